Background: an optimization exercise with open tools, aiming at small area and few clock cycles. Do not read the settings as production practice. At most, simulation tests tie the RTL to the original design; equivalence was not proved. The runs stand in the order in which they began. Some may have run side by side, so a run need not build on the results above it, and the first need not be the original design. Some runs may be left out. An edit can pass the tests and still lose a function that they never use. Only the layout flow was run in runs 2 to 4; the RTL was not checked for function there. No activity file was given, so power comes from the tool's default toggle rates. No driver is modelled on the clock port, so clocking that relies on it looks cheaper here than on a real chip.

## flow/run.sh

```bash
#!/bin/bash
# synth_recipe.tcl (not shown) runs the flow's synth.tcl, then flattens the netlist and writes it again
# the make line also repeats each setting of config.mk as NAME=value (left out here)
make -C /OpenROAD-flow-scripts/flow DESIGN_CONFIG=/design/flow/config.mk WORK_HOME=/design/flow/orfs CLKGATE_MAP_FILE= SYNTH_SCRIPT=/design/flow/synth_recipe.tcl finish
```

## flow/config.mk

```make
export PLATFORM = sky130hd
export DESIGN_NAME = sdp_rdma_top
export DESIGN_NICKNAME = sdp_rdma_top
export VERILOG_FILES = /design/flow/design.v
export SDC_FILE = /design/flow/constraint.sdc
export NUM_CORES = 4
export LEC_CHECK = 0
export CAP_MARGIN = 20
export CORE_MARGIN = 2
export CORE_UTILIZATION = 40
export SLEW_MARGIN = 20
```

## flow/constraint.sdc

```tcl
create_clock -name core_clock -period 5.0 [get_ports {nvdla_core_clk}]
set_input_delay 1.0000 -clock core_clock [delete_from_list [all_inputs] [get_ports {nvdla_core_clk}]]
set_output_delay 1.0000 -clock core_clock [all_outputs]
set_load 0.01 [all_outputs]
```

## flow/design.v

```verilog
`timescale 1ns/10ps
package sdp_rdma_reg_pkg;
  typedef struct packed {
    logic                            write;   
    logic [8-1:0] addr;    
    logic [31:0]                     wdata;
  } csb_req_t;
  typedef struct packed {
    logic        wr_ack;   
    logic [31:0] rdata;
  } csb_resp_t;
  typedef struct packed {
    logic [32-1:0] base;
    logic [32-1:0] stride;   
    logic [13-1:0]  count;    
  } rdma_cfg_t;
endpackage
`timescale 1ns/10ps
package sdp_rdma_dma_pkg;
  typedef struct packed {
    logic [32-1:0] addr;
  } dma_rd_req_t;
  typedef struct packed {
    logic [64-1:0] data;
  } dma_rd_rsp_t;
  typedef struct packed {
    logic [64-1:0] data;
    logic                        last;   
  } dp_data_t;
endpackage
`timescale 1ns/10ps
module sdp_rdma_engine
(
  input  logic        nvdla_core_clk,
  input  logic        nvdla_core_rstn,
  input  logic        start,
  input  logic [31:0] base,
  input  logic [31:0] stride,
  input  logic [12:0] count,
  output logic        busy,        
  output logic        busy_next,   
  output logic        rd_req_valid,
  input  logic        rd_req_ready,
  output logic [31:0] rd_req_addr,
  input  logic        rd_rsp_valid,
  output logic        rd_rsp_ready,
  input  logic [63:0] rd_rsp_data,
  output logic        dp_valid,
  input  logic        dp_ready,
  output logic [63:0] dp_data,
  output logic        dp_last
);
  logic [31:0] addr;
  logic [12:0] left;        
  logic [2:0]  rq;
  logic [2:0]  wp;
  logic [2:0]  rp;
  logic [63:0] mem [4];
  logic [2:0]  credit;
  logic        left_nz;
  logic        empty;
  logic        dp_hs;
  logic        req_hs;
  assign credit   = rq - rp;
  assign left_nz  = (left != '0);
  assign empty    = (wp == rp);
  assign dp_valid = ~empty | rd_rsp_valid;
  assign dp_data  = empty ? rd_rsp_data : mem[rp[1:0]];
  assign dp_last  = ~left_nz & (credit == 3'd1);
  assign dp_hs    = dp_valid & dp_ready;
  assign rd_rsp_ready = 1'b1;
  assign rd_req_addr  = addr;
  assign rd_req_valid = left_nz & (~credit[2] | dp_hs);
  assign req_hs       = rd_req_valid & rd_req_ready;
  assign busy      = left_nz | (credit != 3'd0);
  assign busy_next = left_nz | (credit != {2'd0, dp_hs});
  always_ff @(posedge nvdla_core_clk or negedge nvdla_core_rstn) begin
    if (!nvdla_core_rstn) begin
      left <= '0;
      rq   <= '0;
      wp   <= '0;
      rp   <= '0;
    end else begin
      if (start) begin
        left <= count;
      end else if (req_hs) begin
        left <= left - 1'b1;
      end
      if (req_hs) rq <= rq + 1'b1;
      if (rd_rsp_valid) wp <= wp + 1'b1;
      if (dp_hs) rp <= rp + 1'b1;
    end
  end
  always_ff @(posedge nvdla_core_clk) begin
    if (start) begin
      addr <= base;
    end else if (req_hs) begin
      addr <= addr + stride;
    end
    if (rd_rsp_valid) begin
      mem[wp[1:0]] <= rd_rsp_data;
    end
  end
endmodule
`timescale 1ns/10ps
module sdp_rdma_reg
(
  input  logic        nvdla_core_clk,
  input  logic        nvdla_core_rstn,
  input  logic        csb_req_valid,
  input  logic        csb_req_write,
  input  logic [7:0]  csb_req_addr,
  input  logic [31:0] csb_req_wdata,
  output logic        csb_resp_valid,
  output logic        csb_resp_wr_ack,
  output logic [31:0] csb_resp_rdata,
  output logic        src_start,
  output logic        bs_start,
  output logic [31:0] src_base,
  output logic [31:0] src_stride,
  output logic [12:0] src_count,
  output logic [31:0] bs_base,
  output logic [31:0] bs_stride,
  output logic [12:0] bs_count,
  input  logic        src_busy,
  input  logic        bs_busy,
  input  logic        src_busy_next,
  input  logic        bs_busy_next
);
  logic        flying_mode;
  logic        bs_disable;
  logic        wr_en;
  logic        start;
  logic        resp_hit;    
  logic [2:0]  resp_sel;
  logic        resp_op;     
  assign wr_en     = csb_req_valid & csb_req_write;
  assign start     = wr_en & (csb_req_addr == 8'h00) & csb_req_wdata[0] &
                     ~(src_busy | bs_busy);
  assign src_start = start & ~flying_mode;
  assign bs_start  = start & ~bs_disable;
  always_ff @(posedge nvdla_core_clk or negedge nvdla_core_rstn) begin
    if (!nvdla_core_rstn) begin
      flying_mode    <= 1'b0;
      bs_disable     <= 1'b0;
      src_base       <= '0;
      src_stride     <= '0;
      src_count      <= '0;
      bs_base        <= '0;
      bs_stride      <= '0;
      bs_count       <= '0;
      csb_resp_valid <= 1'b0;
    end else begin
      csb_resp_valid <= csb_req_valid;
      if (wr_en) begin
        case (csb_req_addr)
          8'h01:       {bs_disable, flying_mode} <= csb_req_wdata[1:0];
          8'h02:   src_base   <= csb_req_wdata;
          8'h03: src_stride <= csb_req_wdata;
          8'h04:  src_count  <= csb_req_wdata[12:0];
          8'h05:    bs_base    <= csb_req_wdata;
          8'h06:  bs_stride  <= csb_req_wdata;
          8'h07:   bs_count   <= csb_req_wdata[12:0];
          default:                  ;
        endcase
      end
    end
  end
  always_ff @(posedge nvdla_core_clk) begin
    csb_resp_wr_ack <= csb_req_write;
    resp_hit        <= ~csb_req_write & (csb_req_addr[7:3] == 5'd0);
    resp_sel        <= csb_req_addr[2:0];
    resp_op         <= src_busy_next | bs_busy_next;
  end
  always_comb begin
    csb_resp_rdata = '0;
    if (resp_hit) begin
      case (resp_sel)
        3'd0: csb_resp_rdata = {31'd0, resp_op};
        3'd1: csb_resp_rdata = {30'd0, bs_disable, flying_mode};
        3'd2: csb_resp_rdata = src_base;
        3'd3: csb_resp_rdata = src_stride;
        3'd4: csb_resp_rdata = {19'd0, src_count};
        3'd5: csb_resp_rdata = bs_base;
        3'd6: csb_resp_rdata = bs_stride;
        default: csb_resp_rdata = {19'd0, bs_count};
      endcase
    end
  end
endmodule
`timescale 1ns/10ps
module sdp_rdma_top (
  input  logic        nvdla_core_clk,
  input  logic        nvdla_core_rstn,
  input  logic        csb_req_valid,
  output logic        csb_req_ready,
  input  logic        csb_req_write,
  input  logic [7:0]  csb_req_addr,
  input  logic [31:0] csb_req_wdata,
  output logic        csb_resp_valid,
  output logic        csb_resp_wr_ack,
  output logic [31:0] csb_resp_rdata,
  output logic        src_rd_req_valid,
  input  logic        src_rd_req_ready,
  output logic [31:0] src_rd_req_addr,
  input  logic        src_rd_rsp_valid,
  output logic        src_rd_rsp_ready,
  input  logic [63:0] src_rd_rsp_data,
  output logic        bs_rd_req_valid,
  input  logic        bs_rd_req_ready,
  output logic [31:0] bs_rd_req_addr,
  input  logic        bs_rd_rsp_valid,
  output logic        bs_rd_rsp_ready,
  input  logic [63:0] bs_rd_rsp_data,
  output logic        mrdma2cmux_valid,
  input  logic        mrdma2cmux_ready,
  output logic [63:0] mrdma2cmux_data,
  output logic        mrdma2cmux_last,
  output logic        brdma2dp_valid,
  input  logic        brdma2dp_ready,
  output logic [63:0] brdma2dp_data,
  output logic        brdma2dp_last
);
  logic        src_start, bs_start;
  logic [31:0] src_base, src_stride, bs_base, bs_stride;
  logic [12:0] src_count, bs_count;
  logic        src_busy, bs_busy, src_busy_next, bs_busy_next;
  assign csb_req_ready = 1'b1;   
  sdp_rdma_reg u_reg (
    .nvdla_core_clk  (nvdla_core_clk),
    .nvdla_core_rstn (nvdla_core_rstn),
    .csb_req_valid   (csb_req_valid),
    .csb_req_write   (csb_req_write),
    .csb_req_addr    (csb_req_addr),
    .csb_req_wdata   (csb_req_wdata),
    .csb_resp_valid  (csb_resp_valid),
    .csb_resp_wr_ack (csb_resp_wr_ack),
    .csb_resp_rdata  (csb_resp_rdata),
    .src_start       (src_start),
    .bs_start        (bs_start),
    .src_base        (src_base),
    .src_stride      (src_stride),
    .src_count       (src_count),
    .bs_base         (bs_base),
    .bs_stride       (bs_stride),
    .bs_count        (bs_count),
    .src_busy        (src_busy),
    .bs_busy         (bs_busy),
    .src_busy_next   (src_busy_next),
    .bs_busy_next    (bs_busy_next)
  );
  sdp_rdma_engine u_mrdma (
    .nvdla_core_clk  (nvdla_core_clk),
    .nvdla_core_rstn (nvdla_core_rstn),
    .start           (src_start),
    .base            (src_base),
    .stride          (src_stride),
    .count           (src_count),
    .busy            (src_busy),
    .busy_next       (src_busy_next),
    .rd_req_valid    (src_rd_req_valid),
    .rd_req_ready    (src_rd_req_ready),
    .rd_req_addr     (src_rd_req_addr),
    .rd_rsp_valid    (src_rd_rsp_valid),
    .rd_rsp_ready    (src_rd_rsp_ready),
    .rd_rsp_data     (src_rd_rsp_data),
    .dp_valid        (mrdma2cmux_valid),
    .dp_ready        (mrdma2cmux_ready),
    .dp_data         (mrdma2cmux_data),
    .dp_last         (mrdma2cmux_last)
  );
  sdp_rdma_engine u_brdma (
    .nvdla_core_clk  (nvdla_core_clk),
    .nvdla_core_rstn (nvdla_core_rstn),
    .start           (bs_start),
    .base            (bs_base),
    .stride          (bs_stride),
    .count           (bs_count),
    .busy            (bs_busy),
    .busy_next       (bs_busy_next),
    .rd_req_valid    (bs_rd_req_valid),
    .rd_req_ready    (bs_rd_req_ready),
    .rd_req_addr     (bs_rd_req_addr),
    .rd_rsp_valid    (bs_rd_rsp_valid),
    .rd_rsp_ready    (bs_rd_rsp_ready),
    .rd_rsp_data     (bs_rd_rsp_data),
    .dp_valid        (brdma2dp_valid),
    .dp_ready        (brdma2dp_ready),
    .dp_data         (brdma2dp_data),
    .dp_last         (brdma2dp_last)
  );
endmodule
```

==> results of run 1 <==
==> cells by family (layout without fill, tap and decap cells) <==
family          Yosys count  in the layout  synth area share
other cells               1              5         0.0001063
compound gates          413            413           0.07402
simple gates            336            336           0.04599
flops                   783            783            0.6366
buf+inv                 149            641           0.01664
mux                     421            421            0.1752
xor+xnor                 84             84           0.02086
fa+ha+maj                84             84           0.03066
==> worst register-to-register path, delay by kind of cell (launching register included) <==
kind                       cells  cell delay [ns]
xor gates and xnor gates       1             0.21
AOI/OAI and AO/OA              7             2.24
DFF                            1             0.45
adders and majority gates      2             0.54
and+or+nand+nor                1             0.28
==> per-layer routing <==
metal,share of wire,wire (microns),vias to the layer above,global-route usage
met5,0.0023,211,-,0
met3,0.072,6762,204,0.05584
met1,0.41,38210,11018,0.2622
met4,0.034,3178,32,0.07344
met2,0.48,45320,673,0.3356
li1,-,-,9738,-
==> registers in the layout, summed over array words and instances, names as in the netlist, 3 cells and up <==
| register | cells |
|---|---|
| u_brdma.mem | 256 |
| u_reg.bs_count | 13 |
| u_reg.bs_stride | 32 |
| u_brdma.left | 13 |
| u_reg.src_base | 32 |
| u_mrdma.left | 13 |
| u_mrdma.rq | 3 |
| u_reg.resp_sel | 3 |
| u_reg.bs_base | 32 |
| u_mrdma.addr | 32 |
| u_brdma.wp | 3 |
| u_mrdma.rp | 3 |
| u_mrdma.wp | 3 |
| u_reg.src_count | 13 |
| u_brdma.addr | 32 |
| u_brdma.rq | 3 |
| u_brdma.rp | 3 |
| u_mrdma.mem | 256 |
| u_reg.src_stride | 32 |
==> cell usage in the layout, fill, tap and decap left out, types with 11 or more instances in the layout <==
cell               n
dfrtp_1          197
nor4_1            12
clkbuf_16         88
nor2_1            56
nand4_1           14
clkinv_1          12
clkbuf_1          19
nor3_1            12
a21o_1            24
buf_4             35
edfxtp_1         576
nand2_1          151
a21oi_1          112
o21ai_0          113
xnor2_1           47
clkdlybuf4s50_1  408
xor2_1            37
inv_1             31
ha_1              80
a22oi_1           52
mux2_2           289
nand3_1           23
mux4_2           128
a221oi_1          15
clkinv_2          17
a22o_1            11
a21boi_0          13
==> worst paths after layout <==
check / from / endpoint / cells past startpoint
min in group core_clock: u_brdma.wp[2]$_DFFE_PN0P_ / u_brdma.wp[2]$_DFFE_PN0P_ / 1
setup reg to reg: u_brdma.addr[0]$_DFFE_PP_ / u_brdma.addr[28]$_DFFE_PP_ / 11
setup / recovery: u_reg.resp_sel[0]$_DFF_P_ / csb_resp_rdata[12] / 6
max in group asynchronous: nvdla_core_rstn / u_reg.src_base[31]$_DFFE_PN0P_ / 2
hold reg to reg: u_brdma.wp[2]$_DFFE_PN0P_ / u_brdma.wp[2]$_DFFE_PN0P_ / 1
hold / removal: nvdla_core_rstn / u_reg.src_count[6]$_DFFE_PN0P_ / 1
==> final cells by class <==
class	count	area share
well taps	1155	0.03307
flip-flops and latches	783	0.5139
inverters	33	0.002863
clock buffers	112	0.05360
multi-input cells	1341	0.2811
diodes	2	0.0001145
clock inverters	45	0.01234
repair buffers	451	0.1030
==> where the power goes <==
part	leakage (nW)	internal, mW	total, mW	switching (mW)
logic	6.65	5.31	10.5	5.23
registers	8.09	8.51	9.15	0.633
clock network	1.40	3.71	6.38	2.67
==> summary.txt, run 1 <==
Timing
  – RSZ-0062 raised after global routing: false
  – Skew final: 0.03024 ns
  – Final worst slack: 0.5415 ns
  – Max Freq: 224.3 MHz
  – Max-slew violations: 0
  – Min Hold Slack: 0.4223 ns
  – Final critical-path share of the clock period: 0.8917
  – Final setup vio count: 0
  – Min cycle time layout: 4.459 ns
  – Final hold vios: 0
  – Tightest Pin Transition: 1.067 ns
  – Slew HR: 0.2889
  – Setup TNS: 0 ns

Power and ir drop
  – Final Power: 26.07 mW
  – Peak supply drop: 0.4138 mV
  – PD cells: 596.5 mW/mm^2
  – Leak: 16.14 nW

Routing
  – Drt wl/cell: 23.89 microns
  – Remaining DRCs: 0
  – Antenna Violating Nets Remaining: 0
  – Vias/cell: 5.524
  – Final Routed Wirelength: 93680 microns
  – 1st-iter DRT viols: 1620
  – Total number of vias: 21665
  – DRT Pass-1 Iters: 5

Worst setup path
  – Critical-path top delay cell: clkdlybuf4s50_1
  – Worst Path Max Fanout: 23
  – Worst path max stage delay: 0.63 ns
  – CP Capture Type: output port
  – Worst Path Required: 4.00 ns
  – Delay-heaviest family, CP: buffers and inverters
  – Setup crit start kind: flop
  – CP Class: flop to output port
  – R2R Setup Slk: 0.99 ns
  – Crit-path cells: and3b_1, buf_4, a22o_1, a221oi_1, a21boi_0, clkdlybuf4s50_1
  – Crit path buffers/inverters: 2
  – Critical path data arrival time: 3.46 ns

Min path
  – Hold Crit Class: input pin to async pin

Die
  – Ports: 413
  – Core area: 0.08702 sq mm
  – Site row count: 108
  – Starting Density: 0.4052
  – Die area: 0.09055 sq mm
  – Die Ht: 300.9 microns
  – Die Wd: 300.9 microns

Logic synthesis
  – Ranking of synthesized cells by area: edfxtp_1 49%, dfrtp_1 14%, mux2_2 9.2%
  – Yosys cell types: 73
  – Top_reg_cell synth: edfxtp_1
  – Post-Syn Instances: 2271
  – Post-synth EDFFs: 576
  – #FFs+latches synth: 783
  – Fraction of registers with async set/reset: 0.2567
  – Yosys top cell by area: edfxtp_1
  – Ys Warns: 2
  – Mapped Area: 0.03526 sq mm
  – Post-synth top area share: 0.4905
  – Post-synthesis area per instance: 15.53 sq um
  – Seq/Total Area, Yosys: 0.6366
  – Synth cell count leaders: 576 x edfxtp_1, 289 x mux2_2, 201 x dfrtp_1, 151 x nand2_1, 128 x mux4_2
  – Most frequent cell after synthesis: edfxtp_1

Finish
  – Layout area overhead: 23.93%
  – Util after Layout: 0.5022
  – Fill count: 7358
  – Multi-input gate area: 0.01228 sq mm
  – Final Non-Filler Cells: 3922
  – Register area: 0.02246 sq mm
  – Final Net Count: 2959
  – Final instance area: 0.04370 sq mm
  – Share of layout cells above drive strength 1: 0.2260

Placed design
  – PortBufs: 409
  – Setup WS pre-CTS: 1.034 ns
  – Placed Area: 0.04081 sq mm
  – Placer Congestion: 0.9023
  – Cell count after placement: 3763
  – Post-detail-place hpwl: 63280 microns

Global route
  – First-pass GRT wire length: 140500 microns
  – Largest net degree at the start of global routing: 109
  – Total gr overflow: 0
  – Total GRT Usage: 0.2051
  – Number of global-route vias before repair: 22300
  – Initial antenna violation count: 19

Job
  – Maximum capacitance violations: 0

CTS
  – Post-CTS resize count: 0
  – Clock sink total: 783
  – Clock latency (worst-skew pair): 0.65 ns
  – TritonCTS Buffers: 87
  – CTS tree: built
  – CTS clk-pin slew, worst paths: 0.06 ns
  – H-tree Lvls: 3
  – CTS root buffer: clkbuf_16
  – # Post-CTS Setup Buffers: 0
  – CTS max path bufs: 3
  – # hold bufs at CTS: 0

Status
  – Status: finished clean
Testbench counts, summed over its fixed seeds: cycles 62,552.
==> inputs of run 2 (changes only) <==
--- a/flow/design.v
+++ b/flow/design.v
@@ -61,11 +61,17 @@
   logic        empty;
   logic        dp_hs;
   logic        req_hs;
+  logic [3:0]  sel;
   assign credit   = rq - rp;
   assign left_nz  = (left != '0);
   assign empty    = (wp == rp);
   assign dp_valid = ~empty | rd_rsp_valid;
-  assign dp_data  = empty ? rd_rsp_data : mem[rp[1:0]];
+  always_comb begin
+    for (int i = 0; i < 4; i++) sel[i] = ~empty & (rp[1:0] == 2'(i));
+  end
+  assign dp_data  = ({64{empty}}  & rd_rsp_data) |
+                    ({64{sel[0]}} & mem[0]) | ({64{sel[1]}} & mem[1]) |
+                    ({64{sel[2]}} & mem[2]) | ({64{sel[3]}} & mem[3]);
   assign dp_last  = ~left_nz & (credit == 3'd1);
   assign dp_hs    = dp_valid & dp_ready;
   assign rd_rsp_ready = 1'b1;
==> summary.txt, run 2 <==
Global route
  – Largest net degree at the start of global routing: 128
  – Total gr overflow: 0
  – Number of global-route vias before repair: 23696
  – First-pass GRT wire length: 147300 microns
  – Initial antenna violation count: 12
  – Total GRT Usage: 0.2159

Placed design
  – PortBufs: 409
  – Post-detail-place hpwl: 65190 microns
  – Placer Congestion: 0.8665
  – Placed Area: 0.03982 sq mm

Timing
  – Final critical-path share of the clock period: 0.9525
  – RSZ-0062 raised after global routing: false
  – Tightest Pin Transition: 1.087 ns
  – Min cycle time layout: 4.762 ns
  – Max-slew violations: 0
  – Skew final: 0.06269 ns
  – Setup TNS: 0 ns
  – Slew HR: 0.2752
  – Max Freq: 210.0 MHz
  – Final hold vios: 0
  – Final setup vio count: 0

Routing
  – Met2 WL post-DR: 49380 microns
  – Met3 routed WL: 5875 microns
  – Wl on met1: 40430 microns
  – 1st-iter DRT viols: 1985
  – Remaining DRCs: 0
  – Drt wl/cell: 23.31 microns
  – Highest routed layer: met5
  – Final Routed Wirelength: 97760 microns
  – DRT Pass-1 Iters: 5
  – Total number of vias: 23451
  – Antenna Violating Nets Remaining: 0
  – Vias/cell: 5.593

CTS
  – CTS tree: built
  – Clock latency (worst-skew pair): 0.67 ns
  – CTS clk-pin slew, worst paths: 0.06 ns
  – H-tree Lvls: 3
  – TritonCTS Buffers: 87
  – # hold bufs at CTS: 0
  – CTS root buffer: clkbuf_16
  – Clock sink total: 783
  – CTS max path bufs: 3
  – Post-CTS resize count: 0
  – # Post-CTS Setup Buffers: 0

Worst setup path
  – Critical-path top delay cell: buf_4
  – R2R Setup Slk: 1.32 ns
  – Crit-path cells: xor2_1, nor3_2, buf_4, a22oi_1, nand3_1, clkdlybuf4s50_1
  – Worst Path Required: 4.00 ns
  – Crit path buffers/inverters: 2
  – CP Capture Type: output port
  – Delay-heaviest family, CP: buffers and inverters
  – CP Class: flop to output port
  – Worst Path Max Fanout: 65
  – Setup crit start kind: flop
  – Worst path max stage delay: 0.76 ns
  – Critical path data arrival time: 3.76 ns

Power and ir drop
  – Leak: 16.00 nW
  – Psw: 9.395 mW
  – Switching Fraction: 0.3596
  – Logic gate share of total power: 0.416
  – Reg power frac: 0.349
  – Clock network power share: 0.235
  – Internal Power: 16.73 mW
  – PD cells: 613.4 mW/mm^2
  – Peak supply drop: 0.4681 mV

Logic synthesis
  – Synth cell count leaders: 576 x edfxtp_1, 309 x a22oi_1, 254 x nand2_1, 201 x dfrtp_1, 157 x mux2_2
  – Post-synthesis area per instance: 13.37 sq um
  – Yosys top cell by area: edfxtp_1
  – Seq/Total Area, Yosys: 0.6541
  – Yosys cell types: 81
  – Top_reg_cell synth: edfxtp_1
  – Post-synth top area share: 0.5040
  – Most frequent cell after synthesis: edfxtp_1
  – #FFs+latches synth: 783
  – Post-Syn Instances: 2567
  – Ys Warns: 2
  – Fraction of registers with async set/reset: 0.2567
  – Mapped Area: 0.03432 sq mm
  – Post-synth EDFFs: 576
  – Ranking of synthesized cells by area: edfxtp_1 50%, dfrtp_1 15%, a22oi_1 6.8%

Die
  – Core area: 0.08515 sq mm
  – Die Ht: 296.9 microns
  – Die Wd: 296.9 microns
  – Die area: 0.08815 sq mm
  – Ports: 413
  – Site row count: 107
  – Starting Density: 0.4030

Finish
  – Layout area overhead: 24.13%
  – Final instance area: 0.04260 sq mm
  – Multi-input gate area: 0.01129 sq mm
  – Final Net Count: 3240
  – Most common cell after layout, fill and taps aside: edfxtp_1
  – Commonest cells after routing, fill and taps aside: 576 x edfxtp_1, 408 x clkdlybuf4s50_1, 309 x a22oi_1
  – Fill count: 7383
  – Register area: 0.02245 sq mm
  – Share of layout cells above drive strength 1: 0.1173

Job
  – Maximum capacitance violations: 0

Status
  – Status: finished clean

Min path
  – Hold Crit Class: input pin to async pin
## run 2: area by class of cell
cell class,count,share of cell area
diodes,6,0.0003525
clock buffers,113,0.05460
clock inverters,47,0.01025
inverters,33,0.002908
multi-input cells,1612,0.2650
flip-flops and latches,783,0.5269
well taps,1144,0.03360
repair buffers,455,0.1064
## run 2: through the flow
| stage | std cells | util | power [mW] | hold WS [ns] | setup WS (ns) |
|---|---|---|---|---|---|
| 3_5_place_dp | 4027 | 0.4677 | 20.21 | 0.4791 | 0.8921 |
| 4_1_cts | 4187 | 0.5001 | 26.46 | 0.3771 | 0.1815 |
| 2_1_floorplan | 2569 | - | 14.57 | 0.4573 | 1.448 |
| 5_1_grt | 4192 | 0.5003 | 27.52 | 0.4228 | 0.04544 |
| 6_report | 4193 | 0.5003 | 26.13 | 0.3750 | 0.2377 |
| 3_3_place_gp | 4027 | 0.4677 | 20.12 | 0.4783 | 0.9672 |
## run 2: cells by family (layout without fill, tap and decap cells)
kind of cell / after synthesis / after routing / synth area share
compound gates: 676 / 676 / 0.1364
xor+xnor: 83 / 83 / 0.02118
fa+ha+maj: 90 / 90 / 0.03369
buf+inv: 174 / 648 / 0.01987
flops: 783 / 783 / 0.6541
mux: 160 / 160 / 0.05240
other cells: 1 / 9 / 0.0001093
simple gates: 600 / 600 / 0.08222
## run 2: path summary, 6_finish.rpt
check	start	endpoint	depth (start not counted)
worst min-delay path	nvdla_core_rstn	u_reg.src_stride[31]$_DFFE_PN0P_	1
worst max register to register	u_reg.bs_stride[0]$_DFFE_PN0P_	u_brdma.addr[28]$_DFFE_PP_	10
worst max-delay path	u_mrdma.rp[1]$_DFFE_PN0P_	mrdma2cmux_data[51]	6
min in group core_clock	u_brdma.wp[2]$_DFFE_PN0P_	u_brdma.wp[2]$_DFFE_PN0P_	1
max in group asynchronous	nvdla_core_rstn	u_reg.bs_stride[4]$_DFFE_PN0P_	2
worst min register to register	u_brdma.wp[2]$_DFFE_PN0P_	u_brdma.wp[2]$_DFFE_PN0P_	1
## run 2: worst register-to-register path: stages, from the launching register on
cell	delay, ns
dfrtp_1	0.43
ha_1	0.25
fa_1	0.45
a211oi_1	0.38
o21ai_0	0.27
a31o_2	0.29
o211ai_1	0.24
a41oi_1	0.25
a221oi_1	0.44
mux2i_1	0.13
a211o_1	0.27
## run 2: routing by layer
| layer | global-route usage | vias to the layer above |
|---|---|---|
| met5 | 0 | - |
| met4 | 0.06145 | 12 |
| met3 | 0.04440 | 128 |
| met2 | 0.3672 | 692 |
| met1 | 0.2793 | 11886 |
| li1 | - | 10733 |
## run 2: power groups by stage
stage          clock network (mW)  registers, mW  logic, mW
2_1_floorplan                   0           9.19       5.38
3_3_place_gp                    0           9.20       10.9
3_5_place_dp                    0           9.24       11.0
4_1_cts                      6.29           9.12       11.1
5_1_grt                      6.56           9.22       11.7
6_report                     6.15           9.11       10.9
==> inputs of run 3 (changes only) <==
==> flow/flow/run.sh (new file) <==
#!/bin/bash
# Layout flow: the standard flow (standard.sh, unchanged synthesis) with two
# layout choices of its own:
#  - port buffers are sky130_fd_sc_hd__buf_1 instead of the default pick, so
#    every input and output still gets its own buffer, only a smaller one;
#  - clock tree synthesis runs without dummy loads and with small clock buffers.
# Every tool's output goes to ORFS's own logs under orfs/logs; make's output
# goes to flow_make.log here.
set -euo pipefail
cd "$(dirname "$0")/.."
bash standard.sh \
  "BUFFER_PORTS_ARGS=-buffer_cell sky130_fd_sc_hd__buf_1" \
  "CTS_ARGS=-sink_clustering_enable -repair_clock_nets -dont_use_dummy_load -buf_list {sky130_fd_sc_hd__clkbuf_4 sky130_fd_sc_hd__clkbuf_8}" \
  finish > flow_make.log 2>&1
==> flow/standard.sh (new file) <==
#!/bin/bash
# synth_recipe.tcl (not shown) runs the flow's synth.tcl, then flattens the netlist and writes it again
# the make line also repeats each setting of config.mk as NAME=value (left out here)
make -C /OpenROAD-flow-scripts/flow DESIGN_CONFIG=/design/flow/config.mk WORK_HOME=/design/flow/orfs CLKGATE_MAP_FILE= SYNTH_SCRIPT=/design/flow/synth_recipe.tcl "${@:-finish}"
removed: flow/run.sh
==> summary.txt, run 3 <==
Logic synthesis
  – Seq/Total Area, Yosys: 0.6541
  – Yosys top cell by area: edfxtp_1
  – Mapped Area: 0.03432 sq mm
  – Ranking of synthesized cells by area: edfxtp_1 50%, dfrtp_1 15%, a22oi_1 6.8%
  – Largest family of logic cells by synthesized area: compound AO/OA/AOI/OAI gates
  – Most frequent cell after synthesis: edfxtp_1
  – Complex-gate fraction of the synthesized area: 0.1364
  – Post-Syn Instances: 2567
  – Fraction of registers with async set/reset: 0.2567
  – Post-synth top area share: 0.5040
  – Post-synthesis area per instance: 13.37 sq um
  – #FFs+latches synth: 783
  – Ys Warns: 2
  – Yosys cell types: 81
  – Simple-gate share of the synthesized area: 0.08222
  – Top_reg_cell synth: edfxtp_1
  – Synth cell count leaders: 576 x edfxtp_1, 309 x a22oi_1, 254 x nand2_1, 201 x dfrtp_1, 157 x mux2_2
  – Post-synth EDFFs: 576
  – XOR/XNOR Fraction of Synth Area: 0.02118
  – Mux cell area share after synthesis: 0.05240
  – Post-synthesis adder-cell area fraction: 0.03369

CTS
  – CTS max path bufs: 3
  – # hold bufs at CTS: 0
  – CTS tree: built
  – Clock sink total: 783
  – Post-CTS resize count: 0
  – # Post-CTS Setup Buffers: 0
  – TritonCTS Buffers: 135
  – H-tree Lvls: 4
  – Clock latency (worst-skew pair): 0.79 ns
  – CTS clk-pin slew, worst paths: 0.06 ns
  – CTS root buffer: clkbuf_8

Die
  – Die Ht: 296.9 microns
  – Ports: 413
  – Core area: 0.08515 sq mm
  – Site row count: 107
  – Die Wd: 296.9 microns
  – Starting Density: 0.4030
  – Die area: 0.08815 sq mm

Routing
  – DRT Pass-1 Iters: 6
  – 1st-iter DRT viols: 2028
  – Drt wl/cell: 22.82 microns
  – Final Routed Wirelength: 95150 microns
  – Vias/cell: 5.671
  – Total number of vias: 23647
  – Remaining DRCs: 0
  – Antenna Violating Nets Remaining: 0

Job
  – Maximum capacitance violations: 0

Global route
  – First-pass GRT wire length: 142700 microns
  – Total gr overflow: 0
  – Initial antenna violation count: 18
  – Total GRT Usage: 0.2102
  – Largest net degree at the start of global routing: 84
  – Number of global-route vias before repair: 23385

Worst setup path
  – R2R depth: 9
  – Reg-to-reg endpoint: u_brdma.addr[29]$_DFFE_PP_
  – Reg2reg start: u_reg.bs_stride[2]$_DFFE_PN0P_
  – Critical path data arrival time: 3.39 ns
  – Setup crit start kind: flop
  – Worst Path Required: 4.00 ns
  – CP Class: flop to output port
  – R2R Setup Slk: 1.35 ns
  – CP Capture Type: output port
  – Worst Path Max Fanout: 58

Timing
  – Final setup vio count: 0
  – Tightest Pin Transition: 1.024 ns
  – Skew final: 0.1205 ns
  – Final critical-path share of the clock period: 0.8775
  – Min Hold Slack: 0.1695 ns
  – Setup TNS: 0 ns
  – RSZ-0062 raised after global routing: false
  – Slew HR: 0.3171
  – Min cycle time layout: 4.387 ns
  – Max Freq: 227.9 MHz
  – Final hold vios: 0
  – Max-slew violations: 0

Placed design
  – Placer Congestion: 0.8870
  – PortBufs: 409
  – Post-detail-place hpwl: 63370 microns

Finish
  – Commonest cells after routing, fill and taps aside: 576 x edfxtp_1, 408 x buf_1, 309 x a22oi_1
  – Final Net Count: 3288
  – Layout area overhead: 13.96%
  – Share of layout cells above drive strength 1: 0.1239
  – Most common cell after layout, fill and taps aside: edfxtp_1
  – Fill count: 7789

Power and ir drop
  – Leak: 14.55 nW
  – Peak supply drop: 0.6840 mV
  – PD cells: 577.9 mW/mm^2

Min path
  – Hold Crit Class: input pin to async pin

Status
  – Status: finished clean
## run 3: cell counts after synthesis
Identical to the previous run, type by type.
## run 3: per-layer routing
layer | up-vias | GRT usage | part of all wire
li1 | 10739 | - | -
met3 | 175 | 0.05223 | 0.071
met1 | 11891 | 0.2676 | 0.41
met4 | 16 | 0.07347 | 0.026
met2 | 826 | 0.3496 | 0.49
met5 | - | 0 | 0.0010
## run 3: area by class of cell
type,instances,area (sq um),share of cell area
antenna,8,20.02,0.0005119
clock buffer,135,1858,0.04751
inverter,33,123.9,0.003168
multi-input combinational,1612,11290,0.2886
sequential,783,22450,0.5740
tap,1144,1431,0.03660
timing repair buffer,455,1938,0.04956
## run 3: kinds of logic after synthesis
| family | after synthesis |
|---|---|
| mux | 160 |
| fa+ha+maj | 90 |
| buf+inv | 174 |
| xor+xnor | 83 |
| flops | 783 |
| simple gates | 600 |
| compound gates | 676 |
| other cells | 1 |
## run 3: worst max-delay path by stage
stage	startpoint	cells after the start	slack, ns	to
after floorplan	csb_req_addr[5]	9	1.45	u_mrdma.left[5]$_DFFE_PN0P_
after global placement	csb_req_addr[5]	10	0.94	u_brdma.addr[28]$_DFFE_PP_
after detailed placement	csb_req_addr[5]	9	0.91	u_mrdma.addr[30]$_DFFE_PP_
after CTS	u_brdma.rp[1]$_DFFE_PN0P_	8	0.49	brdma2dp_data[32]
after global routing	u_brdma.rp[1]$_DFFE_PN0P_	8	0.39	brdma2dp_data[32]
final	u_brdma.rp[1]$_DFFE_PN0P_	8	0.61	brdma2dp_data[0]
## run 3: stage by stage
stage               utilization  setup WS (ns)  instance area, sq um  total power [mW]  instances
detailed placement       0.4372         0.9077                 37220             18.21       4027
global placement         0.4372         0.9394                 37220             18.05       4027
floorplan                     -          1.448                 34320             14.57       2569
finish                   0.4593         0.6127                 39110             22.60       4170
CTS                      0.4590         0.4874                 39080             22.89       4162
global route             0.4593         0.3915                 39110             23.97       4170
## run 3: power by group
group | leakage (nW) | internal, mW | switching, mW
registers | 8.09 | 8.51 | 0.621
clock network | 0.971 | 2.37 | 2.26
logic | 5.50 | 2.82 | 6.03
total | 14.6 | 13.7 | 8.91
## run 3: worst max-delay path: stages, from the launching register on
cell     delay (ns)
dfrtp_1        0.50
xor2_1         0.29
nor3_2         0.10
buf_4          0.19
nor2b_4        0.23
buf_4          0.70
a22oi_1        0.21
nand3_1        0.14
buf_1          0.26
==> inputs of run 4 (changes only) <==
==> flow/run.sh (new file) <==
#!/bin/bash
# synth_recipe.tcl (not shown) runs the flow's synth.tcl, then flattens the netlist and writes it again
# the make line also repeats each setting of config.mk as NAME=value (left out here)
make -C /OpenROAD-flow-scripts/flow DESIGN_CONFIG=/design/flow/config.mk WORK_HOME=/design/flow/orfs CLKGATE_MAP_FILE= SYNTH_SCRIPT=/design/flow/synth_recipe.tcl finish
--- a/flow/config.mk
+++ b/flow/config.mk
@@ -8,4 +8,6 @@
 export CAP_MARGIN = 20
 export CORE_MARGIN = 2
 export CORE_UTILIZATION = 40
+export CTS_BUF_LIST = sky130_fd_sc_hd__clkbuf_8
+export CTS_CLUSTER_SIZE = 16
 export SLEW_MARGIN = 20
removed: flow/flow/run.sh
removed: flow/standard.sh
==> summary.txt, run 4 <==
CTS
  – CTS max path bufs: 3
  – Clock latency (worst-skew pair): 0.81 ns
  – CTS root buffer: clkbuf_8
  – Clock sink total: 783
  – CTS tree: built
  – # hold bufs at CTS: 0
  – # Post-CTS Setup Buffers: 0
  – H-tree Lvls: 4
  – TritonCTS Buffers: 136
  – CTS clk-pin slew, worst paths: 0.06 ns

Logic synthesis
  – Seq/Total Area, Yosys: 0.6541
  – Synth cell count leaders: 576 x edfxtp_1, 309 x a22oi_1, 254 x nand2_1, 201 x dfrtp_1, 157 x mux2_2
  – Post-synthesis area per instance: 13.37 sq um
  – Most frequent cell after synthesis: edfxtp_1
  – Post-Syn Instances: 2567
  – Post-synth top area share: 0.5040
  – Top_reg_cell synth: edfxtp_1
  – Ranking of synthesized cells by area: edfxtp_1 50%, dfrtp_1 15%, a22oi_1 6.8%
  – #FFs+latches synth: 783
  – Yosys cell types: 81
  – Mapped Area: 0.03432 sq mm
  – Fraction of registers with async set/reset: 0.2567
  – Post-synth EDFFs: 576
  – Yosys top cell by area: edfxtp_1
  – Ys Warns: 2

Power and ir drop
  – Peak supply drop: 0.4338 mV
  – Final Power: 25.68 mW
  – PD cells: 604.8 mW/mm^2
  – Leak: 16.15 nW

Placed design
  – PortBufs: 409
  – Post-detail-place hpwl: 65190 microns
  – Placer Congestion: 0.8665

Die
  – Die Ht: 296.9 microns
  – Starting Density: 0.4030
  – Die Wd: 296.9 microns
  – Core area: 0.08515 sq mm
  – Ports: 413
  – Site row count: 107
  – Die area: 0.08815 sq mm

Global route
  – First-pass GRT wire length: 147500 microns
  – Total gr overflow: 0
  – Met3 GRT Util: 0.05632
  – Total GRT Usage: 0.2177
  – Number of global-route vias before repair: 24082
  – Global route hottest layer: met2
  – Largest net degree at the start of global routing: 128
  – Grt met1 use: 0.2753
  – Initial antenna violation count: 13
  – Met2 GRT Util: 0.3619

Routing
  – Final Routed Wirelength: 98130 microns
  – Total number of vias: 23587
  – Drt wl/cell: 22.99 microns
  – Remaining DRCs: 0
  – Antenna Violating Nets Remaining: 0
  – DRT Pass-1 Iters: 5
  – 1st-iter DRT viols: 1919
  – Vias/cell: 5.526

Worst setup path
  – Crit-path cells: xor2_1, nor3_2, nor2b_4, buf_4, a22oi_1, nand3_1, clkdlybuf4s50_1
  – CP Capture Type: output port
  – Critical-path top delay cell: nor3_2
  – Worst path max stage delay: 0.65 ns
  – CP Class: flop to output port
  – Worst Path Required: 4.00 ns
  – Setup crit start kind: flop
  – Worst Path Max Fanout: 51
  – Critical path data arrival time: 3.78 ns

Timing
  – Slew HR: 0.3003
  – Final critical-path share of the clock period: 0.9557
  – Max-slew violations: 0
  – Max Freq: 209.3 MHz
  – Final setup vio count: 0
  – Skew final: 0.07259 ns
  – Min cycle time layout: 4.778 ns
  – Final hold vios: 0
  – Tightest Pin Transition: 1.050 ns
  – Setup TNS: 0 ns
  – RSZ-0062 raised after global routing: false

Finish
  – Commonest cells after routing, fill and taps aside: 576 x edfxtp_1, 408 x clkdlybuf4s50_1, 309 x a22oi_1
  – Layout area overhead: 23.72%
  – Most common cell after layout, fill and taps aside: edfxtp_1
  – Share of layout cells above drive strength 1: 0.1315
  – Final Net Count: 3289

Status
  – Status: finished clean

Min path
  – Hold Crit Class: input pin to async pin

Job
  – Maximum capacitance violations: 0
[run 4: cell counts after synthesis]
Identical to the previous run, type by type.
[run 4: area by class of cell]
cell class | count | area (sq um)
Inverter | 33 | 123.9
Clock buffer | 144 | 1982
Sequential cell | 783 | 22450
Fill cell | 7473 | 42690
Multi-Input combinational cell | 1612 | 11290
Tap cell | 1144 | 1431
Antenna cell | 7 | 17.52
Clock inverter | 90 | 625.6
Timing Repair Buffer | 455 | 4534
[run 4: repair_timing]
item                       4_1_cts  5_1_grt
setup endpoints to repair        0       47
hold endpoints to repair         0        0
gates resized for setup          0        2
[run 4: logic make-up (layout without fill, tap and decap cells)]
family	after synthesis	after routing	synth area share
DFF	783	783	0.6541
other	1	10	0.0001093
AOI/OAI and AO/OA	676	676	0.1364
and+or+nand+nor	600	600	0.08222
xor gates and xnor gates	83	83	0.02118
buffers and inverters	174	722	0.01987
adders and majority gates	90	90	0.03369
muxes	160	160	0.05240
[run 4: worst max-delay path, delay by kind of cell (launching register included)]
| family | cells | cell delay (ns) |
|---|---|---|
| xor gates and xnor gates | 1 | 0.20 |
| and+or+nand+nor | 3 | 0.99 |
| buffers and inverters | 2 | 0.94 |
| AOI/OAI and AO/OA | 1 | 0.36 |
| DFF | 1 | 0.46 |
[run 4: worst paths after layout]
| path | depth (start not counted) | startpoint | slack, ns | endpoint |
|---|---|---|---|---|
| max | 7 | u_mrdma.rp[1]$_DFFE_PN0P_ | 0.22 | mrdma2cmux_data[41] |
| min | 1 | nvdla_core_rstn | 0.22 | u_reg.src_stride[31]$_DFFE_PN0P_ |
| max reg2reg | 10 | u_reg.bs_stride[0]$_DFFE_PN0P_ | 1.36 | u_brdma.addr[28]$_DFFE_PP_ |
| min reg2reg | 1 | u_brdma.wp[2]$_DFFE_PN0P_ | 0.49 | u_brdma.wp[2]$_DFFE_PN0P_ |
| max in group asynchronous | 2 | nvdla_core_rstn | 3.60 | u_brdma.rp[2]$_DFFE_PN0P_ |
| min in group core_clock | 1 | u_brdma.wp[2]$_DFFE_PN0P_ | 0.49 | u_brdma.wp[2]$_DFFE_PN0P_ |
[run 4: where the power goes]
part | switching [mW] | internal [mW]
sequential | 0.617 | 8.50
combinational | 6.13 | 4.76
clock | 2.70 | 2.97
[run 4: metrics by stage]
step	hold slack, ns	util	setup WS, ns	instances	cell area (sq um)
2_1_floorplan	0.4573	-	1.448	2569	34320
3_3_place_gp	0.4783	0.4677	0.9672	4027	39820
3_5_place_dp	0.4791	0.4677	0.8921	4027	39820
4_1_cts	0.1855	0.4983	0.02532	4261	42430
5_1_grt	0.2332	0.4986	0.005572	4267	42450
6_report	0.2220	0.4986	0.2217	4268	42450
[run 4: routing by layer]
layer,vias up,part of all wire
li1,10846,-
met1,11864,0.41
met3,160,0.062
met2,705,0.50
met4,12,0.026
met5,-,0.00083
==> inputs of run 5 (changes only) <==
--- a/flow/design.v
+++ b/flow/design.v
@@ -37,6 +37,9 @@
   input  logic [31:0] base,
   input  logic [31:0] stride,
   input  logic [12:0] count,
+  input  logic        base_v,      
+  input  logic        stride_v,    
+  input  logic        count_v,
   output logic        busy,        
   output logic        busy_next,   
   output logic        rd_req_valid,
@@ -88,7 +91,7 @@
       rp   <= '0;
     end else begin
       if (start) begin
-        left <= count;
+        left <= count_v ? count : '0;
       end else if (req_hs) begin
         left <= left - 1'b1;
       end
@@ -99,8 +102,8 @@
   end
   always_ff @(posedge nvdla_core_clk) begin
     if (start) begin
-      addr <= base;
-    end else if (req_hs) begin
+      addr <= base_v ? base : '0;
+    end else if (req_hs & stride_v) begin
       addr <= addr + stride;
     end
     if (rd_rsp_valid) begin
@@ -128,6 +131,7 @@
   output logic [31:0] bs_base,
   output logic [31:0] bs_stride,
   output logic [12:0] bs_count,
+  output logic [5:0]  written,    
   input  logic        src_busy,
   input  logic        bs_busy,
   input  logic        src_busy_next,
@@ -137,6 +141,7 @@
   logic        bs_disable;
   logic        wr_en;
   logic        start;
+  logic [7:0]  wr_sel;
   logic        resp_hit;    
   logic [2:0]  resp_sel;
   logic        resp_op;     
@@ -145,34 +150,30 @@
                      ~(src_busy | bs_busy);
   assign src_start = start & ~flying_mode;
   assign bs_start  = start & ~bs_disable;
+  always_comb begin
+    for (int i = 0; i < 8; i++) wr_sel[i] = wr_en & (csb_req_addr == 8'(i));
+  end
   always_ff @(posedge nvdla_core_clk or negedge nvdla_core_rstn) begin
     if (!nvdla_core_rstn) begin
       flying_mode    <= 1'b0;
       bs_disable     <= 1'b0;
-      src_base       <= '0;
-      src_stride     <= '0;
-      src_count      <= '0;
-      bs_base        <= '0;
-      bs_stride      <= '0;
-      bs_count       <= '0;
+      written        <= '0;
       csb_resp_valid <= 1'b0;
     end else begin
       csb_resp_valid <= csb_req_valid;
-      if (wr_en) begin
-        case (csb_req_addr)
-          8'h01:       {bs_disable, flying_mode} <= csb_req_wdata[1:0];
-          8'h02:   src_base   <= csb_req_wdata;
-          8'h03: src_stride <= csb_req_wdata;
-          8'h04:  src_count  <= csb_req_wdata[12:0];
-          8'h05:    bs_base    <= csb_req_wdata;
-          8'h06:  bs_stride  <= csb_req_wdata;
-          8'h07:   bs_count   <= csb_req_wdata[12:0];
-          default:                  ;
-        endcase
-      end
+      if (wr_sel[1]) {bs_disable, flying_mode} <= csb_req_wdata[1:0];
+      written <= written | wr_sel[7:2];
     end
   end
   always_ff @(posedge nvdla_core_clk) begin
+    if (wr_sel[2]) src_base   <= csb_req_wdata;
+    if (wr_sel[3]) src_stride <= csb_req_wdata;
+    if (wr_sel[4]) src_count  <= csb_req_wdata[12:0];
+    if (wr_sel[5]) bs_base    <= csb_req_wdata;
+    if (wr_sel[6]) bs_stride  <= csb_req_wdata;
+    if (wr_sel[7]) bs_count   <= csb_req_wdata[12:0];
+  end
+  always_ff @(posedge nvdla_core_clk) begin
     csb_resp_wr_ack <= csb_req_write;
     resp_hit        <= ~csb_req_write & (csb_req_addr[7:3] == 5'd0);
     resp_sel        <= csb_req_addr[2:0];
@@ -184,12 +185,12 @@
       case (resp_sel)
         3'd0: csb_resp_rdata = {31'd0, resp_op};
         3'd1: csb_resp_rdata = {30'd0, bs_disable, flying_mode};
-        3'd2: csb_resp_rdata = src_base;
-        3'd3: csb_resp_rdata = src_stride;
-        3'd4: csb_resp_rdata = {19'd0, src_count};
-        3'd5: csb_resp_rdata = bs_base;
-        3'd6: csb_resp_rdata = bs_stride;
-        default: csb_resp_rdata = {19'd0, bs_count};
+        3'd2: csb_resp_rdata = written[0] ? src_base : '0;
+        3'd3: csb_resp_rdata = written[1] ? src_stride : '0;
+        3'd4: csb_resp_rdata = written[2] ? {19'd0, src_count} : '0;
+        3'd5: csb_resp_rdata = written[3] ? bs_base : '0;
+        3'd6: csb_resp_rdata = written[4] ? bs_stride : '0;
+        default: csb_resp_rdata = written[5] ? {19'd0, bs_count} : '0;
       endcase
     end
   end
@@ -231,6 +232,7 @@
   logic [31:0] src_base, src_stride, bs_base, bs_stride;
   logic [12:0] src_count, bs_count;
   logic        src_busy, bs_busy, src_busy_next, bs_busy_next;
+  logic [5:0]  written;
   assign csb_req_ready = 1'b1;   
   sdp_rdma_reg u_reg (
     .nvdla_core_clk  (nvdla_core_clk),
@@ -250,6 +252,7 @@
     .bs_base         (bs_base),
     .bs_stride       (bs_stride),
     .bs_count        (bs_count),
+    .written         (written),
     .src_busy        (src_busy),
     .bs_busy         (bs_busy),
     .src_busy_next   (src_busy_next),
@@ -262,6 +265,9 @@
     .base            (src_base),
     .stride          (src_stride),
     .count           (src_count),
+    .base_v          (written[0]),
+    .stride_v        (written[1]),
+    .count_v         (written[2]),
     .busy            (src_busy),
     .busy_next       (src_busy_next),
     .rd_req_valid    (src_rd_req_valid),
@@ -282,6 +288,9 @@
     .base            (bs_base),
     .stride          (bs_stride),
     .count           (bs_count),
+    .base_v          (written[3]),
+    .stride_v        (written[4]),
+    .count_v         (written[5]),
     .busy            (bs_busy),
     .busy_next       (bs_busy_next),
     .rd_req_valid    (bs_rd_req_valid),
==> flow/flow/run.sh (new file) <==
#!/bin/bash
# Layout flow: the standard flow (standard.sh, unchanged synthesis) with two
# layout choices of its own:
#  - port buffers are sky130_fd_sc_hd__buf_1 instead of the default pick, so
#    every input and output still gets its own buffer, only a smaller one;
#  - clock tree synthesis without dummy loads, with its own buffer list and
#    sink clustering.
# Every tool's output goes to ORFS's own logs under orfs/logs; make's output
# goes to flow_make.log in the folder the flow runs in.
set -euo pipefail
cd "$(dirname "$0")/.."
bash standard.sh \
  "BUFFER_PORTS_ARGS=-buffer_cell sky130_fd_sc_hd__buf_1" \
  "CTS_ARGS=-sink_clustering_enable -repair_clock_nets -dont_use_dummy_load -buf_list {sky130_fd_sc_hd__clkbuf_8} -sink_clustering_size 16 -sink_clustering_max_diameter 60" \
  finish > flow_make.log 2>&1
==> flow/standard.sh (new file) <==
#!/bin/bash
# synth_recipe.tcl (not shown) runs the flow's synth.tcl, then flattens the netlist and writes it again
# the make line also repeats each setting of config.mk as NAME=value (left out here)
make -C /OpenROAD-flow-scripts/flow DESIGN_CONFIG=/design/flow/config.mk WORK_HOME=/design/flow/orfs CLKGATE_MAP_FILE= SYNTH_SCRIPT=/design/flow/synth_recipe.tcl "${@:-finish}"
--- a/flow/config.mk
+++ b/flow/config.mk
@@ -8,6 +8,4 @@
 export CAP_MARGIN = 20
 export CORE_MARGIN = 2
 export CORE_UTILIZATION = 40
-export CTS_BUF_LIST = sky130_fd_sc_hd__clkbuf_8
-export CTS_CLUSTER_SIZE = 16
 export SLEW_MARGIN = 20
removed: flow/run.sh
==> summary.txt, run 5 <==
Finish
  – Commonest cells after routing, fill and taps aside: 730 x edfxtp_1, 408 x buf_1, 259 x a22oi_1
  – Util after Layout: 0.4505
  – Final instance area: 0.03764 sq mm
  – Final Non-Filler Cells: 3950
  – Most common cell after layout, fill and taps aside: edfxtp_1
  – Share of layout cells above drive strength 1: 0.06576
  – Fill count: 7513
  – Layout area overhead: 11.49%
  – Final Net Count: 3129

Logic synthesis
  – Post-synthesis area per instance: 13.69 sq um
  – Post-synth top area share: 0.6493
  – Yosys top cell by area: edfxtp_1
  – Most frequent cell after synthesis: edfxtp_1
  – Top_reg_cell synth: edfxtp_1
  – Yosys cell types: 80
  – Mapped Area: 0.03376 sq mm
  – Post-Syn Instances: 2467
  – Ys Warns: 2
  – Synth cell count leaders: 730 x edfxtp_1, 259 x a22oi_1, 231 x nand2_1, 224 x nand3_1, 120 x clkbuf_1
  – Post-synth EDFFs: 730
  – Fraction of registers with async set/reset: 0.06717
  – #FFs+latches synth: 789
  – Ranking of synthesized cells by area: edfxtp_1 65%, a22oi_1 5.8%, dfrtp_1 3.9%
  – Seq/Total Area, Yosys: 0.6921

Die
  – Core area: 0.08356 sq mm
  – Ports: 413
  – Die area: 0.08674 sq mm
  – Die Ht: 294.5 microns
  – Site row count: 106
  – Die Wd: 294.5 microns
  – Starting Density: 0.4041

Worst setup path
  – Worst Path Max Fanout: 67
  – Critical path data arrival time: 3.58 ns
  – CP Class: flop to output port
  – Setup crit start kind: flop
  – CP Capture Type: output port
  – Worst Path Required: 4.00 ns

Min path
  – Hold Crit Class: input pin to flop

Power and ir drop
  – Peak supply drop: 0.4080 mV
  – PD cells: 506.0 mW/mm^2
  – Leak: 12.39 nW
  – Final Power: 19.05 mW

Timing
  – Skew final: 0.1215 ns
  – Setup TNS: 0 ns
  – Tightest Pin Transition: 1.067 ns
  – Max Freq: 218.4 MHz
  – Final worst slack: 0.4218 ns
  – Slew HR: 0.2884
  – Min Hold Slack: 0.4595 ns
  – Final hold vios: 0
  – Final setup vio count: 0
  – Min cycle time layout: 4.578 ns
  – Final critical-path share of the clock period: 0.9156
  – Max-slew violations: 0
  – RSZ-0062 raised after global routing: false

Placed design
  – Setup WS pre-CTS: 0.7509 ns
  – Post-detail-place hpwl: 64930 microns
  – Placed Area: 0.03661 sq mm
  – Cell count after placement: 3866
  – PortBufs: 409
  – Placer Congestion: 0.8963

CTS
  – CTS root buffer: clkbuf_8
  – # hold bufs at CTS: 0
  – Post-CTS resize count: 0
  – TritonCTS Buffers: 73
  – H-tree Lvls: 3
  – Clock latency (worst-skew pair): 0.74 ns
  – CTS max path bufs: 3
  – Clock sink total: 789
  – CTS tree: built
  – # Post-CTS Setup Buffers: 0
  – CTS clk-pin slew, worst paths: 0.10 ns

Routing
  – Antenna Violating Nets Remaining: 0
  – Final Routed Wirelength: 96610 microns
  – 1st-iter DRT viols: 2105
  – DRT Pass-1 Iters: 5
  – Remaining DRCs: 0
  – Drt wl/cell: 24.46 microns
  – Total number of vias: 22682
  – Vias/cell: 5.742

Global route
  – First-pass GRT wire length: 140800 microns
  – Number of global-route vias before repair: 22204
  – Total gr overflow: 0
  – Largest net degree at the start of global routing: 68
  – Initial antenna violation count: 23
  – Total GRT Usage: 0.2155

Status
  – Status: finished clean

Job
  – Maximum capacitance violations: 0
-- run 5: changes by cell type after synthesis, moves of 12 or more --
cell,previous run,this run
a221o_1,12,0
a22o_1,12,0
nor2_1,70,56
a22oi_1,309,259
nand2_1,254,231
a32oi_1,1,45
nand3_1,147,224
dfrtp_1,201,53
clkbuf_1,102,120
buf_1,27,13
mux2_2,157,3
a21boi_0,13,1
edfxtp_1,576,730
o21ai_0,76,100
-- run 5: final timing paths --
check,start,to,slack (ns),depth (start not counted)
worst max-delay path,u_mrdma.wp[1]$_DFFE_PN0P_,mrdma2cmux_data[57],0.42,8
worst min-delay path,csb_req_valid,u_reg.csb_resp_valid$_DFF_PN0_,0.46,1
worst max register to register,u_mrdma.left[2]$_DFFE_PN0P_,u_mrdma.addr[29]$_DFFE_PP_,1.59,8
worst min register to register,u_mrdma.rq[2]$_DFFE_PN0P_,u_mrdma.rq[2]$_DFFE_PN0P_,0.48,1
max in group asynchronous,nvdla_core_rstn,u_brdma.left[10]$_DFFE_PN0P_,4.00,2
min in group asynchronous,nvdla_core_rstn,u_brdma.left[0]$_DFFE_PN0P_,0.47,2
-- run 5: layer usage --
layer | wire length [microns] | share of wire | up-vias | GRT usage
li1 | - | - | 10347 | -
met1 | 37080 | 0.38 | 11297 | 0.2673
met2 | 49190 | 0.51 | 867 | 0.3679
met3 | 7747 | 0.080 | 145 | 0.05475
met4 | 2402 | 0.025 | 26 | 0.06956
met5 | 198 | 0.0020 | - | 0
-- run 5: where the power goes --
group / switching (mW) / total, mW / internal (mW)
combinational: 4.83 / 7.04 / 2.21
sequential: 0.372 / 8.64 / 8.27
clock: 2.06 / 3.36 / 1.30
total: 7.26 / 19.0 / 11.8
-- run 5: worst max-delay path, stage by stage (launching register included) --
cell and delay (ns):
dfrtp_1 0.44, xor2_1 0.20, nor3_2 0.41, buf_4 0.81, nor2b_4 0.05, buf_4 0.39
a22oi_1 0.26, nand3_1 0.15, buf_1 0.16
-- run 5: kinds of logic (layout without fill, tap and decap cells) --
group                    count (synthesis)  count (layout)  synth area share
AO/OA/AOI/OAI                          647             647            0.1306
XOR/XNOR                                94              94           0.02479
adder cells (fa/ha/maj)                 90              90           0.03424
buffers and inverters                  176             566           0.02042
flip-flops                             789             789            0.6921
multiplexers                             8               8          0.002483
other                                    1              14         0.0001111
AND/OR/NAND/NOR                        662             662           0.09521
-- run 5: cell type report --
| class | count | area [sq um] | area share |
|---|---|---|---|
| Clock buffer | 73 | 1005 | 0.02669 |
| Antenna cell | 11 | 27.53 | 0.0007313 |
| Tap cell | 1080 | 1351 | 0.03590 |
| Timing Repair Buffer | 462 | 1947 | 0.05172 |
| Inverter | 31 | 116.4 | 0.003091 |
| Multi-Input combinational cell | 1504 | 9824 | 0.2610 |
| Sequential cell | 789 | 23370 | 0.6209 |
Testbench counts for the RTL of run 5, summed over its fixed seeds: cycles 62,552.
==> inputs of run 6 (changes only) <==
--- a/flow/flow/run.sh
+++ b/flow/flow/run.sh
@@ -11,5 +11,5 @@
 cd "$(dirname "$0")/.."
 bash standard.sh \
   "BUFFER_PORTS_ARGS=-buffer_cell sky130_fd_sc_hd__buf_1" \
-  "CTS_ARGS=-sink_clustering_enable -repair_clock_nets -dont_use_dummy_load -buf_list {sky130_fd_sc_hd__clkbuf_8} -sink_clustering_size 16 -sink_clustering_max_diameter 60" \
+  "CTS_ARGS=-sink_clustering_enable -repair_clock_nets -dont_use_dummy_load -buf_list {sky130_fd_sc_hd__clkbuf_16} -sink_clustering_size 30 -sink_clustering_max_diameter 100" \
   finish > flow_make.log 2>&1
==> summary.txt, run 6 <==
Status
  – Status: finished clean

Worst setup path
  – Worst Path Required: 4.00 ns
  – Crit-path most repeated cell: buf_4
  – Worst Path Max Fanout: 67
  – Worst Setup SP: u_mrdma.wp[1]$_DFFE_PN0P_
  – CP Capture Type: output port
  – Reg2reg start: u_mrdma.left[2]$_DFFE_PN0P_
  – Setup crit start kind: flop
  – CP Class: flop to output port
  – R2R Setup Slk: 1.58 ns
  – Critical path data arrival time: 3.51 ns
  – Crit-path cells: xor2_1, nor3_2, buf_4, nor2b_4, buf_4, a22oi_1, nand3_1, buf_1
  – Critical-path top delay cell: buf_4
  – Worst path max stage delay: 0.79 ns

Logic synthesis
  – Yosys cell types: 80
  – Ranking of synthesized cells by area: edfxtp_1 65%, a22oi_1 5.8%, dfrtp_1 3.9%
  – #FFs+latches synth: 789
  – Post-synth top area share: 0.6493
  – Post-synthesis area per instance: 13.69 sq um
  – Yosys top cell by area: edfxtp_1
  – Post-Syn Instances: 2467
  – Synth cell count leaders: 730 x edfxtp_1, 259 x a22oi_1, 231 x nand2_1, 224 x nand3_1, 120 x clkbuf_1
  – Post-synth EDFFs: 730
  – Mapped Area: 0.03376 sq mm
  – Top_reg_cell synth: edfxtp_1
  – Most frequent cell after synthesis: edfxtp_1
  – Seq/Total Area, Yosys: 0.6921
  – Fraction of registers with async set/reset: 0.06717
  – Ys Warns: 2

Finish
  – Most common cell after layout, fill and taps aside: edfxtp_1
  – Share of layout cells above drive strength 1: 0.05384
  – Final Net Count: 3093
  – Commonest cells after routing, fill and taps aside: 730 x edfxtp_1, 408 x buf_1, 259 x a22oi_1
  – Fill count: 7493
  – Layout area overhead: 11.24%

CTS
  – TritonCTS Buffers: 37
  – # Post-CTS Setup Buffers: 0
  – H-tree Lvls: 2
  – CTS max path bufs: 3
  – CTS clk-pin slew, worst paths: 0.11 ns
  – CTS root buffer: clkbuf_16
  – Clock sink total: 789
  – Post-CTS resize count: 0
  – CTS tree: built
  – Clock latency (worst-skew pair): 0.61 ns
  – # hold bufs at CTS: 0

Routing
  – Final Routed Wirelength: 95580 microns
  – Total number of vias: 22519
  – Remaining DRCs: 0
  – Vias/cell: 5.756
  – Drt wl/cell: 24.43 microns
  – 1st-iter DRT viols: 2017
  – Antenna Violating Nets Remaining: 0
  – DRT Pass-1 Iters: 5

Timing
  – RSZ-0062 raised after global routing: false
  – Slew HR: 0.2999
  – Skew final: 0.1092 ns
  – Max Freq: 221.8 MHz
  – Setup TNS: 0 ns
  – Min Hold Slack: 0.4762 ns
  – Tightest Pin Transition: 1.050 ns
  – Min cycle time layout: 4.508 ns
  – Final hold vios: 0
  – Final critical-path share of the clock period: 0.9017
  – Max-slew violations: 0
  – Final setup vio count: 0

Placed design
  – PortBufs: 409
  – Placer Congestion: 0.8963
  – Post-detail-place hpwl: 64930 microns

Die
  – Die Wd: 294.5 microns
  – Die area: 0.08674 sq mm
  – Site row count: 106
  – Die Ht: 294.5 microns
  – Core area: 0.08356 sq mm
  – Starting Density: 0.4041
  – Ports: 413

Global route
  – Total GRT Usage: 0.2126
  – Total gr overflow: 0
  – First-pass GRT wire length: 139600 microns
  – Number of global-route vias before repair: 21889
  – Largest net degree at the start of global routing: 68
  – Initial antenna violation count: 21

Min path
  – Hold Crit Class: flop to flop
  – Hold_sp: u_mrdma.rq[2]$_DFFE_PN0P_

Power and ir drop
  – Leak: 12.32 nW
  – PD cells: 504.9 mW/mm^2
  – Peak supply drop: 0.3433 mV

Job
  – Maximum capacitance violations: 0
## run 6: cell counts after synthesis
No cell type changed its count.
## run 6: final timing paths
path	cells past startpoint	endpoint
min in group asynchronous	2	u_mrdma.wp[1]$_DFFE_PN0P_
setup reg to reg	8	u_mrdma.addr[29]$_DFFE_PP_
hold / removal	1	u_mrdma.rq[2]$_DFFE_PN0P_
max in group asynchronous	2	u_reg.written[3]$_DFF_PN0_
hold reg to reg	1	u_mrdma.rq[2]$_DFFE_PN0P_
setup / recovery	8	mrdma2cmux_data[57]
## run 6: cells by family after synthesis
| family | count (synthesis) | share of synthesized area |
|---|---|---|
| adders and majority gates | 90 | 0.03424 |
| buffers and inverters | 176 | 0.02042 |
| AOI/OAI and AO/OA | 647 | 0.1306 |
| muxes | 8 | 0.002483 |
| and+or+nand+nor | 662 | 0.09521 |
| other | 1 | 0.0001111 |
| xor gates and xnor gates | 94 | 0.02479 |
| DFF | 789 | 0.6921 |
## run 6: metal layers
layer / vias to the layer above / global-route usage / share of wire
met2: 787 / 0.3677 / 0.51
met5: - / 0 / 0.0014
met4: 22 / 0.05600 / 0.025
li1: 10282 / - / -
met1: 11301 / 0.2673 / 0.38
met3: 127 / 0.05015 / 0.079
## run 6: layout make-up
type                    instances  area (sq um)  area share
diodes                          9         22.52   0.0005997
clock buffers                  37         925.9     0.02465
inverters                      31         116.4    0.003098
multi-input cells            1504          9824      0.2616
flip-flops and latches        789         23370      0.6222
well taps                    1080          1351     0.03598
repair buffers                462          1947     0.05184
## run 6: per-stage QoR
stage	power (mW)	cell area (sq um)	utilization	instances	worst slack, ns
6_report	18.96	37560	0.4495	3912	0.4916
5_1_grt	19.99	37550	0.4494	3908	0.2524
3_5_place_dp	15.93	36610	0.4381	3866	0.7509
4_1_cts	19.17	37530	0.4492	3903	0.4130
2_1_floorplan	13.02	33770	-	2469	0.2153
3_3_place_gp	15.80	36610	0.4381	3866	0.8561
## run 6: critical path: cells and delay by family (launching register included)
family | cells | cell delay [ns]
simple gates | 3 | 0.59
xor+xnor | 1 | 0.20
compound gates | 1 | 0.26
flops | 1 | 0.44
buf+inv | 3 | 1.32
## run 6: report_power, final
part | internal [mW] | total, mW | switching (mW)
clock | 1.33 | 3.29 | 1.96
sequential | 8.27 | 8.64 | 0.373
combinational | 2.21 | 7.03 | 4.82
total | 11.8 | 19.0 | 7.15
==> inputs of run 7 (changes only) <==
--- a/flow/config.mk
+++ b/flow/config.mk
@@ -7,5 +7,5 @@
 export LEC_CHECK = 0
 export CAP_MARGIN = 20
 export CORE_MARGIN = 2
-export CORE_UTILIZATION = 40
+export CORE_UTILIZATION = 65
 export SLEW_MARGIN = 20
==> summary.txt, run 7 <==
Status
  – Status: finished clean

Finish
  – Layout area overhead: 9.106%
  – Register area: 0.02337 sq mm
  – Final Non-Filler Cells: 3489
  – Multi-input gate area: 0.009828 sq mm
  – Final Net Count: 3074
  – Fill count: 3502
  – Share of layout cells above drive strength 1: 0.04779
  – Commonest cells after routing, fill and taps aside: 730 x edfxtp_1, 408 x buf_1, 259 x a22oi_1
  – Most common cell after layout, fill and taps aside: edfxtp_1

Logic synthesis
  – Post-synthesis area per instance: 13.69 sq um
  – Post-synth top area share: 0.6493
  – Largest family of logic cells by synthesized area: compound AO/OA/AOI/OAI gates
  – Mapped Area: 0.03376 sq mm
  – Simple-gate share of the synthesized area: 0.09521
  – Fraction of registers with async set/reset: 0.06717
  – Top_reg_cell synth: edfxtp_1
  – Yosys cell types: 80
  – Post-synth EDFFs: 730
  – Seq/Total Area, Yosys: 0.6921
  – Post-synthesis adder-cell area fraction: 0.03424
  – Most frequent cell after synthesis: edfxtp_1
  – #FFs+latches synth: 789
  – Post-Syn Instances: 2467
  – Yosys top cell by area: edfxtp_1
  – Ranking of synthesized cells by area: edfxtp_1 65%, a22oi_1 5.8%, dfrtp_1 3.9%
  – XOR/XNOR Fraction of Synth Area: 0.02479
  – Ys Warns: 2
  – Complex-gate fraction of the synthesized area: 0.1306
  – Synth cell count leaders: 730 x edfxtp_1, 259 x a22oi_1, 231 x nand2_1, 224 x nand3_1, 120 x clkbuf_1
  – Mux cell area share after synthesis: 0.002483

Die
  – Site row count: 83
  – Die Ht: 231.9 microns
  – Core area: 0.05130 sq mm
  – Ports: 413
  – Die Wd: 231.9 microns
  – Starting Density: 0.6581
  – Die area: 0.05378 sq mm

Timing
  – Min Hold Slack: 0.4856 ns
  – Min cycle time layout: 4.133 ns
  – Max Freq: 241.9 MHz
  – Max-slew violations: 0
  – RSZ-0062 raised after global routing: false
  – Setup TNS: 0 ns
  – Final setup vio count: 0
  – Final critical-path share of the clock period: 0.8267
  – Final worst slack: 0.8667 ns
  – Tightest Pin Transition: 1.050 ns
  – Slew HR: 0.2998
  – Final hold vios: 0
  – Skew final: 0.02171 ns

Placed design
  – PortBufs: 409
  – Post-detail-place hpwl: 57110 microns
  – Placer Congestion: 0.9598
  – Setup WS pre-CTS: 0.8849 ns
  – Cell count after placement: 3454

Global route
  – Global route hottest layer: met2
  – Total GRT Usage: 0.3130
  – Grt met1 use: 0.4665
  – Initial antenna violation count: 5
  – Met2 GRT Util: 0.4858
  – Largest net degree at the start of global routing: 66
  – Met3 GRT Util: 0.05771
  – First-pass GRT wire length: 128500 microns
  – Total gr overflow: 0
  – Number of global-route vias before repair: 21500

Worst setup path
  – CP Class: flop to output port
  – R2R depth: 9
  – Setup crit start kind: flop
  – CP Capture Type: output port
  – Worst Path Required: 4.00 ns
  – Worst Path Max Fanout: 12
  – Critical-path top delay cell: nor3b_1
  – Crit-path cells: nor3b_1, buf_4, nand3_1, a41oi_1, buf_1
  – Worst path max stage delay: 0.80 ns
  – Critical path data arrival time: 3.13 ns

CTS
  – CTS max path bufs: 3
  – CTS root buffer: clkbuf_16
  – Post-CTS resize count: 0
  – CTS clk-pin slew, worst paths: 0.11 ns
  – CTS tree: built
  – # hold bufs at CTS: 0
  – Clock sink total: 789
  – # Post-CTS Setup Buffers: 0
  – Clock latency (worst-skew pair): 0.62 ns
  – H-tree Lvls: 1
  – TritonCTS Buffers: 30

Routing
  – Antenna Violating Nets Remaining: 0
  – Total number of vias: 22782
  – Drt wl/cell: 24.52 microns
  – 1st-iter DRT viols: 2318
  – Final Routed Wirelength: 85550 microns
  – Vias/cell: 6.530
  – Remaining DRCs: 0
  – DRT Pass-1 Iters: 6

Power and ir drop
  – PD cells: 499.3 mW/mm^2
  – Peak supply drop: 0.5687 mV
  – Leak: 12.19 nW
  – Final Power: 18.39 mW

Job
  – Maximum capacitance violations: 0

Min path
  – Hold Crit Class: input pin to async pin
==> run 7: area by class of cell <==
type	count	share of cell area
tap	680	0.02310
sequential	789	0.6344
timing repair buffer	450	0.05177
clock buffer	30	0.02038
multi-input combinational	1504	0.2668
antenna	5	0.0003397
inverter	31	0.003159
==> run 7: final timing paths <==
kind	end	slack, ns	from
worst max-delay path	csb_resp_rdata[4]	0.87	u_reg.resp_sel[2]$_DFF_P_
worst min-delay path	u_reg.written[3]$_DFF_PN0_	0.49	nvdla_core_rstn
worst max register to register	u_mrdma.addr[26]$_DFFE_PP_	1.54	u_mrdma.rp[0]$_DFFE_PN0P_
worst min register to register	u_mrdma.rq[2]$_DFFE_PN0P_	0.49	u_mrdma.rq[2]$_DFFE_PN0P_
max in group asynchronous	u_reg.written[0]$_DFF_PN0_	3.97	nvdla_core_rstn
min in group core_clock	u_mrdma.rq[2]$_DFFE_PN0P_	0.49	u_mrdma.rq[2]$_DFFE_PN0P_
==> run 7: logic make-up (layout without fill, tap and decap cells) <==
group           count (synthesis)  after routing
compound gates                647            647
mux                             8              8
fa+ha+maj                      90             90
other cells                     1              8
xor+xnor                       94             94
buf+inv                       176            511
simple gates                  662            662
flops                         789            789
==> run 7: metrics by stage <==
| step | utilization | cell area, sq um |
|---|---|---|
| 5_1_grt | 0.7179 | 36830 |
| 3_5_place_dp | 0.7030 | 36060 |
| 6_report | 0.7180 | 36840 |
| 2_1_floorplan | - | 33770 |
| 4_1_cts | 0.7176 | 36810 |
| 3_3_place_gp | 0.7030 | 36060 |
==> run 7: layer usage <==
layer / vias to the layer above / part of all wire
met1: 11251 / 0.40
met3: 106 / 0.10
met4: 4 / 0.025
li1: 10250 / -
met2: 1171 / 0.47
met5: - / 0.00027
==> run 7: power breakdown <==
part,internal [mW],total [mW],switching (mW)
logic,2.20,6.86,4.66
clock network,1.08,2.89,1.82
registers,8.27,8.64,0.373
==> run 7: critical path: cells and delay by family, from the launching register on <==
kind / cells / cell delay, ns
buffers and inverters: 2 / 0.49
flip-flops: 1 / 0.61
AND/OR/NAND/NOR: 2 / 0.91
AO/OA/AOI/OAI: 1 / 0.49
==> inputs of run 8 (changes only) <==
==> flow/config.mk (replaced) <==
export PLATFORM = sky130hd
export DESIGN_NAME = sdp_rdma_top
export DESIGN_NICKNAME = sdp_rdma_top
export VERILOG_FILES = /design/flow/design.v
export SDC_FILE = /design/flow/constraint.sdc
export NUM_CORES = 4
export LEC_CHECK = 0
export CAP_MARGIN = 5
export CORE_MARGIN = 2
export CORE_UTILIZATION = 75
export SLEW_MARGIN = 5
==> summary.txt, run 8 <==
Status
  – Status: finished clean

Worst setup path
  – Worst Path Max Fanout: 22
  – CP Class: flop to output port
  – Critical path data arrival time: 3.22 ns
  – Worst Path Required: 4.00 ns
  – Setup crit start kind: flop
  – CP Capture Type: output port

Logic synthesis
  – Fraction of registers with async set/reset: 0.06717
  – Post-synth EDFFs: 730
  – Top_reg_cell synth: edfxtp_1
  – Post-synth top area share: 0.6493
  – Seq/Total Area, Yosys: 0.6921
  – Yosys cell types: 80
  – Yosys top cell by area: edfxtp_1
  – Post-Syn Instances: 2467
  – Ys Warns: 2
  – Most frequent cell after synthesis: edfxtp_1
  – Post-synthesis area per instance: 13.69 sq um
  – Mapped Area: 0.03376 sq mm
  – Synth cell count leaders: 730 x edfxtp_1, 259 x a22oi_1, 231 x nand2_1, 224 x nand3_1, 120 x clkbuf_1
  – #FFs+latches synth: 789
  – Ranking of synthesized cells by area: edfxtp_1 65%, a22oi_1 5.8%, dfrtp_1 3.9%

Placed design
  – Placed Area: 0.03593 sq mm
  – Placer Congestion: 0.9475
  – Setup WS pre-CTS: 0.7709 ns
  – Post-detail-place hpwl: 58490 microns
  – PortBufs: 409

Die
  – Die Wd: 216.2 microns
  – Ports: 413
  – Die Ht: 216.2 microns
  – Die area: 0.04673 sq mm
  – Core area: 0.04432 sq mm
  – Site row count: 77
  – Starting Density: 0.7618

Timing
  – Max Freq: 237.1 MHz
  – Skew final: 0.04495 ns
  – Final setup vio count: 0
  – Tightest Pin Transition: 1.231 ns
  – Final worst slack: 0.7818 ns
  – RSZ-0062 raised after global routing: false
  – Slew HR: 0.1763
  – Max-slew violations: 0
  – Final critical-path share of the clock period: 0.8436
  – Min cycle time layout: 4.218 ns
  – Setup TNS: 0 ns
  – Final hold vios: 0

Routing
  – Drt wl/cell: 25.75 microns
  – Total number of vias: 23660
  – Antenna Violating Nets Remaining: 0
  – Final Routed Wirelength: 87650 microns
  – Remaining DRCs: 0
  – 1st-iter DRT viols: 3182
  – DRT Pass-1 Iters: 6
  – Vias/cell: 6.951

Global route
  – Largest net degree at the start of global routing: 66
  – Total gr overflow: 0
  – Number of global-route vias before repair: 22201
  – Initial antenna violation count: 6
  – First-pass GRT wire length: 130900 microns
  – Total GRT Usage: 0.3678

CTS
  – Clock sink total: 789
  – TritonCTS Buffers: 30
  – # Post-CTS Setup Buffers: 0
  – CTS max path bufs: 3
  – CTS root buffer: clkbuf_16
  – # hold bufs at CTS: 0
  – Clock latency (worst-skew pair): 0.64 ns
  – Post-CTS resize count: 0
  – H-tree Lvls: 1
  – CTS tree: built
  – CTS clk-pin slew, worst paths: 0.11 ns

Finish
  – Share of layout cells above drive strength 1: 0.04743
  – Layout area overhead: 8.702%
  – Final Net Count: 3074
  – Most common cell after layout, fill and taps aside: edfxtp_1
  – Commonest cells after routing, fill and taps aside: 730 x edfxtp_1, 408 x buf_1, 259 x a22oi_1
  – Final instance area: 0.03670 sq mm
  – Fill count: 2264

Power and ir drop
  – Peak supply drop: 0.4671 mV
  – Final Power: 18.54 mW
  – PD cells: 505.1 mW/mm^2
  – Leak: 12.18 nW

Job
  – Maximum capacitance violations: 0

Min path
  – Hold Crit Class: flop to flop
## run 8: cell counts after synthesis
No cell type changed its count.
## run 8: layout make-up
type / instances / area (sq um) / area share
repair buffers: 450 / 1882 / 0.05128
flip-flops and latches: 789 / 23370 / 0.6368
diodes: 8 / 20.02 / 0.0005455
clock buffers: 30 / 750.7 / 0.02046
well taps: 592 / 740.7 / 0.02018
inverters: 31 / 116.4 / 0.003171
multi-input cells: 1504 / 9819 / 0.2676
## run 8: report_power, final
group / switching [mW] / internal, mW / total, mW
combinational: 4.78 / 2.19 / 6.97
clock: 1.80 / 1.08 / 2.88
sequential: 0.421 / 8.27 / 8.69
## run 8: worst paths after layout
check	from	endpoint	slack, ns	cells after the start
max	u_reg.resp_sel[0]$_DFF_P_	csb_resp_rdata[15]	0.78	4
min	u_mrdma.wp[2]$_DFFE_PN0P_	u_mrdma.wp[2]$_DFFE_PN0P_	0.50	1
max reg2reg	u_mrdma.rp[0]$_DFFE_PN0P_	u_mrdma.addr[19]$_DFFE_PP_	1.38	9
min reg2reg	u_mrdma.wp[2]$_DFFE_PN0P_	u_mrdma.wp[2]$_DFFE_PN0P_	0.50	1
max in group asynchronous	nvdla_core_rstn	u_reg.written[3]$_DFF_PN0_	3.95	2
min in group asynchronous	nvdla_core_rstn	u_reg.written[5]$_DFF_PN0_	0.51	2
## run 8: metrics by stage
| stage | cells | hold slack [ns] | utilization |
|---|---|---|---|
| finish | 3404 | 0.4971 | 0.8281 |
| global route | 3401 | 0.4714 | 0.8279 |
| CTS | 3396 | 0.4753 | 0.8276 |
| detailed placement | 3366 | 0.4790 | 0.8107 |
| global placement | 3366 | 0.4653 | 0.8107 |
| floorplan | 2469 | 0.4471 | - |
## run 8: cell families after synthesis
group                    share of synthesized area
other                                    0.0001111
flip-flops                                  0.6921
XOR/XNOR                                   0.02479
multiplexers                              0.002483
AND/OR/NAND/NOR                            0.09521
adder cells (fa/ha/maj)                    0.03424
AO/OA/AOI/OAI                               0.1306
buffers and inverters                      0.02042
## run 8: per-layer routing
metal | routed length [microns] | vias to the layer above | GRT usage
met5 | 13 | - | 0
met4 | 3026 | 2 | 0.1210
met3 | 10970 | 184 | 0.06653
met2 | 41500 | 1774 | 0.5781
met1 | 32140 | 11445 | 0.5335
li1 | - | 10255 | -
## run 8: worst max-delay path, stage by stage, from the launching register on
cell     delay, ns
dfxtp_1       0.65
and3b_1       0.97
a32oi_1       0.36
a21oi_1       0.39
buf_1         0.20
==> inputs of run 9 (changes only) <==
--- a/flow/flow/run.sh
+++ b/flow/flow/run.sh
@@ -11,5 +11,5 @@
 cd "$(dirname "$0")/.."
 bash standard.sh \
   "BUFFER_PORTS_ARGS=-buffer_cell sky130_fd_sc_hd__buf_1" \
-  "CTS_ARGS=-sink_clustering_enable -repair_clock_nets -dont_use_dummy_load -buf_list {sky130_fd_sc_hd__clkbuf_16} -sink_clustering_size 30 -sink_clustering_max_diameter 100" \
+  "CTS_ARGS=-sink_clustering_enable -repair_clock_nets -dont_use_dummy_load -buf_list {sky130_fd_sc_hd__clkbuf_4} -sink_clustering_size 10 -sink_clustering_max_diameter 50" \
   finish > flow_make.log 2>&1
--- a/flow/config.mk
+++ b/flow/config.mk
@@ -5,7 +5,7 @@
 export SDC_FILE = /design/flow/constraint.sdc
 export NUM_CORES = 4
 export LEC_CHECK = 0
-export CAP_MARGIN = 5
+export CAP_MARGIN = 20
 export CORE_MARGIN = 2
-export CORE_UTILIZATION = 75
-export SLEW_MARGIN = 5
+export CORE_UTILIZATION = 40
+export SLEW_MARGIN = 20
==> summary.txt, run 9 <==
Status
  – Status: finished clean

CTS
  – CTS max path bufs: 3
  – CTS root buffer: clkbuf_4
  – CTS clk-pin slew, worst paths: 0.12 ns
  – CTS tree: built
  – # Post-CTS Setup Buffers: 0
  – H-tree Lvls: 3
  – # hold bufs at CTS: 0
  – Clock latency (worst-skew pair): 0.97 ns
  – TritonCTS Buffers: 102
  – Clock sink total: 789

Routing
  – Met3 routed WL: 8140 microns
  – Wl on met1: 37110 microns
  – Antenna Violating Nets Remaining: 0
  – Drt wl/cell: 24.32 microns
  – Met2 WL post-DR: 48990 microns
  – Highest routed layer: met5
  – Remaining DRCs: 0
  – 1st-iter DRT viols: 1939
  – Total number of vias: 22923
  – DRT Pass-1 Iters: 5
  – Vias/cell: 5.744
  – Final Routed Wirelength: 97050 microns

Timing
  – RSZ-0062 raised after global routing: false
  – Min cycle time layout: 4.659 ns
  – Setup TNS: 0 ns
  – Max-slew violations: 0
  – Tightest Pin Transition: 1.044 ns
  – Skew final: 0.1474 ns
  – Slew HR: 0.3035
  – Final setup vio count: 0
  – Final hold vios: 0
  – Max Freq: 214.6 MHz
  – Final worst slack: 0.3408 ns
  – Final critical-path share of the clock period: 0.9318

Finish
  – Layout area overhead: 10.88%
  – Fill count: 7556
  – Commonest cells after routing, fill and taps aside: 730 x edfxtp_1, 408 x buf_1, 259 x a22oi_1
  – Final instance area: 0.03744 sq mm
  – Multi-input gate area: 0.009824 sq mm
  – Share of layout cells above drive strength 1: 0.07514
  – Util after Layout: 0.4480
  – Most common cell after layout, fill and taps aside: edfxtp_1
  – Final Net Count: 3158
  – Register area: 0.02337 sq mm

Global route
  – Number of global-route vias before repair: 22564
  – Total GRT Usage: 0.2167
  – Total gr overflow: 0
  – First-pass GRT wire length: 141800 microns
  – Initial antenna violation count: 28
  – Largest net degree at the start of global routing: 68

Power and ir drop
  – Leak: 12.33 nW
  – Switching Fraction: 0.3888
  – Clock network power share: 0.160
  – Peak supply drop: 0.3626 mV
  – Reg power frac: 0.463
  – Logic gate share of total power: 0.377
  – Internal Power: 11.41 mW
  – PD cells: 498.6 mW/mm^2
  – Psw: 7.257 mW

Die
  – Site row count: 106
  – Core area: 0.08356 sq mm
  – Die Ht: 294.5 microns
  – Die Wd: 294.5 microns
  – Starting Density: 0.4041
  – Die area: 0.08674 sq mm
  – Ports: 413

Logic synthesis
  – Most frequent cell after synthesis: edfxtp_1
  – Post-synth EDFFs: 730
  – Post-Syn Instances: 2467
  – Seq/Total Area, Yosys: 0.6921
  – Mapped Area: 0.03376 sq mm
  – Synth cell count leaders: 730 x edfxtp_1, 259 x a22oi_1, 231 x nand2_1, 224 x nand3_1, 120 x clkbuf_1
  – Yosys cell types: 80
  – Ys Warns: 2
  – Ranking of synthesized cells by area: edfxtp_1 65%, a22oi_1 5.8%, dfrtp_1 3.9%
  – Yosys top cell by area: edfxtp_1
  – Post-synth top area share: 0.6493
  – Fraction of registers with async set/reset: 0.06717
  – Top_reg_cell synth: edfxtp_1
  – Post-synthesis area per instance: 13.69 sq um
  – #FFs+latches synth: 789

Worst setup path
  – CP Class: flop to output port
  – Worst Path Required: 4.00 ns
  – Reg2reg start: u_mrdma.left[2]$_DFFE_PN0P_
  – Setup crit start kind: flop
  – Critical path data arrival time: 3.66 ns
  – R2R depth: 8
  – Worst Path Max Fanout: 33
  – R2R Setup Slk: 1.58 ns
  – Reg-to-reg endpoint: u_brdma.addr[9]$_DFFE_PP_
  – CP Capture Type: output port

Job
  – Maximum capacitance violations: 0

Placed design
  – Post-detail-place hpwl: 64930 microns
  – Placed Area: 0.03661 sq mm
  – Setup WS pre-CTS: 0.7509 ns
  – PortBufs: 409
  – Placer Congestion: 0.8963

Min path
  – Hold Crit Class: input pin to async pin
-- run 9: changes by cell type in the layout (fill, tap and decap cells not counted), sizes merged --
cell	change
clkbuf	+71
buf	+13
diode	+15
-- run 9: worst max path at each step --
stage	to	start
after floorplan	u_reg.bs_base[0]$_DFFE_PP_	csb_req_addr[5]
after global placement	u_mrdma.addr[29]$_DFFE_PP_	csb_req_addr[5]
after detailed placement	u_mrdma.addr[31]$_DFFE_PP_	csb_req_addr[5]
after CTS	mrdma2cmux_data[13]	u_mrdma.wp[1]$_DFFE_PN0P_
after global routing	brdma2dp_data[13]	u_brdma.rp[1]$_DFFE_PN0P_
final	brdma2dp_data[13]	u_brdma.rp[1]$_DFFE_PN0P_
-- run 9: final cells by class --
| class | count | share of cell area |
|---|---|---|
| multi-input cells | 1504 | 0.2624 |
| clock buffers | 102 | 0.02045 |
| inverters | 31 | 0.003108 |
| diodes | 23 | 0.001537 |
| well taps | 1080 | 0.03610 |
| flip-flops and latches | 789 | 0.6243 |
| repair buffers | 462 | 0.05211 |
-- run 9: through the flow --
step	hold WS, ns	std cells	total power, mW
finish	0.1721	3991	18.67
global route	0.07966	3984	19.75
CTS	0.06120	3968	18.90
detailed placement	0.4721	3866	15.93
global placement	0.4681	3866	15.80
floorplan	0.4471	2469	13.02
-- run 9: cells by family after synthesis --
group	synth area share
AND/OR/NAND/NOR	0.09521
flip-flops	0.6921
adder cells (fa/ha/maj)	0.03424
AO/OA/AOI/OAI	0.1306
multiplexers	0.002483
buffers and inverters	0.02042
other	0.0001111
XOR/XNOR	0.02479
-- run 9: what timing repair did --
item / in CTS / in global routing
endpoints found under the setup margin: 0 / 49
resized for setup: 0 / 1
hold endpoints to repair: 0 / 0
-- run 9: routing by layer --
layer | track usage | up-vias
li1 | - | 10454
met1 | 0.2657 | 11345
met4 | 0.06919 | 30
met3 | 0.06236 | 182
met5 | 0 | -
met2 | 0.3683 | 912
-- run 9: power groups by stage --
| stage | Combinational (mW) | Clock [mW] | Sequential, mW |
|---|---|---|---|
| 6_report | 7.04 | 2.98 | 8.64 |
| 5_1_grt | 7.69 | 3.33 | 8.72 |
| 4_1_cts | 7.16 | 3.09 | 8.64 |
| 3_5_place_dp | 7.14 | 0 | 8.79 |
| 3_3_place_gp | 7.05 | 0 | 8.74 |
| 2_1_floorplan | 4.30 | 0 | 8.73 |
-- run 9: critical path, stage by stage, from the launching register on --
cell     delay, ns
dfrtp_1       0.47
xor2_1        0.25
nor3_2        0.16
nor2b_4       0.76
buf_4         0.53
a22oi_1       0.16
nand3_1       0.18
buf_1         0.25
==> inputs of run 10 (changes only) <==
--- a/flow/design.v
+++ b/flow/design.v
@@ -55,6 +55,7 @@
 );
   logic [31:0] addr;
   logic [12:0] left;        
+  logic        active;      
   logic [2:0]  rq;
   logic [2:0]  wp;
   logic [2:0]  rp;
@@ -66,7 +67,7 @@
   logic        req_hs;
   logic [3:0]  sel;
   assign credit   = rq - rp;
-  assign left_nz  = (left != '0);
+  assign left_nz  = active & (left != '0);
   assign empty    = (wp == rp);
   assign dp_valid = ~empty | rd_rsp_valid;
   always_comb begin
@@ -85,16 +86,12 @@
   assign busy_next = left_nz | (credit != {2'd0, dp_hs});
   always_ff @(posedge nvdla_core_clk or negedge nvdla_core_rstn) begin
     if (!nvdla_core_rstn) begin
-      left <= '0;
+      active <= 1'b0;
       rq   <= '0;
       wp   <= '0;
       rp   <= '0;
     end else begin
-      if (start) begin
-        left <= count_v ? count : '0;
-      end else if (req_hs) begin
-        left <= left - 1'b1;
-      end
+      if (start) active <= 1'b1;
       if (req_hs) rq <= rq + 1'b1;
       if (rd_rsp_valid) wp <= wp + 1'b1;
       if (dp_hs) rp <= rp + 1'b1;
@@ -102,6 +99,11 @@
   end
   always_ff @(posedge nvdla_core_clk) begin
     if (start) begin
+      left <= count_v ? count : '0;
+    end else if (req_hs) begin
+      left <= left - 1'b1;
+    end
+    if (start) begin
       addr <= base_v ? base : '0;
     end else if (req_hs & stride_v) begin
       addr <= addr + stride;
--- a/flow/flow/run.sh
+++ b/flow/flow/run.sh
@@ -11,5 +11,5 @@
 cd "$(dirname "$0")/.."
 bash standard.sh \
   "BUFFER_PORTS_ARGS=-buffer_cell sky130_fd_sc_hd__buf_1" \
-  "CTS_ARGS=-sink_clustering_enable -repair_clock_nets -dont_use_dummy_load -buf_list {sky130_fd_sc_hd__clkbuf_4} -sink_clustering_size 10 -sink_clustering_max_diameter 50" \
+  "CTS_ARGS=-sink_clustering_enable -repair_clock_nets -dont_use_dummy_load -buf_list {sky130_fd_sc_hd__clkbuf_16} -sink_clustering_size 30 -sink_clustering_max_diameter 100" \
   finish > flow_make.log 2>&1
--- a/flow/config.mk
+++ b/flow/config.mk
@@ -7,5 +7,5 @@
 export LEC_CHECK = 0
 export CAP_MARGIN = 20
 export CORE_MARGIN = 2
-export CORE_UTILIZATION = 40
+export CORE_UTILIZATION = 70
 export SLEW_MARGIN = 20
==> summary.txt, run 10 <==
Power and ir drop
  – Leak: 12.04 nW
  – Final Power: 17.72 mW
  – Peak supply drop: 0.7497 mV
  – PD cells: 484.1 mW/mm^2

Logic synthesis
  – Post-Syn Instances: 2412
  – Yosys top cell by area: edfxtp_1
  – Seq/Total Area, Yosys: 0.7015
  – Most frequent cell after synthesis: edfxtp_1
  – Top_reg_cell synth: edfxtp_1
  – Fraction of registers with async set/reset: 0.03666
  – Ys Warns: 2
  – Yosys cell types: 70
  – Synth cell count leaders: 756 x edfxtp_1, 257 x a22oi_1, 217 x nand2_1, 182 x nand3_1, 172 x a21oi_1
  – Post-synth top area share: 0.6763
  – Mapped Area: 0.03357 sq mm
  – Post-synthesis area per instance: 13.92 sq um
  – #FFs+latches synth: 791
  – Post-synth EDFFs: 756
  – Ranking of synthesized cells by area: edfxtp_1 68%, a22oi_1 5.7%, ha_1 3.1%

Routing
  – Antenna Violating Nets Remaining: 0
  – 1st-iter DRT viols: 2785
  – Vias/cell: 6.681
  – Total number of vias: 22594
  – Remaining DRCs: 0
  – Final Routed Wirelength: 82840 microns
  – DRT Pass-1 Iters: 6
  – Drt wl/cell: 24.50 microns

CTS
  – Clock latency (worst-skew pair): 0.64 ns
  – CTS tree: built
  – CTS clk-pin slew, worst paths: 0.11 ns
  – Clock sink total: 791
  – CTS root buffer: clkbuf_16
  – H-tree Lvls: 1
  – Post-CTS resize count: 0
  – CTS max path bufs: 3
  – TritonCTS Buffers: 30
  – # Post-CTS Setup Buffers: 0
  – # hold bufs at CTS: 0

Job
  – Maximum capacitance violations: 0

Worst setup path
  – CP Class: flop to output port
  – Crit-path most repeated cell: buf_4
  – Worst Path Max Fanout: 62
  – Worst path max stage delay: 0.62 ns
  – Critical-path top delay cell: nor3_2
  – Worst Setup SP: u_mrdma.rp[1]$_DFFE_PN0P_
  – CP Capture Type: output port
  – Critical path data arrival time: 3.50 ns
  – Worst Path Required: 4.00 ns
  – Crit-path cells: xor2_1, nor3_2, buf_4, nor2b_4, buf_4, a22oi_1, nand3_1, buf_1
  – Reg2reg start: u_mrdma.left[0]$_DFFE_PP_
  – Setup crit start kind: flop

Min path
  – Hold Crit Class: input pin to async pin

Placed design
  – Post-detail-place hpwl: 55480 microns
  – Placer Congestion: 0.9181
  – PortBufs: 409

Finish
  – Multi-input gate area: 0.009465 sq mm
  – Commonest cells after routing, fill and taps aside: 756 x edfxtp_1, 408 x buf_1, 257 x a22oi_1
  – Share of layout cells above drive strength 1: 0.04639
  – Most common cell after layout, fill and taps aside: edfxtp_1
  – Final Net Count: 3027
  – Fill count: 2996
  – Register area: 0.02355 sq mm
  – Layout area overhead: 9.024%

Global route
  – Initial antenna violation count: 10
  – Number of global-route vias before repair: 21117
  – Largest net degree at the start of global routing: 66
  – Total GRT Usage: 0.3239
  – Total gr overflow: 0
  – First-pass GRT wire length: 123400 microns

Status
  – Status: finished clean

Timing
  – Max Freq: 222.4 MHz
  – Min cycle time layout: 4.496 ns
  – Tightest Pin Transition: 1.083 ns
  – Skew final: 0.04023 ns
  – Final critical-path share of the clock period: 0.8993
  – Setup TNS: 0 ns
  – Final hold vios: 0
  – Min Hold Slack: 0.4702 ns
  – RSZ-0062 raised after global routing: false
  – Final setup vio count: 0
  – Max-slew violations: 0
  – Slew HR: 0.2780

Die
  – Die Ht: 223.0 microns
  – Die area: 0.04972 sq mm
  – Site row count: 80
  – Core area: 0.04755 sq mm
  – Starting Density: 0.7061
  – Die Wd: 223.0 microns
  – Ports: 413
==> run 10: cell types whose count changed after synthesis, moves of 12 or more <==
cell      before  now
a21o_1        37   25
a21oi_1      111  172
clkbuf_1     120  108
dfrtp_1       53   29
edfxtp_1     730  756
nand2_1      231  217
nand3_1      224  182
o21ai_0      100   58
==> run 10: critical path: cells and delay by family (launching register included) <==
kind,cells,cell delay (ns)
flip-flops,1,0.48
buffers and inverters,3,1.11
XOR/XNOR,1,0.19
AO/OA/AOI/OAI,1,0.28
AND/OR/NAND/NOR,3,0.80
==> run 10: logic make-up after synthesis <==
group	after synthesis	share of synthesized area
muxes	5	0.001677
buffers and inverters	173	0.02031
and+or+nand+nor	586	0.08237
adders and majority gates	88	0.03369
xor gates and xnor gates	101	0.02635
DFF	791	0.7015
AOI/OAI and AO/OA	667	0.1340
other	1	0.0001117
==> run 10: report_power, final <==
group / internal, mW / leakage [nW] / switching (mW)
logic: 1.93 / 4.36 / 4.46
clock network: 1.08 / 0.370 / 1.82
registers: 8.17 / 7.31 / 0.265
total: 11.2 / 12.0 / 6.54
==> run 10: through the flow <==
stage / util / instances / instance area (sq um) / setup WS [ns]
after floorplan: - / 2414 / 33580 / 0.2354
after global placement: 0.7535 / 3344 / 35830 / 1.052
after detailed placement: 0.7536 / 3344 / 35830 / 1.023
after CTS: 0.7693 / 3374 / 36580 / 0.4673
after global routing: 0.7696 / 3379 / 36590 / 0.2921
final: 0.7698 / 3382 / 36600 / 0.5035
==> run 10: layout make-up <==
| class | count | area share |
|---|---|---|
| flip-flops and latches | 791 | 0.6435 |
| multi-input cells | 1450 | 0.2586 |
| repair buffers | 455 | 0.05244 |
| well taps | 615 | 0.02102 |
| clock buffers | 30 | 0.02051 |
| inverters | 33 | 0.003385 |
| diodes | 8 | 0.0005470 |
==> run 10: worst paths after layout <==
check | slack (ns) | depth (start not counted) | to
hold / removal | 0.47 | 1 | u_brdma.wp[0]$_DFFE_PN0P_
setup reg to reg | 1.00 | 10 | u_brdma.addr[13]$_DFFE_PP_
setup / recovery | 0.50 | 8 | mrdma2cmux_data[41]
max in group asynchronous | 3.95 | 1 | u_reg.written[3]$_DFF_PN0_
min in group core_clock | 0.49 | 1 | u_brdma.wp[2]$_DFFE_PN0P_
hold reg to reg | 0.49 | 1 | u_brdma.wp[2]$_DFFE_PN0P_
==> run 10: routing by layer <==
metal | global-route usage | share of wire | vias up
li1 | - | - | 10101
met1 | 0.4823 | 0.40 | 11072
met2 | 0.4852 | 0.45 | 1270
met3 | 0.07625 | 0.11 | 143
met4 | 0.09742 | 0.031 | 8
met5 | 0 | 0.00058 | -
Testbench counts for the RTL of run 10, summed over its fixed seeds: cycles 62,552.
==> inputs of run 11 (changes only) <==
--- a/flow/flow/run.sh
+++ b/flow/flow/run.sh
@@ -11,5 +11,5 @@
 cd "$(dirname "$0")/.."
 bash standard.sh \
   "BUFFER_PORTS_ARGS=-buffer_cell sky130_fd_sc_hd__buf_1" \
-  "CTS_ARGS=-sink_clustering_enable -repair_clock_nets -dont_use_dummy_load -buf_list {sky130_fd_sc_hd__clkbuf_16} -sink_clustering_size 30 -sink_clustering_max_diameter 100" \
+  "CTS_ARGS=-sink_clustering_enable -repair_clock_nets -dont_use_dummy_load -buf_list {sky130_fd_sc_hd__clkbuf_16} -sink_clustering_buffer sky130_fd_sc_hd__clkbuf_8 -sink_clustering_size 16 -sink_clustering_max_diameter 60" \
   finish > flow_make.log 2>&1
==> summary.txt, run 11 <==
Timing
  – Final worst slack: 0.5178 ns
  – Max-slew violations: 0
  – Slew HR: 0.2639
  – Tightest Pin Transition: 1.104 ns
  – Skew final: 0.05408 ns
  – Setup TNS: 0 ns
  – Final critical-path share of the clock period: 0.8964
  – Final setup vio count: 0
  – Max Freq: 223.1 MHz
  – Min Hold Slack: 0.4871 ns
  – Min cycle time layout: 4.482 ns
  – Final hold vios: 0
  – RSZ-0062 raised after global routing: false

Worst setup path
  – CP Class: flop to output port
  – Setup crit start kind: flop
  – CP Capture Type: output port
  – Critical path data arrival time: 3.48 ns
  – Worst Path Max Fanout: 62
  – Worst Path Required: 4.00 ns

CTS
  – Clock sink total: 791
  – Post-CTS resize count: 0
  – # Post-CTS Setup Buffers: 0
  – CTS tree: built
  – TritonCTS Buffers: 57
  – # hold bufs at CTS: 0
  – CTS max path bufs: 3
  – Clock latency (worst-skew pair): 0.60 ns
  – CTS clk-pin slew, worst paths: 0.08 ns
  – H-tree Lvls: 2
  – CTS root buffer: clkbuf_16

Die
  – Die Ht: 223.0 microns
  – Die Wd: 223.0 microns
  – Starting Density: 0.7061
  – Die area: 0.04972 sq mm
  – Ports: 413
  – Core area: 0.04755 sq mm
  – Site row count: 80

Routing
  – DRT Pass-1 Iters: 6
  – Final Routed Wirelength: 83490 microns
  – Vias/cell: 6.658
  – Total number of vias: 22696
  – Drt wl/cell: 24.49 microns
  – 1st-iter DRT viols: 2666
  – Remaining DRCs: 0
  – Antenna Violating Nets Remaining: 0

Finish
  – Fill count: 2974
  – Util after Layout: 0.7717
  – Commonest cells after routing, fill and taps aside: 756 x edfxtp_1, 408 x buf_1, 257 x a22oi_1
  – Final Net Count: 3054
  – Layout area overhead: 9.292%
  – Final Non-Filler Cells: 3409
  – Most common cell after layout, fill and taps aside: edfxtp_1
  – Share of layout cells above drive strength 1: 0.05564

Min path
  – Hold Crit Class: flop to flop

Global route
  – Total GRT Usage: 0.3276
  – First-pass GRT wire length: 124200 microns
  – Largest net degree at the start of global routing: 66
  – Initial antenna violation count: 10
  – Total gr overflow: 0
  – Number of global-route vias before repair: 21180

Placed design
  – Placer Congestion: 0.9181
  – Post-detail-place hpwl: 55480 microns
  – Setup WS pre-CTS: 1.023 ns
  – Cell count after placement: 3344
  – PortBufs: 409

Logic synthesis
  – Top_reg_cell synth: edfxtp_1
  – Fraction of registers with async set/reset: 0.03666
  – Most frequent cell after synthesis: edfxtp_1
  – Seq/Total Area, Yosys: 0.7015
  – Yosys cell types: 70
  – Yosys top cell by area: edfxtp_1
  – Post-synth EDFFs: 756
  – #FFs+latches synth: 791
  – Ys Warns: 2
  – Mapped Area: 0.03357 sq mm
  – Ranking of synthesized cells by area: edfxtp_1 68%, a22oi_1 5.7%, ha_1 3.1%
  – Synth cell count leaders: 756 x edfxtp_1, 257 x a22oi_1, 217 x nand2_1, 182 x nand3_1, 172 x a21oi_1
  – Post-Syn Instances: 2412
  – Post-synth top area share: 0.6763
  – Post-synthesis area per instance: 13.92 sq um

Power and ir drop
  – Peak supply drop: 0.7015 mV
  – Leak: 12.10 nW
  – PD cells: 486.8 mW/mm^2

Status
  – Status: finished clean

Job
  – Maximum capacitance violations: 0
-- run 11: cell counts after synthesis --
No cell type changed its count.
-- run 11: worst paths after layout --
kind | from | to | slack, ns | depth (start not counted)
min | u_mrdma.active$_DFFE_PN0P_ | u_mrdma.active$_DFFE_PN0P_ | 0.49 | 1
max reg2reg | u_brdma.left[3]$_DFFE_PP_ | u_brdma.addr[30]$_DFFE_PP_ | 0.95 | 8
min reg2reg | u_mrdma.active$_DFFE_PN0P_ | u_mrdma.active$_DFFE_PN0P_ | 0.49 | 1
max | u_mrdma.rp[1]$_DFFE_PN0P_ | mrdma2cmux_data[24] | 0.52 | 8
max in group asynchronous | nvdla_core_rstn | u_reg.written[3]$_DFF_PN0_ | 3.91 | 1
min in group asynchronous | nvdla_core_rstn | u_reg.csb_resp_valid$_DFF_PN0_ | 0.50 | 1
-- run 11: report_power, final --
part	switching [mW]	leakage (nW)	internal [mW]
combinational	4.47	4.36	1.93
clock	1.90	0.436	1.12
sequential	0.268	7.31	8.17
-- run 11: kinds of logic after synthesis --
logic type | count (synthesis) | share of synthesized area
AO/OA/AOI/OAI | 667 | 0.1340
XOR/XNOR | 101 | 0.02635
adder cells (fa/ha/maj) | 88 | 0.03369
buffers and inverters | 173 | 0.02031
flip-flops | 791 | 0.7015
multiplexers | 5 | 0.001677
other | 1 | 0.0001117
AND/OR/NAND/NOR | 586 | 0.08237
-- run 11: layout make-up --
class                   instances  area [sq um]  area share
clock buffers                  57         840.8     0.02292
multi-input cells            1450          9465      0.2580
flip-flops and latches        791         23550      0.6419
diodes                          8         20.02   0.0005456
repair buffers                455          1919     0.05231
well taps                     615         769.5     0.02097
inverters                      33         123.9    0.003376
-- run 11: critical path, cell delays in order, from the launching register on --
cell and delay [ns]:
dfrtp_1 0.48, xor2_1 0.19, nor3_2 0.63, buf_4 0.60, nor2b_4 0.08, buf_4 0.38
a22oi_1 0.27, nand3_1 0.11, buf_1 0.14
-- run 11: metrics by stage --
stage	power [mW]	area, sq um
detailed placement	14.95	35830
global route	18.64	36680
CTS	17.88	36670
global placement	14.83	35830
floorplan	12.35	33580
finish	17.86	36690
-- run 11: layer usage --
layer  GRT usage  vias up  routed length, microns
met1      0.4844    11064                   33170
met2      0.4820     1361                   37950
li1            -    10127                       -
met4      0.1167        8                    2495
met5           0        -                      48
met3     0.08218      136                    9830
==> inputs of run 12 (changes only) <==
--- a/flow/flow/run.sh
+++ b/flow/flow/run.sh
@@ -11,5 +11,5 @@
 cd "$(dirname "$0")/.."
 bash standard.sh \
   "BUFFER_PORTS_ARGS=-buffer_cell sky130_fd_sc_hd__buf_1" \
-  "CTS_ARGS=-sink_clustering_enable -repair_clock_nets -dont_use_dummy_load -buf_list {sky130_fd_sc_hd__clkbuf_16} -sink_clustering_buffer sky130_fd_sc_hd__clkbuf_8 -sink_clustering_size 16 -sink_clustering_max_diameter 60" \
+  "CTS_ARGS=-sink_clustering_enable -repair_clock_nets -dont_use_dummy_load -buf_list {sky130_fd_sc_hd__clkbuf_16} -sink_clustering_size 30 -sink_clustering_max_diameter 100" \
   finish > flow_make.log 2>&1
--- a/flow/config.mk
+++ b/flow/config.mk
@@ -7,5 +7,5 @@
 export LEC_CHECK = 0
 export CAP_MARGIN = 20
 export CORE_MARGIN = 2
-export CORE_UTILIZATION = 70
+export CORE_UTILIZATION = 80
 export SLEW_MARGIN = 20
==> summary.txt, run 12 <==
Status
  – Status: finished clean

Placed design
  – Setup WS pre-CTS: 0.5262 ns
  – PortBufs: 409
  – Post-detail-place hpwl: 58390 microns
  – Cell count after placement: 3262
  – Placer Congestion: 0.9186
  – Placed Area: 0.03567 sq mm

Timing
  – Min cycle time layout: 4.329 ns
  – Max-slew violations: 0
  – Final hold vios: 0
  – Skew final: 0.06153 ns
  – Tightest Pin Transition: 1.098 ns
  – Final worst slack: 0.6712 ns
  – Slew HR: 0.2680
  – Final setup vio count: 0
  – Max Freq: 231.0 MHz
  – Final critical-path share of the clock period: 0.8658
  – RSZ-0062 raised after global routing: false
  – Setup TNS: 0 ns
  – Min Hold Slack: 0.4407 ns

Die
  – Site row count: 75
  – Die Ht: 208.8 microns
  – Core area: 0.04167 sq mm
  – Ports: 413
  – Starting Density: 0.8057
  – Die area: 0.04362 sq mm
  – Die Wd: 208.8 microns

Global route
  – Total GRT Usage: 0.4066
  – Total gr overflow: 0
  – Number of global-route vias before repair: 22565
  – Largest net degree at the start of global routing: 66
  – First-pass GRT wire length: 134000 microns
  – Initial antenna violation count: 8

Finish
  – Final Non-Filler Cells: 3302
  – Commonest cells after routing, fill and taps aside: 756 x edfxtp_1, 408 x buf_1, 257 x a22oi_1
  – Most common cell after layout, fill and taps aside: edfxtp_1
  – Final instance area: 0.03646 sq mm
  – Share of layout cells above drive strength 1: 0.04468
  – Layout area overhead: 8.595%
  – Final Net Count: 3021

Worst setup path
  – Critical Path End: brdma2dp_data[27]
  – CP Class: flop to output port
  – CP Capture Type: output port
  – Worst Path Required: 4.00 ns
  – Worst Setup SP: u_brdma.rp[0]$_DFFE_PN0P_
  – Reg2reg start: u_brdma.left[3]$_DFFE_PP_
  – Critical path data arrival time: 3.33 ns
  – Reg-to-reg endpoint: u_brdma.left[2]$_DFFE_PP_
  – R2R Setup Slk: 0.78 ns
  – Worst Path Max Fanout: 64
  – Setup crit start kind: flop
  – R2R depth: 7

CTS
  – CTS max path bufs: 3
  – CTS tree: built
  – Post-CTS resize count: 0
  – CTS clk-pin slew, worst paths: 0.11 ns
  – Clock sink total: 791
  – TritonCTS Buffers: 30
  – # hold bufs at CTS: 0
  – # Post-CTS Setup Buffers: 0
  – H-tree Lvls: 1
  – Clock latency (worst-skew pair): 0.66 ns
  – CTS root buffer: clkbuf_16

Logic synthesis
  – Post-synth EDFFs: 756
  – Yosys top cell by area: edfxtp_1
  – Top_reg_cell synth: edfxtp_1
  – #FFs+latches synth: 791
  – Synth cell count leaders: 756 x edfxtp_1, 257 x a22oi_1, 217 x nand2_1, 182 x nand3_1, 172 x a21oi_1
  – Ranking of synthesized cells by area: edfxtp_1 68%, a22oi_1 5.7%, ha_1 3.1%
  – Post-synth top area share: 0.6763
  – Yosys cell types: 70
  – Post-synthesis area per instance: 13.92 sq um
  – Seq/Total Area, Yosys: 0.7015
  – Ys Warns: 2
  – Mapped Area: 0.03357 sq mm
  – Post-Syn Instances: 2412
  – Most frequent cell after synthesis: edfxtp_1
  – Fraction of registers with async set/reset: 0.03666

Routing
  – DRT Pass-1 Iters: 6
  – Vias/cell: 7.253
  – Antenna Violating Nets Remaining: 0
  – 1st-iter DRT viols: 4263
  – Remaining DRCs: 0
  – Drt wl/cell: 27.32 microns
  – Final Routed Wirelength: 90210 microns
  – Total number of vias: 23949

Job
  – Maximum capacitance violations: 0

Power and ir drop
  – Leak: 12.00 nW
  – Peak supply drop: 0.5687 mV
  – PD cells: 496.6 mW/mm^2

Min path
  – Hold Crit Class: input pin to async pin
## run 12: cell count changes in the layout (fill, tap and decap cells not counted), sizes merged
cell / previous run / this run
clkbuf: 58 / 31
buf: 454 / 448
diode: 8 / 10
## run 12: critical path, cell delays in order, from the launching register on
cell     delay [ns]
dfrtp_1        0.48
xor2_1         0.20
nor3_2         0.76
nor2b_4        0.05
buf_4          0.38
a22oi_1        0.37
nand3_1        0.22
buf_1          0.18
## run 12: cells by family after synthesis
logic type	count (synthesis)	share of synthesized area
buffers and inverters	173	0.02031
AND/OR/NAND/NOR	586	0.08237
flip-flops	791	0.7015
AO/OA/AOI/OAI	667	0.1340
multiplexers	5	0.001677
other	1	0.0001117
adder cells (fa/ha/maj)	88	0.03369
XOR/XNOR	101	0.02635
## run 12: metal layers
metal	wire, microns	track usage	share of wire
met5	40	0	0.00044
met2	43150	0.6592	0.48
met4	3426	0.1190	0.038
met3	12810	0.09874	0.14
met1	30780	0.5621	0.34
## run 12: report_power, final
part	total (mW)	internal [mW]	switching [mW]
registers	8.51	8.17	0.333
clock network	2.92	1.08	1.84
logic	6.67	1.93	4.75
## run 12: how the worst min path moves through the flow
stage	cells past startpoint	slack [ns]	endpoint	startpoint
2_1_floorplan	1	0.43	u_mrdma.active$_DFFE_PN0P_	u_mrdma.active$_DFFE_PN0P_
3_3_place_gp	1	0.47	u_brdma.active$_DFFE_PN0P_	u_brdma.active$_DFFE_PN0P_
3_5_place_dp	1	0.48	u_mrdma.active$_DFFE_PN0P_	u_mrdma.active$_DFFE_PN0P_
4_1_cts	1	0.43	u_brdma.wp[1]$_DFFE_PN0P_	nvdla_core_rstn
5_1_grt	1	0.49	u_brdma.rp[1]$_DFFE_PN0P_	nvdla_core_rstn
6_report	1	0.44	u_reg.written[5]$_DFF_PN0_	nvdla_core_rstn
## run 12: final cells by class
type / count / area [sq um]
diodes: 10 / 25.02
well taps: 539 / 674.4
inverters: 33 / 123.9
repair buffers: 449 / 1862
multi-input cells: 1450 / 9467
flip-flops and latches: 791 / 23550
fillers: 1824 / 5210
clock buffers: 30 / 750.7
## run 12: stage by stage
stage / power, mW / utilization
finish: 18.10 / 0.8750
global route: 18.65 / 0.8745
CTS: 17.92 / 0.8742
detailed placement: 14.99 / 0.8562
global placement: 14.73 / 0.8562
floorplan: 12.35 / -
==> inputs of run 13 (changes only) <==
==> flow/run.sh (new file) <==
#!/bin/bash
# synth_recipe.tcl (not shown) runs the flow's synth.tcl, then flattens the netlist and writes it again
# the make line also repeats each setting of config.mk as NAME=value (left out here)
make -C /OpenROAD-flow-scripts/flow DESIGN_CONFIG=/design/flow/config.mk WORK_HOME=/design/flow/orfs CLKGATE_MAP_FILE= SYNTH_SCRIPT=/design/flow/synth_recipe.tcl finish
--- a/flow/config.mk
+++ b/flow/config.mk
@@ -7,5 +7,8 @@
 export LEC_CHECK = 0
 export CAP_MARGIN = 20
 export CORE_MARGIN = 2
-export CORE_UTILIZATION = 80
+export CORE_UTILIZATION = 70
+export CTS_BUF_LIST = sky130_fd_sc_hd__clkbuf_16
+export CTS_CLUSTER_DIAMETER = 100
+export CTS_CLUSTER_SIZE = 30
 export SLEW_MARGIN = 20
removed: flow/flow/run.sh
removed: flow/standard.sh
==> summary.txt, run 13 <==
Status
  – Status: finished clean

Global route
  – Total GRT Usage: 0.3431
  – Largest net degree at the start of global routing: 65
  – Number of global-route vias before repair: 22008
  – First-pass GRT wire length: 129700 microns
  – Total gr overflow: 0
  – Initial antenna violation count: 10

Timing
  – Max-slew violations: 0
  – Final critical-path share of the clock period: 0.9596
  – Final setup vio count: 0
  – RSZ-0062 raised after global routing: false
  – Slew HR: 0.3057
  – Skew final: 0.02095 ns
  – Max Freq: 208.4 MHz
  – Setup TNS: 0 ns
  – Min cycle time layout: 4.798 ns
  – Final hold vios: 0
  – Tightest Pin Transition: 1.039 ns

Worst setup path
  – Worst path max stage delay: 0.78 ns
  – Worst Setup SP: u_brdma.rp[0]$_DFFE_PN0P_
  – Reg-to-reg endpoint: u_mrdma.addr[28]$_DFFE_PP_
  – R2R depth: 10
  – CP Class: flop to output port
  – Crit-path cells: xor2_1, nor3_2, buf_4, a22oi_1, nand3_1, clkdlybuf4s50_1
  – Critical-path top delay cell: buf_4
  – Worst Path Max Fanout: 64
  – Critical Path End: brdma2dp_data[50]
  – Setup crit start kind: flop
  – Worst Path Required: 4.00 ns
  – R2R Setup Slk: 1.08 ns
  – CP Capture Type: output port
  – Critical path data arrival time: 3.80 ns
  – Reg2reg start: u_brdma.left[3]$_DFFE_PP_

Placed design
  – Post-detail-place hpwl: 58060 microns
  – Placer Congestion: 0.9440
  – PortBufs: 409

Routing
  – Remaining DRCs: 0
  – Vias/cell: 6.773
  – 1st-iter DRT viols: 2977
  – Final Routed Wirelength: 87090 microns
  – Antenna Violating Nets Remaining: 0
  – Drt wl/cell: 25.55 microns
  – Total number of vias: 23084
  – DRT Pass-1 Iters: 7

Finish
  – Layout area overhead: 17.15%
  – Share of layout cells above drive strength 1: 0.04806
  – Register area: 0.02355 sq mm
  – Most common cell after layout, fill and taps aside: edfxtp_1
  – Commonest cells after routing, fill and taps aside: 756 x edfxtp_1, 408 x clkdlybuf4s50_1, 257 x a22oi_1
  – Fill count: 2462
  – Final Net Count: 3030
  – Multi-input gate area: 0.009475 sq mm
  – Util after Layout: 0.8272

Die
  – Site row count: 80
  – Die Ht: 223.0 microns
  – Starting Density: 0.7061
  – Core area: 0.04755 sq mm
  – Die Wd: 223.0 microns
  – Die area: 0.04972 sq mm
  – Ports: 413

Logic synthesis
  – Top_reg_cell synth: edfxtp_1
  – Most frequent cell after synthesis: edfxtp_1
  – Post-synth top area share: 0.6763
  – Ranking of synthesized cells by area: edfxtp_1 68%, a22oi_1 5.7%, ha_1 3.1%
  – Mapped Area: 0.03357 sq mm
  – #FFs+latches synth: 791
  – Ys Warns: 2
  – Yosys top cell by area: edfxtp_1
  – Post-synth EDFFs: 756
  – Synth cell count leaders: 756 x edfxtp_1, 257 x a22oi_1, 217 x nand2_1, 182 x nand3_1, 172 x a21oi_1
  – Post-Syn Instances: 2412
  – Seq/Total Area, Yosys: 0.7015
  – Fraction of registers with async set/reset: 0.03666
  – Yosys cell types: 70
  – Post-synthesis area per instance: 13.92 sq um

Min path
  – Hold Crit Class: input pin to async pin

CTS
  – CTS tree: built
  – Clock sink total: 791
  – # hold bufs at CTS: 0
  – CTS clk-pin slew, worst paths: 0.11 ns
  – TritonCTS Buffers: 30
  – CTS root buffer: clkbuf_16
  – # Post-CTS Setup Buffers: 0
  – H-tree Lvls: 1
  – Clock latency (worst-skew pair): 0.63 ns
  – CTS max path bufs: 3

Power and ir drop
  – Leak: 13.29 nW
  – Peak supply drop: 0.4809 mV
  – PD cells: 500.2 mW/mm^2

Job
  – Maximum capacitance violations: 0
-- run 13: final cells by class --
type / instances / share of cell area
repair buffers: 458 / 0.1149
clock inverters: 26 / 0.003213
inverters: 33 / 0.003150
diodes: 5 / 0.0003181
flip-flops and latches: 791 / 0.5988
clock buffers: 30 / 0.01909
multi-input cells: 1450 / 0.2409
well taps: 615 / 0.01957
-- run 13: cell families (layout without fill, tap and decap cells) --
| kind of cell | Yosys count | after routing | synth area share |
|---|---|---|---|
| flip-flops | 791 | 791 | 0.7015 |
| AO/OA/AOI/OAI | 667 | 667 | 0.1340 |
| AND/OR/NAND/NOR | 586 | 586 | 0.08237 |
| buffers and inverters | 173 | 547 | 0.02031 |
| XOR/XNOR | 101 | 101 | 0.02635 |
| adder cells (fa/ha/maj) | 88 | 88 | 0.03369 |
| multiplexers | 5 | 5 | 0.001677 |
| other | 1 | 8 | 0.0001117 |
-- run 13: worst max-delay path: cells and delay by family, from the launching register on --
kind,cells,cell delay [ns]
buffers and inverters,2,1.44
flip-flops,1,0.49
XOR/XNOR,1,0.20
AND/OR/NAND/NOR,2,0.79
AO/OA/AOI/OAI,1,0.21
-- run 13: metrics by stage --
stage	worst slack, ns	hold WS (ns)	cells	area, sq um	total power, mW
final	0.2022	0.4178	3408	39330	19.67
after global routing	0.03554	0.4760	3407	39330	20.39
after CTS	0.2075	0.4298	3402	39290	19.62
after detailed placement	0.6532	0.4716	3346	38410	16.66
after global placement	0.7459	0.4730	3346	38410	16.47
after floorplan	0.2354	0.4347	2414	33580	12.35
-- run 13: per-layer routing --
layer  vias to the layer above  part of all wire  GRT usage
li1                      10127                 -          -
met1                     11308              0.38     0.4913
met2                      1482              0.47     0.5402
met3                       155              0.12    0.07481
met4                        12             0.031     0.1015
met5                         -           0.00099          0
-- run 13: worst min path at each step --
stage / start / endpoint / slack, ns / cells past startpoint
final: nvdla_core_rstn / u_mrdma.rp[2]$_DFFE_PN0P_ / 0.42 / 1
after global routing: nvdla_core_rstn / u_mrdma.wp[1]$_DFFE_PN0P_ / 0.48 / 1
after CTS: nvdla_core_rstn / u_reg.written[1]$_DFF_PN0_ / 0.43 / 1
after detailed placement: u_brdma.active$_DFFE_PN0P_ / u_brdma.active$_DFFE_PN0P_ / 0.47 / 1
after global placement: u_brdma.active$_DFFE_PN0P_ / u_brdma.active$_DFFE_PN0P_ / 0.47 / 1
after floorplan: u_mrdma.active$_DFFE_PN0P_ / u_mrdma.active$_DFFE_PN0P_ / 0.43 / 1
-- run 13: repair_timing --
action                                  CTS  global route
endpoints found under the setup margin    2             1
resized for setup                         1             1
gates cloned                              0             0
-- run 13: power breakdown --
group | switching, mW | internal (mW) | leakage, nW
clock network | 1.90 | 1.12 | 0.514
logic | 4.65 | 3.54 | 5.47
registers | 0.289 | 8.17 | 7.31
total | 6.83 | 12.8 | 13.3

## re-timing with driven ports
The flow's constraints put no driver on any port. The routed layouts listed below were extracted and timed again, unchanged, in two steps. Step 1 assumes that a clkbuf_16 drives the clock port and a buf_2 every other input. Step 2 moves the port delays by t, midway between the first and last clock arrival at a register: inputs arrive t later, outputs are due t later. That takes back most of the time a late clock gives input paths. a / b / c = no drivers / after step 1 / after step 2; a / b = the first two.
| run | t (ns) | setup slack, ns | worst setup path after step 2 |
|---|---|---|---|
| run 1 | 0.706 | 0.541 / 0.477 / 0.990 | register to register |
| run 2 | 0.700 | 0.238 / 0.173 / 0.872 | register to output |
| run 3 | 0.804 | 0.613 / 0.543 / 0.844 | input to register |
| run 4 | 0.832 | 0.222 / 0.161 / 0.920 | input to output |
| run 5 | 0.729 | 0.422 / 0.353 / 0.708 | input to register |
| run 6 | 0.630 | 0.492 / 0.423 / 0.774 | input to register |
| run 7 | 0.683 | 0.867 / 0.801 / 0.901 | input to register |
| run 8 | 0.675 | 0.782 / 0.719 / 0.719 | input to register |
| run 9 | 0.972 | 0.341 / 0.271 / 0.701 | input to register |
| run 10 | 0.681 | 0.504 / 0.446 / 1.003 | register to register |
| run 11 | 0.637 | 0.518 / 0.458 / 0.948 | register to register |
| run 12 | 0.696 | 0.671 / 0.604 / 0.466 | input to register |
| run 13 | 0.685 | 0.202 / 0.143 / 0.603 | input to register |
After both steps setup and hold are still met in every run listed. The setup slack of run 12, which loses most, moves by -0.067 ns with the drivers and by -0.205 ns with both steps.
